Context: an optimization exercise on an open-source flow, tuned for small area. The choices shown serve that exercise and are no tape-out recipe. At most, simulation tests tie the RTL to the original design; equivalence was not proved. Runs are listed by start time; runs that overlapped did not see each other's results, and the first one shown may already differ from the original design. Some runs may be left out. An edit can pass the tests and still lose a function that they never use. For run 3, only the layout was checked, not whether the RTL still works. Power is estimated from default activity; no workload was simulated.

==> flow/config.mk <==
export PLATFORM = sky130hd
export DESIGN_NAME = wb_top
export DESIGN_NICKNAME = wb_top
export VERILOG_FILES = /design/flow/design.v
export SDC_FILE = /design/flow/constraint.sdc
export NUM_CORES = 4
export LEC_CHECK = 0
export CAP_MARGIN = 20
export CORE_MARGIN = 2
export CORE_UTILIZATION = 40
export SLEW_MARGIN = 20
==> flow/constraint.sdc <==
create_clock -name core_clock -period 7.0 [get_ports {clk}]
set_input_delay 1.4000 -clock core_clock [delete_from_list [all_inputs] [get_ports {clk}]]
set_output_delay 1.4000 -clock core_clock [all_outputs]
set_load 0.01 [all_outputs]
==> flow/design.v <==
`default_nettype none
package mips_pkg;
    localparam int data_w     = 32;
    localparam int reg_addr_w = 5;
    localparam logic [reg_addr_w-1:0] ra_reg      = 5'd31;   
    localparam logic [data_w-1:0]     link_offset = 32'd8;   
    localparam logic [data_w-1:0]     nop_instr   = '0;      
    typedef enum logic [5:0] {
        op_special = 6'b000000,
        op_jal     = 6'b000011,
        op_beq     = 6'b000100,
        op_bne     = 6'b000101,
        op_addi    = 6'b001000,
        op_andi    = 6'b001100,
        op_ori     = 6'b001101,
        op_lui     = 6'b001111,
        op_lb      = 6'b100000,
        op_lh      = 6'b100001,
        op_lw      = 6'b100011,
        op_sb      = 6'b101000,
        op_sh      = 6'b101001,
        op_sw      = 6'b101011
    } opcode_e;
    typedef enum logic [5:0] {
        funct_sll  = 6'b000000,
        funct_jr   = 6'b001000,
        funct_add  = 6'b100000,
        funct_sub  = 6'b100010,
        funct_and  = 6'b100100,
        funct_or   = 6'b100101,
        funct_slt  = 6'b101010,
        funct_sltu = 6'b101011
    } funct_e;
    typedef enum logic [1:0] {
        wb_alu     = 2'd0,
        wb_mem     = 2'd1,
        wb_pc_link = 2'd2
    } wb_src_e;
    typedef enum logic [1:0] {
        ld_word = 2'd0,
        ld_byte = 2'd1,
        ld_half = 2'd2,
        ld_none = 2'd3
    } load_kind_e;
endpackage
`default_nettype wire
`timescale 1ns/100ps
`default_nettype none
module m_w_reg (
    input  logic                        clk,
    input  logic                        reset,
    input  logic                        stall,
    input  logic                        flush,
    input  logic [mips_pkg::data_w-1:0] m_instr,
    input  logic [mips_pkg::data_w-1:0] m_pc,
    input  logic [mips_pkg::data_w-1:0] m_alu_out,
    input  logic [mips_pkg::data_w-1:0] m_dm_out,
    output logic [mips_pkg::data_w-1:0] w_instr,
    output logic [mips_pkg::data_w-1:0] w_pc,
    output logic [mips_pkg::data_w-1:0] w_alu_out,
    output logic [mips_pkg::data_w-1:0] w_dm_out
);
    always_ff @(posedge clk) begin
        if (reset || flush) begin   
            w_instr   <= mips_pkg::nop_instr;
            w_pc      <= '0;
            w_alu_out <= '0;
            w_dm_out  <= '0;
        end else if (!stall) begin
            w_instr   <= m_instr;
            w_pc      <= m_pc;
            w_alu_out <= m_alu_out;
            w_dm_out  <= m_dm_out;
        end
    end
endmodule
`default_nettype wire
`timescale 1ns/100ps
`default_nettype none
module cu_w (
    input  logic [mips_pkg::data_w-1:0]          w_instr,
    output logic [mips_pkg::reg_addr_w-1:0]       reg_addr,
    output logic [1:0]                            wb_src,
    output logic [1:0]                            load_kind
);
    typedef enum logic [2:0] {
        cls_calc_r,
        cls_calc_i,
        cls_load,
        cls_store,
        cls_branch,
        cls_jump,    
        cls_link,    
        cls_other
    } instr_class_e;
    logic [5:0]                       op;
    logic [5:0]                       funct;
    logic [mips_pkg::reg_addr_w-1:0]  rt;
    logic [mips_pkg::reg_addr_w-1:0]  rd;
    instr_class_e                     iclass;
    assign op    = w_instr[31:26];
    assign rt    = w_instr[20:16];
    assign rd    = w_instr[15:11];
    assign funct = w_instr[5:0];
    always_comb begin
        case (op)
            mips_pkg::op_special: begin
                case (funct)
                    mips_pkg::funct_add, mips_pkg::funct_sub,
                    mips_pkg::funct_and, mips_pkg::funct_or,
                    mips_pkg::funct_slt, mips_pkg::funct_sltu,
                    mips_pkg::funct_sll:  iclass = cls_calc_r;
                    mips_pkg::funct_jr:   iclass = cls_jump;
                    default:              iclass = cls_other;
                endcase
            end
            mips_pkg::op_ori, mips_pkg::op_andi,
            mips_pkg::op_addi, mips_pkg::op_lui:   iclass = cls_calc_i;
            mips_pkg::op_lw, mips_pkg::op_lb,
            mips_pkg::op_lh:                       iclass = cls_load;
            mips_pkg::op_sw, mips_pkg::op_sb,
            mips_pkg::op_sh:                       iclass = cls_store;
            mips_pkg::op_beq, mips_pkg::op_bne:    iclass = cls_branch;
            mips_pkg::op_jal:                      iclass = cls_link;
            default:                               iclass = cls_other;
        endcase
    end
    always_comb begin
        case (iclass)
            cls_calc_r: begin
                reg_addr = rd;
                wb_src   = mips_pkg::wb_alu;
            end
            cls_calc_i, cls_load: begin
                reg_addr = rt;
                wb_src   = (iclass == cls_load) ? mips_pkg::wb_mem : mips_pkg::wb_alu;
            end
            cls_link: begin
                reg_addr = mips_pkg::ra_reg;
                wb_src   = mips_pkg::wb_pc_link;
            end
            default: begin   
                reg_addr = '0;
                wb_src   = mips_pkg::wb_alu;
            end
        endcase
    end
    always_comb begin
        case (op)
            mips_pkg::op_lw: load_kind = mips_pkg::ld_word;
            mips_pkg::op_lb: load_kind = mips_pkg::ld_byte;
            mips_pkg::op_lh: load_kind = mips_pkg::ld_half;
            default:         load_kind = mips_pkg::ld_none;
        endcase
    end
endmodule
`default_nettype wire
`timescale 1ns/100ps
`default_nettype none
module wb_data_select (
    input  logic [mips_pkg::data_w-1:0]   w_pc,
    input  logic [mips_pkg::data_w-1:0]   w_alu_out,
    input  logic [mips_pkg::data_w-1:0]   w_dm_out,
    input  logic [1:0]                    wb_src,
    input  logic [1:0]                    load_kind,
    output logic [mips_pkg::data_w-1:0]   wb_data
);
    logic [7:0]                  byte_lane;
    logic [15:0]                 half_lane;
    logic [mips_pkg::data_w-1:0] load_data;
    always_comb begin
        case (w_alu_out[1:0])
            2'd0:    byte_lane = w_dm_out[7:0];
            2'd1:    byte_lane = w_dm_out[15:8];
            2'd2:    byte_lane = w_dm_out[23:16];
            default: byte_lane = w_dm_out[31:24];
        endcase
    end
    assign half_lane = w_alu_out[1] ? w_dm_out[31:16] : w_dm_out[15:0];
    always_comb begin
        case (load_kind)
            mips_pkg::ld_byte: load_data = {{24{byte_lane[7]}}, byte_lane};
            mips_pkg::ld_half: load_data = {{16{half_lane[15]}}, half_lane};
            default:           load_data = w_dm_out;   
        endcase
    end
    always_comb begin
        case (wb_src)
            mips_pkg::wb_mem:     wb_data = load_data;
            mips_pkg::wb_pc_link: wb_data = w_pc + mips_pkg::link_offset;
            default:              wb_data = w_alu_out;
        endcase
    end
endmodule
`default_nettype wire
`timescale 1ns/100ps
`default_nettype none
module reg_file (
    input  logic                            clk,
    input  logic                            reset,
    input  logic [mips_pkg::reg_addr_w-1:0] wr_addr,
    input  logic [mips_pkg::data_w-1:0]     wr_data,
    input  logic [mips_pkg::reg_addr_w-1:0] rd_addr_a,
    input  logic [mips_pkg::reg_addr_w-1:0] rd_addr_b,
    output logic [mips_pkg::data_w-1:0]     rd_data_a,
    output logic [mips_pkg::data_w-1:0]     rd_data_b
);
    localparam int depth = 2 ** mips_pkg::reg_addr_w;
    logic [mips_pkg::data_w-1:0] regs [depth];
    function automatic logic [mips_pkg::data_w-1:0] read_port(
        input logic [mips_pkg::reg_addr_w-1:0] addr
    );
        logic [mips_pkg::data_w-1:0] value;
        if (addr == '0)
            value = '0;
        else if (addr == wr_addr)
            value = wr_data;   
        else
            value = regs[addr];
        read_port = value;
    endfunction
    always_ff @(posedge clk) begin
        if (reset) begin
            for (int i = 0; i < depth; i++) begin
                regs[i] <= '0;
            end
        end else if (wr_addr != '0) begin
            regs[wr_addr] <= wr_data;
        end
    end
    always_comb begin
        rd_data_a = read_port(rd_addr_a);
    end
    always_comb begin
        rd_data_b = read_port(rd_addr_b);
    end
endmodule
`default_nettype wire
`timescale 1ns/100ps
`default_nettype none
module wb_top (
    input  logic                            clk,
    input  logic                            reset,
    input  logic                            stall,
    input  logic                            flush,
    input  logic [mips_pkg::data_w-1:0]     m_instr,
    input  logic [mips_pkg::data_w-1:0]     m_pc,
    input  logic [mips_pkg::data_w-1:0]     m_alu_out,
    input  logic [mips_pkg::data_w-1:0]     m_dm_out,
    input  logic [mips_pkg::reg_addr_w-1:0] rs_addr,
    input  logic [mips_pkg::reg_addr_w-1:0] rt_addr,
    output logic [mips_pkg::data_w-1:0]     rs_data,
    output logic [mips_pkg::data_w-1:0]     rt_data,
    output logic [mips_pkg::reg_addr_w-1:0] w_fwd_addr,
    output logic [mips_pkg::data_w-1:0]     w_fwd_data
);
    logic [mips_pkg::data_w-1:0] w_instr;
    logic [mips_pkg::data_w-1:0] w_pc;
    logic [mips_pkg::data_w-1:0] w_alu_out;   
    logic [mips_pkg::data_w-1:0] w_dm_out;    
    logic [1:0]           wb_src;
    logic [1:0]           load_kind;
    m_w_reg u_m_w_reg (
        .clk       (clk),
        .reset     (reset),
        .stall     (stall),
        .flush     (flush),
        .m_instr   (m_instr),
        .m_pc      (m_pc),
        .m_alu_out (m_alu_out),
        .m_dm_out  (m_dm_out),
        .w_instr   (w_instr),
        .w_pc      (w_pc),
        .w_alu_out (w_alu_out),
        .w_dm_out  (w_dm_out)
    );
    cu_w u_cu_w (
        .w_instr   (w_instr),
        .reg_addr  (w_fwd_addr),
        .wb_src    (wb_src),
        .load_kind (load_kind)
    );
    wb_data_select u_wb_data_select (
        .w_pc      (w_pc),
        .w_alu_out (w_alu_out),
        .w_dm_out  (w_dm_out),
        .wb_src    (wb_src),
        .load_kind (load_kind),
        .wb_data   (w_fwd_data)
    );
    reg_file u_reg_file (
        .clk       (clk),
        .reset     (reset),
        .wr_addr   (w_fwd_addr),
        .wr_data   (w_fwd_data),
        .rd_addr_a (rs_addr),
        .rd_addr_b (rt_addr),
        .rd_data_a (rs_data),
        .rd_data_b (rt_data)
    );
endmodule
`default_nettype wire
==> flow/run.sh <==
#!/bin/bash
# synth_recipe.tcl (not shown) runs the flow's synth.tcl, then flattens the netlist and writes it again
# the make line also repeats each setting of config.mk as NAME=value (left out here)
make -C /OpenROAD-flow-scripts/flow DESIGN_CONFIG=/design/flow/config.mk WORK_HOME=/design/flow/orfs CLKGATE_MAP_FILE= SYNTH_SCRIPT=/design/flow/synth_recipe.tcl finish
==> results of run 1 <==
area by class of cell:
| type | count | share of cell area |
|---|---|---|
| Clock buffer | 159 | 0.0465 |
| Sequential cell | 1142 | 0.479 |
| Timing Repair Buffer | 423 | 0.0612 |
| Tap cell | 1930 | 0.0349 |
| Multi-Input combinational cell | 2701 | 0.367 |
| Inverter | 56 | 0.00318 |
| Clock inverter | 69 | 0.00818 |
metal layers:
metal	global-route usage	up-vias	wire [um]
li1	-	16600	-
met1	0.394	21900	82000
met2	0.457	3107	103000
met3	0.0794	591	29900
met4	0.126	12	11200
met5	0	-	93
cell families after synthesis:
kind of cell / synth area share
flops: 0.553
xor+xnor: 0.00439
fa+ha+maj: 0.000627
buf+inv: 0.0341
other cells: 0.0000626
compound gates: 0.0224
simple gates: 0.111
mux: 0.274
final timing paths:
path | from | to | slack (ps) | cells after the start
worst min register to register | u_m_w_reg.w_instr[20] | u_m_w_reg.w_instr[20] | 490 | 2
worst max register to register | u_m_w_reg.w_instr[30] | u_reg_file.regs[29][18] | 1910 | 8
worst max-delay path | u_m_w_reg.w_instr[30] | rs_data[24] | 410 | 11
worst min-delay path | u_m_w_reg.w_instr[20] | u_m_w_reg.w_instr[20] | 490 | 2
stage by stage:
stage	total power, mW	hold slack [ps]
floorplan	9.06	454
global placement	10.0	479
detailed placement	10.0	482
CTS	16.2	498
global route	16.6	531
finish	16.2	493
cell usage in the layout, fill, tap and decap left out, types with 16 or more instances in the layout:
master	count
clkbuf_16	123
edfxtp_1	1024
mux2_1	36
dfxtp_1	118
nor2_1	1066
nand2b_1	21
mux2_2	21
mux4_2	641
conb_1	32
clkbuf_1	36
or2_2	37
nand3_1	20
clkdlybuf4s50_1	222
o21ai_0	26
clkinv_2	16
buf_4	157
o221ai_2	17
inv_1	48
clkinv_1	35
a21oi_1	73
buf_12	36
nor3_1	144
mux2i_1	134
nand2_1	213
power by group:
part	internal (mW)	switching, mW
registers	7.64	0.127
clock network	3.51	2.81
logic	0.928	1.24
total	12.1	4.18
flip-flops by register name, indices dropped and copies added, names as in the netlist:
signal,flops
u_m_w_reg.w_alu_out,32
u_m_w_reg.w_dm_out,32
u_m_w_reg.w_instr,22
u_m_w_reg.w_pc,32
u_reg_file.regs,1024
critical path, cell delays in order, from the launching register on:
cell             delay (ps)
dfxtp_1                 420
nor3_1                  420
nand2_1                 100
a21o_1                  200
ha_1                    440
a221oi_2                850
o21ai_0                 410
o221ai_2                370
buf_4                   330
nor2_1                   60
mux2_1                  290
clkdlybuf4s50_1         480
==> metrics.md, run 1 <==
| Metric | Value |
|---|---|
| Post-Synthesis Cells | about 4300 |
| Total track usage | 0.295 |
| Post-synth EDFFs | just over 1000 |
| Initial antenna violation count | 7 |
| CTS clock-pin slew for the worst setup and hold paths | 60 ps |
| CP Capture Type | output pin |
| MaxCap Viol Count | 0 |
| DR iter-0 viols | about 6500 |
| Utilization after layout | 0.467 |
| Hold Vio Cnt, Final | 0 |
| Worst skew pair latency | ~800 ps |
| Synth cell types | 71 |
| Hold-fix buffers, CTS | 0 |
| Post-Place Cells | ~6300 |
| Layout fillers | about 13000 |
| Initial DRT Pass Iterations | 6 |
| Post-DR vias/cell | 6.51 |
| Final setup margin | roughly 410 ps |
| Yosys reg bits | approximately 1100 |
| Routed Antenna Nets | 0 |
| Synth async-reset ratio | 0 |
| Synthesized area | around 60000 um2 |
| Worst Hold Class | register to register |
| Dpl ws | between 800 and 900 ps |
| Max-slew violation count | 0 |
| Final setup viols | 0 |
| Area grow syn2layout | 15.5% |
| Clock skew | just under 40 ps |
| Initial core utilization | 0.404 |
| Number of setup buffers added after CTS | 0 |
| Multi-input logic area | approximately 25000 um2 |
| Ant. Diodes | 0 |
| Area share of the largest cell type after synthesis | 0.513 |
| Die X | approximately 400 um |
| Fin nets | approximately 4600 |
| # DRC | 0 |
| CP max FO | 17 |
| Core Area | between 100000 and 150000 um2 |
| Largest net degree at the start of global routing | 96 |
| First-pass GRT wire length | approximately 310000 um |
| Design Area, Final | approximately 70000 um2 |
| Total Neg Setup Slack | 0 ps |
| Reg area | 33100 um2 |
| Mapped Avg Cell Area | 13.9 um2 |
| Grt total ovfl | 0 |
| GP Congestion | between 0.8 and 0.9 |
| Post-CTS sizing | 0 |
| Yosys Warn Count | 4 |
| Fmax | about 150 MHz |
| Placed inst area | between 60000 and 70000 um2 |
| Count leader, synth | nor2_1 |
| Crit path launch type | register |
| Die H | slightly below 400 um |
| Clock buffer count from CTS | between 100 and 150 |
| Power per cell area | 235 nW/um2 |
| Seq/Total Area, Yosys | 0.553 |
| Layout cell share with drive strength beyond 1 | 0.256 |
| WL/cell | between 30 and 40 um |
| Root Buffer Master | clkbuf_16 |
| Crit Path Category | register to output pin |
| Worst VDD drop | approximately 210 uV |
| Unrepaired setup endpoints after global routing | false |
| H-tree depth | 3 |
| CTS tree | done |
| Row cnt | 141 |
| Largest cells by area after synthesis | edfxtp_1 51%, mux4_2 24%, nor2_1 6.7%, dfxtp_1 3.9%, mux2i_1 2.2% |
| Max Buffers Root-to-Sink | 3 |
| Fin crit period | between 6000 and 7000 ps |
| Yosys top cell by area | edfxtp_1 |
| Status | timing/DRC/antenna clean |
| Crit path required time | between 5000 and 6000 ps |
| Leak Pwr | between 20 and 25 nW |
| IO Port Bufs | 232 |
| Critical Path AT | between 5000 and 6000 ps |
| Worst slew margin | 0.206 |
| Post-route insts no fill | between 6000 and 7000 |
| Clk sinks | about 1100 |
| # IOs | 243 |
| Die ar. | ~150000 um2 |
| Total number of vias | about 42000 |
| Final wirelength | 227000 um |
| Number of global-route vias before repair | roughly 42000 |
| Slew @ Worst Pin | between 1000 and 1500 ps |
| Post-DP HPWL | 137000 um |
| Commonest cells in the netlist | 1066 x nor2_1, 1024 x edfxtp_1, 641 x mux4_2, 315 x clkbuf_1, 219 x nand2_1 |
| Tcrit/Tclk final | 0.941 |
| Ys flop type | edfxtp_1 |
==> run 2, diff against run 1 <==
==> flow/design.v (replaced) <==
`default_nettype none
package mips_pkg;
    localparam int data_w     = 32;
    localparam int reg_addr_w = 5;
    localparam logic [reg_addr_w-1:0] ra_reg      = 5'd31;   
    localparam logic [data_w-1:0]     link_offset = 32'd8;   
    localparam logic [data_w-1:0]     nop_instr   = '0;      
    typedef enum logic [5:0] {
        op_special = 6'b000000,
        op_jal     = 6'b000011,
        op_beq     = 6'b000100,
        op_bne     = 6'b000101,
        op_addi    = 6'b001000,
        op_andi    = 6'b001100,
        op_ori     = 6'b001101,
        op_lui     = 6'b001111,
        op_lb      = 6'b100000,
        op_lh      = 6'b100001,
        op_lw      = 6'b100011,
        op_sb      = 6'b101000,
        op_sh      = 6'b101001,
        op_sw      = 6'b101011
    } opcode_e;
    typedef enum logic [5:0] {
        funct_sll  = 6'b000000,
        funct_jr   = 6'b001000,
        funct_add  = 6'b100000,
        funct_sub  = 6'b100010,
        funct_and  = 6'b100100,
        funct_or   = 6'b100101,
        funct_slt  = 6'b101010,
        funct_sltu = 6'b101011
    } funct_e;
    typedef enum logic [1:0] {
        wb_alu     = 2'd0,
        wb_mem     = 2'd1,
        wb_pc_link = 2'd2
    } wb_src_e;
    typedef enum logic [1:0] {
        ld_word = 2'd0,
        ld_byte = 2'd1,
        ld_half = 2'd2,
        ld_none = 2'd3
    } load_kind_e;
endpackage
`default_nettype wire
`timescale 1ns/100ps
`default_nettype none
module m_w_reg (
    input  logic                          clk,
    input  logic                          reset,
    input  logic                          stall,
    input  logic                          flush,
    input  logic [mips_pkg::reg_addr_w-1:0] m_dest,
    input  logic [mips_pkg::data_w-1:0]   m_data,
    output logic [mips_pkg::reg_addr_w-1:0] w_dest,
    output logic [mips_pkg::data_w-1:0]   w_data
);
    always_ff @(posedge clk) begin
        if (reset || flush)   
            w_dest <= '0;
        else if (!stall)
            w_dest <= m_dest;
    end
    always_ff @(posedge clk) begin
        if (!stall)
            w_data <= m_data;
    end
endmodule
`default_nettype wire
`timescale 1ns/100ps
`default_nettype none
module cu_w (
    input  logic [mips_pkg::data_w-1:0]          instr,
    output logic [mips_pkg::reg_addr_w-1:0]       reg_addr,
    output logic                                  sel_mem,
    output logic                                  sel_link
);
    logic [5:0] op;
    logic [5:0] funct;
    logic       r_write;
    logic       rt_write;
    assign op    = instr[31:26];
    assign funct = instr[5:0];
    always_comb begin
        case (funct)
            mips_pkg::funct_add, mips_pkg::funct_sub,
            mips_pkg::funct_and, mips_pkg::funct_or,
            mips_pkg::funct_slt, mips_pkg::funct_sltu,
            mips_pkg::funct_sll:  r_write = (op == mips_pkg::op_special);
            default:              r_write = 1'b0;
        endcase
    end
    always_comb begin
        case (op)
            mips_pkg::op_ori, mips_pkg::op_andi,
            mips_pkg::op_addi, mips_pkg::op_lui,
            mips_pkg::op_lw, mips_pkg::op_lb,
            mips_pkg::op_lh:  rt_write = 1'b1;
            default:          rt_write = 1'b0;
        endcase
    end
    always_comb begin
        if (r_write)
            reg_addr = instr[15:11];
        else if (rt_write)
            reg_addr = instr[20:16];
        else if (op == mips_pkg::op_jal)
            reg_addr = mips_pkg::ra_reg;
        else
            reg_addr = '0;
    end
    assign sel_mem  = op[5];
    assign sel_link = ~op[5] & ~op[3] & op[1] & op[0];
endmodule
`default_nettype wire
`timescale 1ns/100ps
`default_nettype none
module wb_data_select (
    input  logic [mips_pkg::data_w-1:0]   instr,
    input  logic [mips_pkg::data_w-1:0]   pc,
    input  logic [mips_pkg::data_w-1:0]   alu_out,
    input  logic [mips_pkg::data_w-1:0]   dm_out,
    input  logic                          sel_mem,
    input  logic                          sel_link,
    output logic [mips_pkg::data_w-1:0]   wb_data
);
    logic [7:0]                  byte_lane;
    logic [15:0]                 half_lane;
    logic [mips_pkg::data_w-1:0] load_data;
    always_comb begin
        case (alu_out[1:0])
            2'd0:    byte_lane = dm_out[7:0];
            2'd1:    byte_lane = dm_out[15:8];
            2'd2:    byte_lane = dm_out[23:16];
            default: byte_lane = dm_out[31:24];
        endcase
    end
    assign half_lane = alu_out[1] ? dm_out[31:16] : dm_out[15:0];
    always_comb begin
        if (instr[27])
            load_data = dm_out;
        else if (instr[26])
            load_data = {{16{half_lane[15]}}, half_lane};
        else
            load_data = {{24{byte_lane[7]}}, byte_lane};
    end
    always_comb begin
        if (sel_mem)
            wb_data = load_data;
        else if (sel_link)
            wb_data = pc + mips_pkg::link_offset;
        else
            wb_data = alu_out;
    end
endmodule
`default_nettype wire
`timescale 1ns/100ps
`default_nettype none
module reg_file (
    input  logic                            clk,
    input  logic                            reset,
    input  logic                            wr_en,
    input  logic [mips_pkg::reg_addr_w-1:0] wr_addr,
    input  logic [mips_pkg::data_w-1:0]     wr_data,
    input  logic [mips_pkg::reg_addr_w-1:0] rd_addr_a,
    input  logic [mips_pkg::reg_addr_w-1:0] rd_addr_b,
    output logic [mips_pkg::data_w-1:0]     rd_data_a,
    output logic [mips_pkg::data_w-1:0]     rd_data_b
);
    localparam int depth = 2 ** mips_pkg::reg_addr_w;
    logic [mips_pkg::data_w-1:0] regs [1:depth-1];
    logic [mips_pkg::data_w-1:0] wd;
    assign wd = reset ? '0 : wr_data;
    for (genvar i = 1; i < depth; i++) begin : g_reg
        logic en;
        assign en = reset | (wr_en & (wr_addr == i));
        always_ff @(posedge clk) begin
            if (en)
                regs[i] <= wd;
        end
    end
    always_comb begin
        rd_data_a = '0;
        rd_data_b = '0;
        for (int i = 1; i < depth; i++) begin
            rd_data_a = rd_data_a | ({mips_pkg::data_w{rd_addr_a == i}} & regs[i]);
            rd_data_b = rd_data_b | ({mips_pkg::data_w{rd_addr_b == i}} & regs[i]);
        end
    end
endmodule
`default_nettype wire
`timescale 1ns/100ps
`default_nettype none
module wb_top (
    input  logic                            clk,
    input  logic                            reset,
    input  logic                            stall,
    input  logic                            flush,
    input  logic [mips_pkg::data_w-1:0]     m_instr,
    input  logic [mips_pkg::data_w-1:0]     m_pc,
    input  logic [mips_pkg::data_w-1:0]     m_alu_out,
    input  logic [mips_pkg::data_w-1:0]     m_dm_out,
    input  logic [mips_pkg::reg_addr_w-1:0] rs_addr,
    input  logic [mips_pkg::reg_addr_w-1:0] rt_addr,
    output logic [mips_pkg::data_w-1:0]     rs_data,
    output logic [mips_pkg::data_w-1:0]     rt_data,
    output logic [mips_pkg::reg_addr_w-1:0] w_fwd_addr,
    output logic [mips_pkg::data_w-1:0]     w_fwd_data
);
    logic [mips_pkg::reg_addr_w-1:0] m_dest;
    logic [mips_pkg::data_w-1:0]     m_data;
    logic                            sel_mem;
    logic                            sel_link;
    cu_w u_cu_w (
        .instr    (m_instr),
        .reg_addr (m_dest),
        .sel_mem  (sel_mem),
        .sel_link (sel_link)
    );
    wb_data_select u_wb_data_select (
        .instr    (m_instr),
        .pc       (m_pc),
        .alu_out  (m_alu_out),
        .dm_out   (m_dm_out),
        .sel_mem  (sel_mem),
        .sel_link (sel_link),
        .wb_data  (m_data)
    );
    m_w_reg u_m_w_reg (
        .clk    (clk),
        .reset  (reset),
        .stall  (stall),
        .flush  (flush),
        .m_dest (m_dest),
        .m_data (m_data),
        .w_dest (w_fwd_addr),
        .w_data (w_fwd_data)
    );
    reg_file u_reg_file (
        .clk       (clk),
        .reset     (reset),
        .wr_en     (~stall & ~flush),
        .wr_addr   (m_dest),
        .wr_data   (m_data),
        .rd_addr_a (rs_addr),
        .rd_addr_b (rt_addr),
        .rd_data_a (rs_data),
        .rd_data_b (rt_data)
    );
endmodule
`default_nettype wire
==> run 2 against run 1 <==
Critical path type is now input pin to output pin. Clock-buffer cell count decreased by 30. Global-route usage increased by 7.6 points. Via count decreased by 8.0%. Die area decreased by 25%. Utilization increased by 2.5 points. Critical path depth decreased by 1. Final cell count decreased by 20%. Sequential power increased by 1%. Flip-flop and latch count decreased by 113.
==> metrics.md, run 2 <==
| Metric | Value |
|---|---|
| Yosys top cell by area | edfxtp_1 |
| Root Buffer Master | clkbuf_16 |
| Worst slew margin | 0.168 (-0.0377) |
| Seq/Total Area, Yosys | 0.686 (+0.133) |
| Post-route insts no fill | 5156 (-20%) |
| Leak Pwr | 18.5 nW (-21%) |
| Post-DR vias/cell | 7.53 (+16%) |
| # DRC | 0 (unchanged) |
| Layout cell share with drive strength beyond 1 | 0.148 (-0.109) |
| Grt total ovfl | 0 (unchanged) |
| Number of setup buffers added after CTS | 0 (unchanged) |
| Post-synth EDFFs | 1024 (unchanged) |
| Area grow syn2layout | 22.4% |
| Total track usage | 0.372 (+0.0764) |
| Mapped Avg Cell Area | 14.0 um2 (+0.86%) |
| Number of flip-flops in the largest register | 992 (-3.1%) |
| Largest cells by area after synthesis | edfxtp_1 68%, a22oi_1 11%, a221oi_1 2.1%, a22o_1 1.9%, nand2_1 1.5% |
| DR iter-0 viols | 9334 (+44%) |
| Post-CTS sizing | 0 (unchanged) |
| IO Port Bufs | 232 (unchanged) |
| Initial core utilization | 0.402 (-0.00256) |
| WL/cell | 43.2 um (+24%) |
| Unrepaired setup endpoints after global routing | false |
| Yosys Warn Count | 5 (+1) |
| Synthesized area | 45000 um2 (-25%) |
| Worst Hold Class | register to register |
| Max Buffers Root-to-Sink | 3 (unchanged) |
| Final setup viols | 0 (unchanged) |
| CTS tree | done |
| Crit path required time | 5600 ps (about the same) |
| Die X | 339 um (-13%) |
| Clock buffer count from CTS | 110 (-9.1%) |
| Clock skew | 0 ps (-39.0 ps) |
| CTS clock-pin slew for the worst setup and hold paths | 60 ps (about the same) |
| Commonest cells in the netlist | 1024 x edfxtp_1, 689 x a22oi_1, 184 x nand2_1, 151 x clkbuf_1, 132 x nor2_1 |
| MaxCap Viol Count | 0 (unchanged) |
| Largest net degree at the start of global routing | 65 (-32%) |
| Max-slew violation count | 0 (unchanged) |
| Dpl ws | 496 ps (-383 ps) |
| Worst VDD drop | 188 uV (-11%) |
| H-tree depth | 3 (unchanged) |
| Count leader, synth | edfxtp_1 |
| Total number of vias | 38800 (-8.0%) |
| Tcrit/Tclk final | 0.964 (+0.0227) |
| Hold WS | 471 ps (-22.3 ps) |
| CP Capture Type | output pin |
| Power per cell area | 281 nW/um2 (+20%) |
| Final setup margin | 253 ps (-159 ps) |
| # IOs | 243 (unchanged) |
| Ys flop type | edfxtp_1 |
| Post-DP HPWL | 128000 um (-6.4%) |
| Routed Antenna Nets | 0 (unchanged) |
| Synth cell types | 72 (+1.4%) |
| Crit path launch type | input pin |
| First-pass GRT wire length | 296000 um (-5.9%) |
| Number of global-route vias before repair | 36300 (-13%) |
| Largest Register | u_reg_file.regs |
| GP Congestion | 0.944 (+9.0%) |
| Area share of the largest cell type after synthesis | 0.683 (+0.170) |
| Row cnt | 123 (-13%) |
| Die ar. | 115000 um2 (-25%) |
| Clk sinks | 1029 (-9.9%) |
| Fin nets | 3699 (-19%) |
| Hold-fix buffers, CTS | 0 (unchanged) |
| Status | timing/DRC/antenna clean |
| Total Neg Setup Slack | 0 ps (unchanged) |
| Slew @ Worst Pin | 1250 ps (+59.6 ps) |
| Post-Place Cells | 4944 (-21%) |
| Largest regs | u_reg_file.regs x992, u_m_w_reg.w_data x32, u_m_w_reg.w_dest x5 |
| Most frequent cells in the layout | 1024 x edfxtp_1, 689 x a22oi_1, 231 x clkdlybuf4s50_1 |
| Commonest non-fill, non-tap cell in the layout | edfxtp_1 |
| Synth async-reset ratio | 0 (unchanged) |
| Initial DRT Pass Iterations | 12 (+6) |
| Crit Path Category | input pin to output pin |
| Yosys reg bits | 1029 (-9.9%) |
| Worst skew pair latency | 690 ps (-90 ps) |
| Final wirelength | 223000 um (-1.6%) |
| Hold Vio Cnt, Final | 0 (unchanged) |
| Die H | 339 um (-13%) |
| Initial antenna violation count | 5 (-2) |
| Fin crit period | 6750 ps (+159 ps) |
| Core Area | 112000 um2 (-24%) |
| CP max FO | 25 (+8) |
| Post-Synthesis Cells | 3220 (-26%) |
| Critical Path AT | 5350 ps (+160 ps) |
| Fmax | 148 MHz (-2.4%) |
==> run 2: cell types whose count changed after synthesis, sizes merged, moves of 106 or more <==
cell | before | now
a22oi | 0 | 690
clkbuf | 315 | 151
mux4 | 641 | 1
a221oi | 1 | 107
dfxtp | 118 | 5
nor2 | 1066 | 132
mux2i | 134 | 27
==> run 2: worst paths after layout <==
kind | from | to | slack [ps] | cells after the start
setup / recovery | rs_addr[2] | rs_data[26] | 250 | 10
setup reg to reg | u_m_w_reg.w_dest[1] | u_m_w_reg.w_dest[1] | 6390 | 2
hold reg to reg | u_m_w_reg.w_dest[2] | u_m_w_reg.w_dest[2] | 470 | 2
hold / removal | u_m_w_reg.w_dest[2] | u_m_w_reg.w_dest[2] | 470 | 2
==> run 2: power by group <==
group / internal [mW] / switching [mW] / total [mW] / leakage [nW]
Combinational: 0.526 / 1.08 / 1.60 / 6.77
Clock: 3.49 / 2.53 / 6.02 / 1.80
Sequential: 7.49 / 0.364 / 7.86 / 9.91
Total: 11.5 / 3.97 / 15.5 / 18.5
==> run 2: cell families (layout without fill, tap and decap cells) <==
family | after synthesis | after routing | share of synthesized area
AOI/OAI and AO/OA | 1129 | 1129 | 0.195
DFF | 1029 | 1029 | 0.686
and+or+nand+nor | 746 | 746 | 0.0842
buffers and inverters | 259 | 690 | 0.0232
muxes | 30 | 30 | 0.00701
xor gates and xnor gates | 26 | 26 | 0.00506
adders and majority gates | 1 | 1 | 0.000278
other | 0 | 5 | 0
==> run 2: critical path, stage by stage <==
cell	delay, ps
clkdlybuf4s50_1	790
buf_4	390
nand3b_1	450
nor2_4	640
buf_12	350
a22oi_1	130
nand2_1	90
a221oi_1	50
nand3_1	360
clkdlybuf4s50_1	630
==> run 2: routing by layer <==
metal  up-vias  track usage  wire [um]
met4         2        0.229      17500
met5         -            0         11
met3      1169        0.166      41600
met2      4791        0.520      90200
met1     18600        0.471      73500
li1      14200            -          -
==> run 2: cell type report <==
cell class	count	area, um2
timing repair buffer	467	4760
clock buffer	129	2870
fill	9660	56900
antenna	5	12.5
sequential	1029	30800
multi-input combinational	1932	13800
tap	1500	1880
clock inverter	78	832
inverter	16	60.1
==> run 2: stage by stage <==
stage / power [mW] / cell area, um2 / utilization
3_3_place_gp: 9.46 / 51300 / 0.458
6_report: 15.5 / 55100 / 0.492
5_1_grt: 15.7 / 55100 / 0.492
2_1_floorplan: 8.43 / 45000 / -
3_5_place_dp: 9.47 / 51300 / 0.458
4_1_cts: 15.4 / 55000 / 0.491
==> run 3, diff against run 2 <==
--- a/flow/design.v
+++ b/flow/design.v
@@ -128,15 +128,10 @@
     logic [7:0]                  byte_lane;
     logic [15:0]                 half_lane;
     logic [mips_pkg::data_w-1:0] load_data;
-    always_comb begin
-        case (alu_out[1:0])
-            2'd0:    byte_lane = dm_out[7:0];
-            2'd1:    byte_lane = dm_out[15:8];
-            2'd2:    byte_lane = dm_out[23:16];
-            default: byte_lane = dm_out[31:24];
-        endcase
-    end
+    logic [mips_pkg::data_w-1:0] link;
+    logic                        carry;
     assign half_lane = alu_out[1] ? dm_out[31:16] : dm_out[15:0];
+    assign byte_lane = alu_out[0] ? half_lane[15:8] : half_lane[7:0];
     always_comb begin
         if (instr[27])
             load_data = dm_out;
@@ -146,10 +141,18 @@
             load_data = {{24{byte_lane[7]}}, byte_lane};
     end
     always_comb begin
+        link[2:0] = pc[2:0];
+        carry     = 1'b1;
+        for (int i = 3; i < mips_pkg::data_w; i++) begin
+            link[i] = pc[i] ^ carry;
+            carry   = carry & pc[i];
+        end
+    end
+    always_comb begin
         if (sel_mem)
             wb_data = load_data;
         else if (sel_link)
-            wb_data = pc + mips_pkg::link_offset;
+            wb_data = link;
         else
             wb_data = alu_out;
     end
@@ -180,14 +183,44 @@
                 regs[i] <= wd;
         end
     end
-    always_comb begin
-        rd_data_a = '0;
-        rd_data_b = '0;
-        for (int i = 1; i < depth; i++) begin
-            rd_data_a = rd_data_a | ({mips_pkg::data_w{rd_addr_a == i}} & regs[i]);
-            rd_data_b = rd_data_b | ({mips_pkg::data_w{rd_addr_b == i}} & regs[i]);
+    logic [mips_pkg::data_w*(depth-1)-1:0] flat;
+    for (genvar i = 1; i < depth; i++) begin : g_flat
+        assign flat[mips_pkg::data_w*(i-1) +: mips_pkg::data_w] = regs[i];
+    end
+    read_port u_port_a (.addr(rd_addr_a), .regs(flat), .data(rd_data_a));
+    read_port u_port_b (.addr(rd_addr_b), .regs(flat), .data(rd_data_b));
+endmodule
+`default_nettype wire
+`default_nettype none
+module read_port (
+    input  logic [mips_pkg::reg_addr_w-1:0] addr,
+    input  logic [mips_pkg::data_w*31-1:0]  regs,   
+    output logic [mips_pkg::data_w-1:0]     data
+);
+    logic [31:0] sel;
+    assign sel = 32'd1 << addr;
+    for (genvar b = 0; b < mips_pkg::data_w; b++) begin : g_bit
+        logic [10:0] grp_n;   
+        for (genvar g = 0; g < 11; g++) begin : g_grp
+            if (g < 10) begin : g_three
+                aoi3 u_aoi (
+                    .s0 (sel[3*g+1]), .d0 (regs[32*(3*g)+b]),
+                    .s1 (sel[3*g+2]), .d1 (regs[32*(3*g+1)+b]),
+                    .s2 (sel[3*g+3]), .d2 (regs[32*(3*g+2)+b]),
+                    .y  (grp_n[g])
+                );
+            end else begin : g_one
+                assign grp_n[g] = ~(sel[31] & regs[32*30+b]);
+            end
         end
-    end
+        assign data[b] = ~&grp_n;
+    end
+endmodule
+module aoi3 (
+    input  logic s0, d0, s1, d1, s2, d2,
+    output logic y
+);
+    assign y = ~((s0 & d0) | (s1 & d1) | (s2 & d2));
 endmodule
 `default_nettype wire
 `timescale 1ns/100ps
==> flow/flow/run.sh (new file) <==
#!/bin/bash
# Standard synthesis and layout, with two changes to the layout: the port
# buffers are the smallest buffer cell, and clock tree synthesis uses small
# clock buffers and adds no dummy loads.
set -euo pipefail
bash standard.sh synth > synth.log 2>&1
export BUFFER_PORTS_ARGS="-buffer_cell sky130_fd_sc_hd__buf_1"
export CTS_ARGS="-sink_clustering_enable -repair_clock_nets -dont_use_dummy_load -buf_list {sky130_fd_sc_hd__clkbuf_4 sky130_fd_sc_hd__clkbuf_8}"
bash standard.sh > layout.log 2>&1
==> flow/standard.sh (new file) <==
#!/bin/bash
# synth_recipe.tcl (not shown) runs the flow's synth.tcl, then flattens the netlist and writes it again
# the make line also repeats each setting of config.mk as NAME=value (left out here)
make -C /OpenROAD-flow-scripts/flow DESIGN_CONFIG=/design/flow/config.mk WORK_HOME=/design/flow/orfs CLKGATE_MAP_FILE= SYNTH_SCRIPT=/design/flow/synth_recipe.tcl "${@:-finish}"
--- a/flow/config.mk
+++ b/flow/config.mk
@@ -7,5 +7,7 @@
 export LEC_CHECK = 0
 export CAP_MARGIN = 20
 export CORE_MARGIN = 2
-export CORE_UTILIZATION = 40
+export CORE_UTILIZATION = 45
 export SLEW_MARGIN = 20
+export SYNTH_HIERARCHICAL = 1
+export SYNTH_MINIMUM_KEEP_SIZE = 0
removed: flow/run.sh
==> run 3 against run 2 <==
Setup slack lost 76 ps. Via count shrank 20%. Register-to-register slack got worse by 50 ps. Largest cell class unchanged. Critical path type is now input pin to register. Total power fell by 14%. Critical path depth grew 21. Still clean. Combinational power shrank about 20%.
==> metrics.md, run 3 <==
| Metric | Value |
|---|---|
| Layout cell share with drive strength beyond 1 | 0.169 (+0.0218) |
| Worst slew margin | 0.204 (+0.0358) |
| Grt total ovfl | 0 (unchanged) |
| Post-DR vias/cell | 7.57 (+0.48%) |
| Largest net degree at the start of global routing | 41 (-37%) |
| Final wirelength | 155000 um (-30%) |
| Leak Pwr | 15.8 nW (-15%) |
| Clock skew | 0 ps (unchanged) |
| CP Capture Type | register |
| Design Area, Final | 48400 um2 (-12%) |
| Placed inst area | 45800 um2 (-11%) |
| Yosys reg bits | 1029 (unchanged) |
| MaxCap Viol Count | 0 (unchanged) |
| Worst skew pair latency | 820 ps (+130 ps) |
| Sw frac | 0.251 (-0.00620) |
| Commonest cells in the netlist | 1024 x edfxtp_1, 640 x a222oi_1, 129 x nand4_1, 86 x nand2_1, 80 x nor2_1 |
| Slew @ Worst Pin | 1190 ps (-54.9 ps) |
| Worst VDD drop | 155 uV (-18%) |
| Fmax | 147 MHz (-1.1%) |
| Most frequent cells in the layout | 1024 x edfxtp_1, 640 x a222oi_1, 230 x buf_1 |
| Fin nets | 3034 (-18%) |
| H-tree depth | 4 (+1) |
| Crit path required time | 7470 ps (+1870 ps) |
| Switching pwr | 3.32 mW (-16%) |
| Core Area | 92900 um2 (-17%) |
| Unrepaired setup endpoints after global routing | false |
| Dpl ws | -1040 ps (-1540 ps) |
| Final setup margin | 177 ps (-75.8 ps) |
| Commonest non-fill, non-tap cell in the layout | edfxtp_1 |
| CTS clock-pin slew for the worst setup and hold paths | 60 ps (about the same) |
| Comb power frac | 0.096 (-0.008) |
| Row cnt | 112 (-8.9%) |
| Number of global-route vias before repair | 31400 (-13%) |
| Initial core utilization | 0.452 (+0.0509) |
| Crit-path slowest cell | nor2b_4 |
| Initial antenna violation count | 7 (+2) |
| Routed Antenna Nets | 0 (unchanged) |
| Max-slew violation count | 0 (unchanged) |
| Total track usage | 0.317 (-0.0550) |
| Yosys Warn Count | 11 (+6) |
| Area share of the largest cell type after synthesis | 0.731 (+0.0480) |
| Final setup viols | 0 (unchanged) |
| Reg area | 30800 um2 (unchanged) |
| Seq/Total Area, Yosys | 0.734 (+0.0482) |
| WL/cell | 37.6 um (-13%) |
| Ys flop type | edfxtp_1 |
| Synthesized area | 42000 um2 (-6.6%) |
| Largest cells by area after synthesis | edfxtp_1 73%, a222oi_1 15%, nand4_1 1.9%, a2111o_1 1.7%, ha_1 0.80% |
| CTS tree | done |
| IO Port Bufs | 232 (unchanged) |
| Hold-fix buffers, CTS | 0 (unchanged) |
| Worst Hold Class | register to register |
| Utilization after layout | 0.521 (+0.0288) |
| GP Congestion | 0.889 (-5.9%) |
| Multi-input logic area | 11600 um2 (-16%) |
| Tcrit/Tclk final | 0.975 (+0.0108) |
| Power per cell area | 274 nW/um2 (-2.4%) |
| Root Buffer Master | clkbuf_8 |
| Post-route insts no fill | 4124 (-20%) |
| Status | timing/DRC/antenna clean |
| Hold Vio Cnt, Final | 0 (unchanged) |
| Post-synth EDFFs | 1024 (unchanged) |
| Hold WS | 535 ps (+63.9 ps) |
| Area grow syn2layout | 15.0% |
| Initial DRT Pass Iterations | 12 (unchanged) |
| Die ar. | 95900 um2 (-17%) |
| Post-Place Cells | 3939 (-20%) |
| Max incr delay on CP | 630 ps (-160 ps) |
| Post-Synthesis Cells | 2370 (-26%) |
| Fin crit period | 6820 ps (+75.8 ps) |
| Yosys top cell by area | edfxtp_1 |
| # DRC | 0 (unchanged) |
| # IOs | 243 (unchanged) |
| Largest Register | u_reg_file.regs |
| Count leader, synth | edfxtp_1 |
| DR iter-0 viols | 7787 (-17%) |
| Max Buffers Root-to-Sink | 3 (unchanged) |
| Synth async-reset ratio | 0 (unchanged) |
| Layout fillers | 7535 (-22%) |
| Die H | 310 um (-8.8%) |
| Largest regs | u_reg_file.regs x992, u_m_w_reg.w_data x32, u_m_w_reg.w_dest x5 |
| Clk sinks | 1029 (unchanged) |
| Die X | 310 um (-8.8%) |
| Clock power share | 0.316 (-0.073) |
| Critical Path AT | 7290 ps (+1940 ps) |
| Post-DP HPWL | 92400 um (-28%) |
| Total number of vias | 31200 (-20%) |
| First-pass GRT wire length | 217000 um (-27%) |
| CP max FO | 31 (+24%) |
| Worst path most repeated cell | ha_1 |
| Internal power | 9.94 mW (-14%) |
| Crit path launch type | input pin |
| Seq pwr share | 0.588 (+0.081) |
| Mapped Avg Cell Area | 17.7 um2 (+27%) |
| Synth cell types | 60 (-17%) |
| Crit Path Category | input pin to register |
| Number of flip-flops in the largest register | 992 (unchanged) |
| Clock buffer count from CTS | 166 (+51%) |
run 3: changes by cell type in the layout (fill, tap and decap cells not counted), moves of 44 or more:
cell,change
a2111o_1,+64
a221oi_1,-107
a222oi_1,+596
a22o_1,-99
a22oi_1,-689
buf_1,+230
buf_12,-44
buf_4,-60
clkbuf_16,-112
clkbuf_8,+166
clkdlybuf4s50_1,-231
nand2_1,-98
nand3_1,-109
nor2_1,-75
run 3: power groups by stage:
stage	Combinational, mW	Sequential, mW	Clock [mW]
floorplan	0.580	7.84	0
global placement	1.20	7.85	0
detailed placement	1.22	7.91	0
CTS	1.24	7.79	4.23
global route	1.32	7.85	4.49
finish	1.28	7.80	4.19
run 3: cell families (layout without fill, tap and decap cells):
logic type,Yosys count,after routing,share of synthesized area
other,0,7,0
AO/OA/AOI/OAI,814,814,0.187
buffers and inverters,49,540,0.00702
AND/OR/NAND/NOR,412,414,0.0542
flip-flops,1029,1029,0.734
XOR/XNOR,1,1,0.000208
adder cells (fa/ha/maj),27,27,0.00804
multiplexers,38,38,0.00988
run 3: path summary, 6_finish.rpt:
check | startpoint | to | slack [ps] | depth (start not counted)
worst min-delay path | u_m_w_reg.w_dest[1] | u_m_w_reg.w_dest[1] | 540 | 2
worst max-delay path | m_pc[3] | u_reg_file.regs[16][29] | 180 | 31
worst max register to register | u_m_w_reg.w_dest[2] | u_m_w_reg.w_dest[2] | 6340 | 2
worst min register to register | u_m_w_reg.w_dest[1] | u_m_w_reg.w_dest[1] | 540 | 2
run 3: per-module statistics from Yosys (local to each module, per instance), a selection:
| module | cells | area [um2] |
|---|---|---|
| aoi3 | 1 | 10.0 |
| read_port | 178 | 1140 |
| m_w_reg | 49 | 1150 |
| cu_w | 31 | 244 |
| wb_data_select | 207 | 1540 |
| wb_top | 1 | 3.75 |
run 3: routing by layer:
| metal | up-vias | wire length (um) | GRT usage |
|---|---|---|---|
| met5 | - | 12 | 0 |
| met4 | 2 | 8870 | 0.182 |
| met3 | 452 | 22200 | 0.0756 |
| met2 | 2829 | 70800 | 0.489 |
| met1 | 15500 | 53200 | 0.412 |
| li1 | 12400 | - | - |
run 3: repair_timing:
item | in CTS | in global routing
gates resized for setup | 5 | 8
pin swaps | 0 | 3
cloned | 2 | 0
setup buffers | 7 | 4
setup endpoints to repair | 93 | 93
run 3: layout make-up:
type                    count  share of cell area
flip-flops and latches   1029               0.638
clock buffers             166              0.0472
diodes                      7            0.000362
multi-input cells        1294               0.240
well taps                1254              0.0324
repair buffers            366              0.0416
inverters                   8            0.000621
run 3: worst max-delay path, delay by kind of cell:
| kind | cells | cell delay [ps] |
|---|---|---|
| compound gates | 1 | 80 |
| buf+inv | 1 | 90 |
| mux | 1 | 130 |
| fa+ha+maj | 26 | 4820 |
| simple gates | 2 | 760 |
run 3: stage by stage:
step / TNS, ps / power [mW]
6_report: 0 / 13.3
5_1_grt: 0 / 13.7
4_1_cts: 0 / 13.3
3_5_place_dp: -134080 / 9.12
3_3_place_gp: -105550 / 9.05
2_1_floorplan: -2650 / 8.42
==> run 4, diff against run 3 <==
--- a/flow/design.v
+++ b/flow/design.v
@@ -128,10 +128,15 @@
     logic [7:0]                  byte_lane;
     logic [15:0]                 half_lane;
     logic [mips_pkg::data_w-1:0] load_data;
-    logic [mips_pkg::data_w-1:0] link;
-    logic                        carry;
+    always_comb begin
+        case (alu_out[1:0])
+            2'd0:    byte_lane = dm_out[7:0];
+            2'd1:    byte_lane = dm_out[15:8];
+            2'd2:    byte_lane = dm_out[23:16];
+            default: byte_lane = dm_out[31:24];
+        endcase
+    end
     assign half_lane = alu_out[1] ? dm_out[31:16] : dm_out[15:0];
-    assign byte_lane = alu_out[0] ? half_lane[15:8] : half_lane[7:0];
     always_comb begin
         if (instr[27])
             load_data = dm_out;
@@ -141,18 +146,10 @@
             load_data = {{24{byte_lane[7]}}, byte_lane};
     end
     always_comb begin
-        link[2:0] = pc[2:0];
-        carry     = 1'b1;
-        for (int i = 3; i < mips_pkg::data_w; i++) begin
-            link[i] = pc[i] ^ carry;
-            carry   = carry & pc[i];
-        end
-    end
-    always_comb begin
         if (sel_mem)
             wb_data = load_data;
         else if (sel_link)
-            wb_data = link;
+            wb_data = pc + mips_pkg::link_offset;
         else
             wb_data = alu_out;
     end
--- a/flow/config.mk
+++ b/flow/config.mk
@@ -7,7 +7,7 @@
 export LEC_CHECK = 0
 export CAP_MARGIN = 20
 export CORE_MARGIN = 2
-export CORE_UTILIZATION = 45
+export CORE_UTILIZATION = 50
 export SLEW_MARGIN = 20
 export SYNTH_HIERARCHICAL = 1
 export SYNTH_MINIMUM_KEEP_SIZE = 0
==> run 4 against run 3 <==
Register-to-register slack worse by 40 ps. Critical path depth is 23 lower. Sequential power about the same. Hold slack better by 3.0 ps. Synthesized cell count up 1.8%. Maximum frequency grew 18%. First-iteration DRC count shrank 5.3%. Routed wire length fell by 1.7%. Total power is 0.64% lower. Sequential share of layout area is 0.20 points higher.
==> metrics.md, run 4 <==
| Metric | Value |
|---|---|
| Tcrit/Tclk final | 0.829 (-0.146) |
| Synth cell types | 74 (+23%) |
| Routing usage on met3 | 0.0857 (+0.0101) |
| Multi-input logic area | 11800 um2 (+2.1%) |
| Die ar. | 86900 um2 (-9.4%) |
| Ys flop type | edfxtp_1 |
| Synthesized area | 42300 um2 (+0.52%) |
| CTS tree | done |
| Hold WS | 538 ps (+3.05 ps) |
| Final wirelength | 152000 um (-1.7%) |
| Root Buffer Master | clkbuf_8 |
| Layout fillers | 6527 (-13%) |
| Total number of vias | 31300 (+0.39%) |
| Post-DP HPWL | 93300 um (+0.93%) |
| Grt peak-use layer | met2 |
| Clk sinks | 1029 (unchanged) |
| Total Neg Setup Slack | 0 ps (unchanged) |
| Largest Register | u_reg_file.regs |
| Post-synth EDFFs | 1024 (unchanged) |
| CP Capture Type | output pin |
| CP max FO | 18 (-42%) |
| Yosys top cell by area | edfxtp_1 |
| Number of setup buffers added after CTS | 0 (-7) |
| Commonest non-fill, non-tap cell in the layout | edfxtp_1 |
| Post-Synthesis Cells | 2413 (+1.8%) |
| Max-slew violation count | 0 (unchanged) |
| Commonest cells in the netlist | 1024 x edfxtp_1, 641 x a222oi_1, 137 x nand4_1, 94 x nand2_1, 80 x nor2_1 |
| Largest net degree at the start of global routing | 47 (+15%) |
| # IOs | 243 (unchanged) |
| Worst skew pair latency | 820 ps (about the same) |
| Dpl ws | 1300 ps (+2340 ps) |
| Worst Hold Class | register to register |
| Power per cell area | 273 nW/um2 (-0.34%) |
| Largest cells by area after synthesis | edfxtp_1 73%, a222oi_1 15%, nand4_1 2.0%, a2111o_1 1.7%, nand2_1 0.83% |
| Switching pwr | 3.29 mW (-1.0%) |
| H-tree depth | 4 (unchanged) |
| Crit path launch type | input pin |
| CTS clock-pin slew for the worst setup and hold paths | 60 ps (about the same) |
| Met2 Use GR | 0.528 (+0.0388) |
| Fin nets | 3025 (-0.30%) |
| Largest regs | u_reg_file.regs x992, u_m_w_reg.w_data x32, u_m_w_reg.w_dest x5 |
| Number of global-route vias before repair | 30700 (-2.2%) |
| Die H | 295 um (-4.8%) |
| Slew @ Worst Pin | 1200 ps (+6.07 ps) |
| Leak Pwr | 15.5 nW (-1.4%) |
| Max Buffers Root-to-Sink | 3 (unchanged) |
| Final setup viols | 0 (unchanged) |
| Reg area | 30800 um2 (unchanged) |
| Initial core utilization | 0.505 (+0.0525) |
| Yosys Warn Count | 11 (unchanged) |
| Internal power | 9.89 mW (-0.51%) |
| Crit path required time | 5600 ps (-1870 ps) |
| Hold-fix buffers, CTS | 0 (unchanged) |
| Seq/Total Area, Yosys | 0.730 (-0.00378) |
| Area share of the largest cell type after synthesis | 0.728 (-0.00377) |
| IO Port Bufs | 232 (unchanged) |
| Count leader, synth | edfxtp_1 |
| Yosys reg bits | 1029 (unchanged) |
| Fin crit period | 5800 ps (-1020 ps) |
| Synth async-reset ratio | 0 (unchanged) |
| WL/cell | 38.0 um (+0.91%) |
| Status | timing/DRC/antenna clean |
| Hold Vio Cnt, Final | 0 (unchanged) |
| Unrepaired setup endpoints after global routing | false |
| Initial DRT Pass Iterations | 14 (+2) |
| Worst VDD drop | 178 uV (+15%) |
| Seq pwr share | 0.589 (about the same) |
| Area grow syn2layout | 14.1% |
| Crit Path Category | input pin to output pin |
| Final setup margin | 1200 ps (+1020 ps) |
| Initial antenna violation count | 2 (-5) |
| Die X | 295 um (-4.8%) |
| Comb power frac | 0.096 (about the same) |
| Most frequent cells in the layout | 1024 x edfxtp_1, 641 x a222oi_1, 230 x buf_1 |
| Post-DR vias/cell | 7.80 (+3.1%) |
| Clock skew | 0 ps (unchanged) |
| Total track usage | 0.346 (+0.0288) |
| DR iter-0 viols | 7375 (-5.3%) |
| Grt total ovfl | 0 (unchanged) |
| Critical Path AT | 4400 ps (-2890 ps) |
| Met1 Track Usage GR | 0.473 (+0.0607) |
| # DRC | 0 (unchanged) |
| Layout cell share with drive strength beyond 1 | 0.156 (-0.0135) |
| Post-CTS sizing | 0 (-5) |
| Row cnt | 106 (-5.4%) |
| Fmax | 172 MHz (+18%) |
| Number of flip-flops in the largest register | 992 (unchanged) |
| GP Congestion | 0.940 (+5.8%) |
| Core Area | 83700 um2 (-9.9%) |
| First-pass GRT wire length | 214000 um (-1.3%) |
| MaxCap Viol Count | 0 (unchanged) |
| Clock buffer count from CTS | 165 (-0.60%) |
| Worst slew margin | 0.201 (-0.00319) |
| Routed Antenna Nets | 0 (unchanged) |
| Mapped Avg Cell Area | 17.5 um2 (-1.3%) |
| Clock power share | 0.315 (about the same) |
| Sw frac | 0.250 (-0.000986) |
==> run 4: through the flow <==
stage	area (um2)	total power, mW	std cells	util
final	48200	13.2	4017	0.576
after global placement	45800	9.02	3847	0.547
after CTS	48100	13.2	4013	0.574
after detailed placement	45800	9.09	3848	0.547
after floorplan	42300	8.40	2413	-
after global routing	48200	13.6	4015	0.576
==> run 4: path summary, 6_finish.rpt <==
| check | from | endpoint | slack, ps | cells past startpoint |
|---|---|---|---|---|
| max | rt_addr[2] | rt_data[5] | 1200 | 8 |
| min | u_m_w_reg.w_dest[0] | u_m_w_reg.w_dest[0] | 540 | 2 |
| max reg2reg | u_m_w_reg.w_dest[3] | u_m_w_reg.w_dest[3] | 6300 | 2 |
| min reg2reg | u_m_w_reg.w_dest[0] | u_m_w_reg.w_dest[0] | 540 | 2 |
==> run 4: kinds of logic after synthesis <==
kind of cell	Yosys count	synth area share
AOI/OAI and AO/OA	836	0.191
xor gates and xnor gates	25	0.00518
adders and majority gates	1	0.000296
buffers and inverters	52	0.00808
DFF	1029	0.730
muxes	20	0.00542
and+or+nand+nor	450	0.0597
==> run 4: layer usage <==
layer	up-vias	routed length, um
met5	-	13
met4	2	6850
met3	377	21700
met2	2749	68900
met1	15600	54900
li1	12600	-
==> run 4: layout make-up <==
class / instances / share of cell area
tap: 1134 / 0.0294
clock buffer: 165 / 0.0471
antenna: 3 / 0.000156
timing repair buffer: 348 / 0.0374
sequential: 1029 / 0.640
inverter: 6 / 0.000467
multi-input combinational: 1332 / 0.246
==> run 4: worst max-delay path: stages <==
cell and delay (ps):
buf_1 140, nand2b_1 750, nor2_4 290, buf_4 340
a222oi_1 410, nand4_1 340, a2111o_1 520, buf_1 190
==> run 4: per-module statistics from Yosys (local to each module, per instance) <==
module          cell area (um2)  times used  cells  flops+latches
m_w_reg                    1150           1     49             37
read_port                  1140           2    178              0
reg_file                  30400           1   1086            992
wb_data_select             1760           1    250              0
cu_w                        244           1     31              0
aoi3                       10.0         640      1              0
wb_top                     3.75           1      1              0
==> run 4: power groups by stage <==
stage          Combinational [mW]  Sequential [mW]  Clock [mW]
6_report                     1.26             7.77        4.16
5_1_grt                      1.30             7.82        4.46
4_1_cts                      1.22             7.75        4.20
3_5_place_dp                 1.21             7.87           0
3_3_place_gp                 1.20             7.82           0
2_1_floorplan               0.588             7.81           0
==> run 5, diff against run 4 <==
--- a/flow/design.v
+++ b/flow/design.v
@@ -128,15 +128,9 @@
     logic [7:0]                  byte_lane;
     logic [15:0]                 half_lane;
     logic [mips_pkg::data_w-1:0] load_data;
-    always_comb begin
-        case (alu_out[1:0])
-            2'd0:    byte_lane = dm_out[7:0];
-            2'd1:    byte_lane = dm_out[15:8];
-            2'd2:    byte_lane = dm_out[23:16];
-            default: byte_lane = dm_out[31:24];
-        endcase
-    end
+    logic [mips_pkg::data_w-1:0] link;
     assign half_lane = alu_out[1] ? dm_out[31:16] : dm_out[15:0];
+    assign byte_lane = alu_out[0] ? half_lane[15:8] : half_lane[7:0];
     always_comb begin
         if (instr[27])
             load_data = dm_out;
@@ -145,11 +139,15 @@
         else
             load_data = {{24{byte_lane[7]}}, byte_lane};
     end
+    assign link[3:0] = {~pc[3], pc[2:0]};
+    for (genvar i = 4; i < mips_pkg::data_w; i++) begin : g_link
+        assign link[i] = pc[i] ^ (&pc[i-1:3]);
+    end
     always_comb begin
         if (sel_mem)
             wb_data = load_data;
         else if (sel_link)
-            wb_data = pc + mips_pkg::link_offset;
+            wb_data = link;
         else
             wb_data = alu_out;
     end
==> flow/flow/run.sh (replaced) <==
#!/bin/bash
# Standard synthesis and layout, with these changes to the layout: the port
# buffers are the smallest buffer cell, and clock tree synthesis clusters more
# flip-flops per leaf buffer, uses small clock buffers and adds no dummy loads.
set -euo pipefail
bash standard.sh synth > synth.log 2>&1
export BUFFER_PORTS_ARGS="-buffer_cell sky130_fd_sc_hd__buf_1"
export CTS_ARGS="-sink_clustering_enable -repair_clock_nets -dont_use_dummy_load -sink_clustering_size 15 -sink_clustering_max_diameter 60 -buf_list {sky130_fd_sc_hd__clkbuf_8}"
bash standard.sh > layout.log 2>&1
--- a/flow/config.mk
+++ b/flow/config.mk
@@ -7,7 +7,7 @@
 export LEC_CHECK = 0
 export CAP_MARGIN = 20
 export CORE_MARGIN = 2
-export CORE_UTILIZATION = 50
+export CORE_UTILIZATION = 45
 export SLEW_MARGIN = 20
 export SYNTH_HIERARCHICAL = 1
 export SYNTH_MINIMUM_KEEP_SIZE = 0
==> run 5 against run 4 <==
Still clean on timing, DRC and antenna. Total power shrank 8.9%. Non-clock buffer count shrank 6. First-iteration DRC count grew 1.7%. Die area grew 11%. Final cell count grew 1.2%. Critical path type unchanged.
==> metrics.md, run 5 <==
| Metric | Value |
|---|---|
| CTS clock-pin slew for the worst setup and hold paths | 60 ps (about the same) |
| Max Buffers Root-to-Sink | 3 (unchanged) |
| Area grow syn2layout | 12.2% |
| Total number of vias | 30900 (-1.5%) |
| Crit Path Category | input pin to output pin |
| Power per cell area | 254 nW/um2 (-7.0%) |
| Reg-to-Reg Start | u_m_w_reg.w_dest[1] |
| Initial antenna violation count | 9 (+7) |
| Metal3 WL | 19000 um (-13%) |
| Largest family of logic cells by synthesized area | compound AO/OA/AOI/OAI gates |
| Clock skew | 0 ps (unchanged) |
| Worst Hold Class | register to register |
| Fin nets | 2953 (-2.4%) |
| Seq/Total Area, Yosys | 0.732 (+0.00219) |
| Adder-Cell Fraction of Synth Area | 0.00148 (+0.00119) |
| Final wirelength | 150000 um (-1.5%) |
| GP Congestion | 0.997 (+6.0%) |
| Largest regs | u_reg_file.regs x992, u_m_w_reg.w_data x32, u_m_w_reg.w_dest x5 |
| Met2 wire length | 70300 um (+2.0%) |
| CP Capture Type | output pin |
| Total Neg Setup Slack | 0 ps (unchanged) |
| Fmax | 172 MHz (about the same) |
| Compound-Gate Fraction of Synth Area | 0.191 (about the same) |
| Critical Path End | rs_data[0] |
| Max-slew violation count | 0 (unchanged) |
| Worst slew margin | 0.195 (-0.00573) |
| Die ar. | 96100 um2 (+11%) |
| Post-DR vias/cell | 7.59 (-2.7%) |
| Fin crit period | 5800 ps (-1.66 ps) |
| Commonest cells in the netlist | 1024 x edfxtp_1, 640 x a222oi_1, 135 x nand4_1, 96 x nand2_1, 84 x nor2_1 |
| Layout cell share with drive strength beyond 1 | 0.125 (-0.0307) |
| Routed Antenna Nets | 0 (unchanged) |
| Initial core utilization | 0.453 (-0.0522) |
| Tcrit/Tclk final | 0.829 (about the same) |
| Row cnt | 112 (+5.7%) |
| Xor/xnor share of the synthesized area | 0.00374 (-0.00144) |
| Worst skew pair latency | 690 ps (-130 ps) |
| Core Area | 93000 um2 (+11%) |
| Number of global-route vias before repair | 30300 (-1.3%) |
| Number of flip-flops in the largest register | 992 (unchanged) |
| FF-to-FF End | u_m_w_reg.w_dest[1] |
| Crit-path slowest cell | nand2b_1 |
| Most frequent cells in the layout | 1024 x edfxtp_1, 640 x a222oi_1, 230 x buf_1 |
| Post-DP HPWL | 91600 um (-1.7%) |
| Post-Synthesis Cells | 2413 (unchanged) |
| Crit path cell chain | buf_1, nand2b_1, nor2_4, buf_4, a222oi_1, nand4_1, a2111o_1, buf_1 |
| DR top layer | met5 |
| Die H | 310 um (+5.2%) |
| Max incr delay on CP | 720 ps (-30 ps) |
| Setup crit start | rs_addr[0] |
| Synthesized area | 42100 um2 (-0.30%) |
| Post-CTS sizing | 0 (unchanged) |
| Leak Pwr | 15.0 nW (-3.5%) |
| CTS tree | done |
| Critical Path AT | 4400 ps (about the same) |
| Yosys top cell by area | edfxtp_1 |
| Largest cells by area after synthesis | edfxtp_1 73%, a222oi_1 15%, nand4_1 2.0%, a2111o_1 1.7%, nand2_1 0.86% |
| Post-synth EDFFs | 1024 (unchanged) |
| Hold depth | 2 (unchanged) |
| Simple-Gate Fraction of Synth Area | 0.0590 (-0.000712) |
| Hold Vio Cnt, Final | 0 (unchanged) |
| H-tree depth | 3 (-1) |
| WL/cell | 36.9 um (-2.8%) |
| Number of setup buffers added after CTS | 0 (unchanged) |
| Ys flop type | edfxtp_1 |
| Initial DRT Pass Iterations | 11 (-3) |
| DR iter-0 viols | 7497 (+1.7%) |
| Worst reg2reg path depth | 2 (unchanged) |
| Clock buffer count from CTS | 90 (-45%) |
| Largest Register | u_reg_file.regs |
| Met1 wire length | 53500 um (-2.6%) |
| Total track usage | 0.305 (-0.0407) |
| Worst VDD drop | 162 uV (-9.3%) |
| Clk sinks | 1029 (unchanged) |
| Yosys Warn Count | 11 (unchanged) |
| Yosys reg bits | 1029 (unchanged) |
| CP max FO | 19 (+1) |
| Final setup viols | 0 (unchanged) |
| Area share of the largest cell type after synthesis | 0.730 (+0.00218) |
| Synth async-reset ratio | 0 (unchanged) |
| Utilization after layout | 0.508 (-0.0682) |
| Reg area | 30800 um2 (unchanged) |
| Unrepaired setup endpoints after global routing | false |
| Hold-fix buffers, CTS | 0 (unchanged) |
| Layout fillers | 7734 (+18%) |
| Crit path launch type | input pin |
| Crit path required time | 5600 ps (about the same) |
| # IOs | 243 (unchanged) |
| Commonest non-fill, non-tap cell in the layout | edfxtp_1 |
| Status | timing/DRC/antenna clean |
| Largest net degree at the start of global routing | 45 (-4.3%) |
| Post-synthesis mux area share | 0.00541 (-0.0000134) |
| # DRC | 0 (unchanged) |
| Mapped Avg Cell Area | 17.5 um2 (-0.30%) |
| Count leader, synth | edfxtp_1 |
| IO Port Bufs | 232 (unchanged) |
| Multi-input logic area | 11800 um2 (-0.52%) |
| First-pass GRT wire length | 210000 um (-1.8%) |
| Die X | 310 um (+5.2%) |
| Root Buffer Master | clkbuf_8 |
| Synth cell types | 67 (-9.5%) |
| FF-to-FF setup slack | 6310 ps (about the same) |
| Worst path most repeated cell | buf_1 |
| Grt total ovfl | 0 (unchanged) |
| Slew @ Worst Pin | 1200 ps (+5.74 ps) |
| MaxCap Viol Count | 0 (unchanged) |
## run 5: changes by cell type in the layout (fill, tap and decap cells not counted), moves of 5 or more
cell and delta:
buf_4 -6, nor3b_1 -5, o21ai_0 -13, a22oi_1 -13, xor2_1 -13, clkbuf_8 -75
o221ai_1 +6, a21o_2 -12, a21oi_1 +10, xnor2_1 +6, inv_1 +7, diode_2 +6
## run 5: final cells by class
cell class,instances,area share
well taps,1254,0.0332
flip-flops and latches,1029,0.653
inverters,13,0.00103
diodes,9,0.000476
repair buffers,342,0.0371
clock buffers,90,0.0262
multi-input cells,1330,0.249
## run 5: power by group
group / switching [mW] / internal (mW)
clock: 1.87 / 1.15
sequential: 0.285 / 7.46
combinational: 0.907 / 0.340
total: 3.07 / 8.95
## run 5: Yosys stat by module, one instance, submodules excluded
module,area [um2],cells inside,copies in the design
wb_data_select,1630,250,1
cu_w,244,31,1
wb_top,3.75,1,1
reg_file,30400,1086,1
aoi3,10.0,1,640
m_w_reg,1150,49,1
read_port,1140,178,2
## run 5: how the worst min path moves through the flow
stage	startpoint	end	slack, ps
after floorplan	u_m_w_reg.w_dest[0]	u_m_w_reg.w_dest[0]	540
after global placement	u_m_w_reg.w_dest[3]	u_m_w_reg.w_dest[3]	530
after detailed placement	u_m_w_reg.w_dest[2]	u_m_w_reg.w_dest[2]	520
after CTS	u_m_w_reg.w_dest[2]	u_m_w_reg.w_dest[2]	540
after global routing	u_m_w_reg.w_dest[2]	u_m_w_reg.w_dest[2]	550
final	u_m_w_reg.w_dest[2]	u_m_w_reg.w_dest[2]	540
## run 5: layer usage
| metal | track usage | up-vias |
|---|---|---|
| met5 | 0 | - |
| li1 | - | 12400 |
| met1 | 0.401 | 15600 |
| met3 | 0.0644 | 353 |
| met2 | 0.487 | 2507 |
| met4 | 0.142 | 2 |
## run 5: kinds of logic (layout without fill, tap and decap cells)
family                     after synthesis  in the layout
other                                    0              9
muxes                                   21             21
adders and majority gates                5              5
AOI/OAI and AO/OA                      834            834
xor gates and xnor gates                18             18
buffers and inverters                   54            445
DFF                                   1029           1029
and+or+nand+nor                        452            452
## run 5: stage by stage
stage	area (um2)	hold WS [ps]	setup WS (ps)	total power, mW	cells
finish	47300	541	1200	12.0	4067
global route	47300	553	1120	12.4	4067
CTS	47000	538	1250	12.0	4054
detailed placement	45800	525	1260	9.07	3964
global placement	45800	527	1330	9.00	3964
floorplan	42100	542	1280	8.39	2413
## run 5: critical path, delay by kind of cell
kind,cells,cell delay (ps)
and+or+nand+nor,3,1340
AOI/OAI and AO/OA,2,980
buffers and inverters,3,650
==> run 6, diff against run 5 <==
--- a/flow/flow/run.sh
+++ b/flow/flow/run.sh
@@ -5,5 +5,5 @@
 set -euo pipefail
 bash standard.sh synth > synth.log 2>&1
 export BUFFER_PORTS_ARGS="-buffer_cell sky130_fd_sc_hd__buf_1"
-export CTS_ARGS="-sink_clustering_enable -repair_clock_nets -dont_use_dummy_load -sink_clustering_size 15 -sink_clustering_max_diameter 60 -buf_list {sky130_fd_sc_hd__clkbuf_8}"
+export CTS_ARGS="-sink_clustering_enable -repair_clock_nets -dont_use_dummy_load -sink_clustering_size 30 -sink_clustering_max_diameter 80 -buf_list {sky130_fd_sc_hd__clkbuf_16}"
 bash standard.sh > layout.log 2>&1
--- a/flow/config.mk
+++ b/flow/config.mk
@@ -5,9 +5,9 @@
 export SDC_FILE = /design/flow/constraint.sdc
 export NUM_CORES = 4
 export LEC_CHECK = 0
-export CAP_MARGIN = 20
+export CAP_MARGIN = 0
 export CORE_MARGIN = 2
 export CORE_UTILIZATION = 45
-export SLEW_MARGIN = 20
+export SLEW_MARGIN = 0
 export SYNTH_HIERARCHICAL = 1
 export SYNTH_MINIMUM_KEEP_SIZE = 0
==> run 6 against run 5 <==
Clock power about the same. Largest cell class unchanged. Non-clock buffer count decreased by 3. Final cell count decreased by 1.2%. Register-to-register slack improved by 20 ps. Still clean on timing, DRC and antenna. Global-route usage decreased by 0.15 points. Via count decreased by 0.39%. Combinational power about the same. Hold slack got worse by 12 ps.
==> metrics.md, run 6 <==
| Metric | Value |
|---|---|
| Largest Register | u_reg_file.regs |
| Tcrit/Tclk final | 0.830 (about the same) |
| Max Buffers Root-to-Sink | 3 (unchanged) |
| Number of global-route vias before repair | 30000 (-0.98%) |
| Largest regs | u_reg_file.regs x992, u_m_w_reg.w_data x32, u_m_w_reg.w_dest x5 |
| Fin nets | 2907 (-1.6%) |
| Status | timing/DRC/antenna clean |
| Final setup viols | 0 (unchanged) |
| Slew @ Worst Pin | 1400 ps (+193 ps) |
| Die ar. | 96100 um2 (unchanged) |
| Synth cell types | 67 (unchanged) |
| First-pass GRT wire length | 209000 um (-0.31%) |
| Worst skew pair latency | 590 ps (-100 ps) |
| Layout fillers | 7763 (+0.37%) |
| Commonest cells in the netlist | 1024 x edfxtp_1, 640 x a222oi_1, 135 x nand4_1, 96 x nand2_1, 84 x nor2_1 |
| Die H | 310 um (unchanged) |
| Initial core utilization | 0.453 (unchanged) |
| Row cnt | 112 (unchanged) |
| DR iter-0 viols | 7472 (-0.33%) |
| Reg-to-Reg Start | u_m_w_reg.w_dest[1] |
| # DRC | 0 (unchanged) |
| Synth async-reset ratio | 0 (unchanged) |
| CTS tree | done |
| Hold Vio Cnt, Final | 0 (unchanged) |
| Total track usage | 0.303 (-0.00154) |
| Number of setup buffers added after CTS | 0 (unchanged) |
| Yosys reg bits | 1029 (unchanged) |
| Clock buffer count from CTS | 47 (-48%) |
| Comb power frac | 0.103 (about the same) |
| CP Capture Type | output pin |
| MaxCap Viol Count | 0 (unchanged) |
| Yosys top cell by area | edfxtp_1 |
| Seq pwr share | 0.646 (about the same) |
| Area grow syn2layout | 11.6% |
| Met2 wire length | 69500 um (-1.2%) |
| Layout cell share with drive strength beyond 1 | 0.111 (-0.0146) |
| Unrepaired setup endpoints after global routing | false |
| Grt total ovfl | 0 (unchanged) |
| Most frequent cells in the layout | 1024 x edfxtp_1, 640 x a222oi_1, 230 x buf_1 |
| Fmax | 172 MHz (about the same) |
| GP Congestion | 0.997 (unchanged) |
| Die X | 310 um (unchanged) |
| Ys flop type | edfxtp_1 |
| Crit path required time | 5600 ps (about the same) |
| DR top layer | met5 |
| Power per cell area | 255 nW/um2 (+0.34%) |
| Total Neg Setup Slack | 0 ps (unchanged) |
| Largest cells by area after synthesis | edfxtp_1 73%, a222oi_1 15%, nand4_1 2.0%, a2111o_1 1.7%, nand2_1 0.86% |
| H-tree depth | 2 (-1) |
| Crit path launch type | input pin |
| Clock skew | 0 ps (unchanged) |
| Hold-fix buffers, CTS | 0 (unchanged) |
| Internal power | 9.00 mW (+0.55%) |
| Final wirelength | 149000 um (-0.65%) |
| Area share of the largest cell type after synthesis | 0.730 (unchanged) |
| Yosys Warn Count | 11 (unchanged) |
| Seq/Total Area, Yosys | 0.732 (unchanged) |
| CTS clock-pin slew for the worst setup and hold paths | 60 ps (about the same) |
| Worst slew margin | 0.0642 (-0.131) |
| Root Buffer Master | clkbuf_16 |
| Clk sinks | 1029 (unchanged) |
| Routed Antenna Nets | 0 (unchanged) |
| Worst Hold Class | register to register |
| Fin crit period | 5810 ps (+4.54 ps) |
| Initial antenna violation count | 9 (unchanged) |
| Post-DR vias/cell | 7.66 (+0.85%) |
| Post-synth EDFFs | 1024 (unchanged) |
| Switching pwr | 2.99 mW (-2.4%) |
| Mapped Avg Cell Area | 17.5 um2 (unchanged) |
| WL/cell | 37.1 um (+0.59%) |
| Utilization after layout | 0.505 (-0.00276) |
| Source of the worst hold timing path | u_m_w_reg.w_dest[2] |
| Met1 wire length | 52700 um (-1.5%) |
| Initial DRT Pass Iterations | 14 (+3) |
| Metal3 WL | 19400 um (+2.5%) |
| Largest net degree at the start of global routing | 45 (unchanged) |
| Hold depth | 2 (unchanged) |
| FF-to-FF setup slack | 6330 ps (+20 ps) |
| Worst reg2reg path depth | 2 (unchanged) |
| Setup crit start | rs_addr[0] |
| Post-CTS sizing | 0 (unchanged) |
| Max-slew violation count | 0 (unchanged) |
| Commonest non-fill, non-tap cell in the layout | edfxtp_1 |
| Number of flip-flops in the largest register | 992 (unchanged) |
| Total number of vias | 30800 (-0.39%) |
| Count leader, synth | edfxtp_1 |
| # IOs | 243 (unchanged) |
| Synthesized area | 42100 um2 (unchanged) |
| Post-DP HPWL | 91500 um (-0.20%) |
| Core Area | 93000 um2 (unchanged) |
| Post-Synthesis Cells | 2413 (unchanged) |
| Worst VDD drop | 173 uV (+6.9%) |
| IO Port Bufs | 232 (unchanged) |
| Sw frac | 0.250 (-0.00564) |
| Leak Pwr | 14.8 nW (-1.2%) |
| Clock power share | 0.251 (about the same) |
| Crit Path Category | input pin to output pin |
| CP max FO | 19 (unchanged) |
| Critical Path AT | 4410 ps (about the same) |
## run 6: logic make-up (layout without fill, tap and decap cells)
kind of cell / Yosys count / in the layout / share of synthesized area
compound gates: 834 / 834 / 0.191
flops: 1029 / 1029 / 0.732
xor+xnor: 18 / 18 / 0.00374
buf+inv: 54 / 399 / 0.00668
simple gates: 452 / 452 / 0.0590
other cells: 0 / 5 / 0
fa+ha+maj: 5 / 5 / 0.00148
mux: 21 / 21 / 0.00540
## run 6: path summary, 6_finish.rpt
check / endpoint
hold reg to reg: u_m_w_reg.w_dest[2]
setup / recovery: rs_data[0]
hold / removal: u_m_w_reg.w_dest[2]
setup reg to reg: u_m_w_reg.w_dest[1]
## run 6: critical path, cell delays in order
cell and delay (ps):
buf_1 150, nand2b_1 720, nor2_4 350, buf_4 330, a222oi_1 420, nand4_1 270, a2111o_1 550, buf_1 180
## run 6: through the flow
| stage | setup WS, ps | power (mW) | hold slack [ps] | instances | cell area (um2) |
|---|---|---|---|---|---|
| after floorplan | 1280 | 8.39 | 542 | 2413 | 42100 |
| after global placement | 1330 | 9.00 | 527 | 3964 | 45800 |
| after detailed placement | 1270 | 9.07 | 520 | 3964 | 45800 |
| after CTS | 1270 | 12.0 | 534 | 4011 | 47000 |
| after global routing | 1130 | 12.3 | 554 | 4017 | 47000 |
| final | 1190 | 12.0 | 529 | 4017 | 47000 |
## run 6: power groups by stage
stage / Combinational (mW) / Clock, mW / Sequential, mW
6_report: 1.23 / 3.01 / 7.75
5_1_grt: 1.27 / 3.25 / 7.81
4_1_cts: 1.20 / 3.04 / 7.73
3_5_place_dp: 1.20 / 0 / 7.87
3_3_place_gp: 1.18 / 0 / 7.82
2_1_floorplan: 0.580 / 0 / 7.81
## run 6: modules after synthesis, one instance, submodules excluded
module          cell area, um2  flops+latches  copies in the design
read_port                 1140              0                     2
wb_top                    3.75              0                     1
cu_w                       244              0                     1
reg_file                 30400            992                     1
m_w_reg                   1150             37                     1
wb_data_select            1630              0                     1
aoi3                      10.0              0                   640
## run 6: layout make-up
cell class | count | area (um2) | share of cell area
antenna | 5 | 12.5 | 0.000266
timing repair buffer | 339 | 1700 | 0.0361
clock buffer | 47 | 1180 | 0.0250
multi-input combinational | 1330 | 11700 | 0.248
sequential | 1029 | 30800 | 0.656
tap | 1254 | 1570 | 0.0334
inverter | 13 | 48.8 | 0.00104
## run 6: layer usage
layer | GRT usage | vias up
met2 | 0.486 | 2598
met1 | 0.407 | 15500
met3 | 0.0501 | 357
met5 | 0.00506 | -
li1 | - | 12300
met4 | 0.142 | 6
==> run 7, diff against run 6 <==
==> flow/flow/run.sh (replaced) <==
#!/bin/bash
# Standard synthesis and layout, with these changes to the layout: the port
# buffers are the smallest buffer cell, and clock tree synthesis clusters more
# flip-flops per leaf buffer, uses small clock buffers and adds no dummy loads.
set -euo pipefail
bash standard.sh synth > synth.log 2>&1
export BUFFER_PORTS_ARGS="-buffer_cell sky130_fd_sc_hd__buf_1"
export CTS_ARGS="-sink_clustering_enable -repair_clock_nets -dont_use_dummy_load -sink_clustering_size 15 -sink_clustering_max_diameter 60 -buf_list {sky130_fd_sc_hd__clkbuf_8}"
bash standard.sh > layout.log 2>&1
==> run 7 against run 6 <==
Still clean. Combinational power hardly changed. Clock-buffer cell count up 39. Register-to-register slack about the same. Hold slack hardly changed. Flip-flop and latch count stayed put. Critical path depth stayed put. Synthesized cell count did not move. Final cell count rose by 0.95%. Maximum frequency grew 0.18%. Via count fell by 0.24%. Largest cell class unchanged.
==> metrics.md, run 7 <==
| Metric | Value |
|---|---|
| MaxCap Viol Count | 0 (unchanged) |
| Hold path endpoint | u_m_w_reg.w_dest[2] |
| Yosys reg bits | 1029 (unchanged) |
| Crit path launch type | input pin |
| IO Port Bufs | 232 (unchanged) |
| Layout cell share with drive strength beyond 1 | 0.123 (+0.0121) |
| Critical Path AT | 4400 ps (about the same) |
| Commonest non-fill, non-tap cell in the layout | edfxtp_1 |
| Hold-fix buffers, CTS | 0 (unchanged) |
| Final wirelength | 150000 um (+0.58%) |
| Initial DRT Pass Iterations | 14 (unchanged) |
| Most frequent cells in the layout | 1024 x edfxtp_1, 640 x a222oi_1, 230 x buf_1 |
| Status | timing/DRC/antenna clean |
| Power per cell area | 254 nW/um2 (-0.36%) |
| Largest family of logic cells by synthesized area | compound AO/OA/AOI/OAI gates |
| Fin crit period | 5800 ps (-10.6 ps) |
| Utilization after layout | 0.505 (about the same) |
| Hold Vio Cnt, Final | 0 (unchanged) |
| CP max FO | 19 (unchanged) |
| Routed Antenna Nets | 0 (unchanged) |
| Synth cell types | 67 (unchanged) |
| Commonest cells in the netlist | 1024 x edfxtp_1, 640 x a222oi_1, 135 x nand4_1, 96 x nand2_1, 84 x nor2_1 |
| Hold WS | 529 ps (+0.0700 ps) |
| CTS clock-pin slew for the worst setup and hold paths | 60 ps (about the same) |
| Initial core utilization | 0.453 (unchanged) |
| Post-DP HPWL | 91500 um (unchanged) |
| Max Buffers Root-to-Sink | 3 (unchanged) |
| Post-Synthesis Cells | 2413 (unchanged) |
| Seq/Total Area, Yosys | 0.732 (unchanged) |
| CP Capture Type | output pin |
| Die X | 310 um (unchanged) |
| Ys flop type | edfxtp_1 |
| Crit path required time | 5600 ps (about the same) |
| Synth async-reset ratio | 0 (unchanged) |
| Metal3 WL | 19500 um (+0.31%) |
| Worst reg2reg path depth | 2 (unchanged) |
| Final Power | 11.9 mW (-0.39%) |
| DR iter-0 viols | 7377 (-1.3%) |
| Post-Place Cells | 3964 (unchanged) |
| First-pass GRT wire length | 211000 um (+0.66%) |
| Total number of vias | 30700 (-0.24%) |
| Met2 wire length | 70700 um (+1.7%) |
| Count leader, synth | edfxtp_1 |
| Die ar. | 96100 um2 (unchanged) |
| Post-route insts no fill | 4055 (+0.95%) |
| Worst Hold Class | register to register |
| Number of setup buffers added after CTS | 0 (unchanged) |
| Yosys top cell by area | edfxtp_1 |
| Fin nets | 2945 (+1.3%) |
| GP Congestion | 0.997 (unchanged) |
| Placed inst area | 45800 um2 (unchanged) |
| Simple-Gate Fraction of Synth Area | 0.0590 (unchanged) |
| Die H | 310 um (unchanged) |
| Grt total ovfl | 0 (unchanged) |
| # DRC | 0 (unchanged) |
| Unrepaired setup endpoints after global routing | false |
| Area grow syn2layout | 11.5% (about the same) |
| Adder-Cell Fraction of Synth Area | 0.00148 (unchanged) |
| Worst path most repeated cell | buf_1 |
| Post-synthesis mux area share | 0.00541 (unchanged) |
| CTS tree | done |
| Xor/xnor share of the synthesized area | 0.00374 (unchanged) |
| Largest cells by area after synthesis | edfxtp_1 73%, a222oi_1 15%, nand4_1 2.0%, a2111o_1 1.7%, nand2_1 0.86% |
| Max incr delay on CP | 720 ps (about the same) |
| DR top layer | met5 |
| Reg-to-Reg Start | u_m_w_reg.w_dest[1] |
| FF-to-FF End | u_m_w_reg.w_dest[1] |
| Number of global-route vias before repair | 30300 (+0.93%) |
| Clock skew | 0 ps (unchanged) |
| Row cnt | 112 (unchanged) |
| Design Area, Final | 47000 um2 (about the same) |
| Leak Pwr | 14.9 nW (+0.21%) |
| Crit path cell chain | buf_1, nand2b_1, nor2_4, buf_4, a222oi_1, nand4_1, a2111o_1, buf_1 |
| Worst slew margin | 0.0915 (+0.0273) |
| Synthesized area | 42100 um2 (unchanged) |
| Dpl ws | 1270 ps (unchanged) |
| Largest regs | u_reg_file.regs x992, u_m_w_reg.w_data x32, u_m_w_reg.w_dest x5 |
| Mapped Avg Cell Area | 17.5 um2 (unchanged) |
| Crit Path Category | input pin to output pin |
| H-tree depth | 3 (+1) |
| Total track usage | 0.306 (+0.00261) |
| Initial antenna violation count | 8 (-1) |
| WL/cell | 37.0 um (-0.37%) |
| Root Buffer Master | clkbuf_8 |
| Post-DR vias/cell | 7.57 (-1.2%) |
| Fmax | 173 MHz (+0.18%) |
| Slew @ Worst Pin | 1360 ps (-40.8 ps) |
| Total Neg Setup Slack | 0 ps (unchanged) |
| Number of flip-flops in the largest register | 992 (unchanged) |
| Largest net degree at the start of global routing | 45 (unchanged) |
| Compound-Gate Fraction of Synth Area | 0.191 (unchanged) |
| Post-CTS sizing | 0 (unchanged) |
| Clk sinks | 1029 (unchanged) |
| # IOs | 243 (unchanged) |
| Hold depth | 2 (unchanged) |
| Final setup viols | 0 (unchanged) |
| Final setup margin | 1200 ps (+10.6 ps) |
| Source of the worst hold timing path | u_m_w_reg.w_dest[2] |
| Worst skew pair latency | 680 ps (+90 ps) |
| Crit-path slowest cell | nand2b_1 |
| Core Area | 93000 um2 (unchanged) |
| FF-to-FF setup slack | 6330 ps (about the same) |
| Clock buffer count from CTS | 86 (+83%) |
| Post-synth EDFFs | 1024 (unchanged) |
| Largest Register | u_reg_file.regs |
| Worst VDD drop | 176 uV (+1.8%) |
| Max-slew violation count | 0 (unchanged) |
| Yosys Warn Count | 11 (unchanged) |
| Area share of the largest cell type after synthesis | 0.730 (unchanged) |
| Met1 wire length | 52800 um (+0.23%) |
| Tcrit/Tclk final | 0.828 (-0.00152) |
==> run 7: cells by family (layout without fill, tap and decap cells) <==
group / after synthesis / after routing
AO/OA/AOI/OAI: 834 / 834
XOR/XNOR: 18 / 18
buffers and inverters: 54 / 437
multiplexers: 21 / 21
flip-flops: 1029 / 1029
AND/OR/NAND/NOR: 452 / 452
adder cells (fa/ha/maj): 5 / 5
other: 0 / 5
==> run 7: worst max-delay path by stage <==
stage	from	to	slack, ps	cells past startpoint
final	rs_addr[0]	rs_data[0]	1200	8
after global routing	rs_addr[0]	rs_data[0]	1130	8
after CTS	rs_addr[0]	rs_data[0]	1270	8
after detailed placement	rs_addr[0]	rs_data[0]	1270	8
after global placement	rt_addr[0]	rt_data[19]	1330	8
after floorplan	m_instr[1]	u_reg_file.regs[24][0]	1280	6
==> run 7: critical path: cells and delay by family <==
family                 cells  cell delay [ps]
AOI/OAI and AO/OA          2              960
and+or+nand+nor            3             1330
buffers and inverters      3              660
==> run 7: per-layer routing <==
metal / vias up / track usage
met3: 355 / 0.0573
li1: 12400 / -
met4: 6 / 0.132
met1: 15400 / 0.406
met2: 2507 / 0.494
met5: - / 0.00708
==> run 7: modules after synthesis, one instance, submodules excluded <==
module | cell area, um2 | copies in the design
cu_w | 244 | 1
reg_file | 30400 | 1
m_w_reg | 1150 | 1
wb_top | 3.75 | 1
aoi3 | 10.0 | 640
read_port | 1140 | 2
wb_data_select | 1630 | 1
==> run 7: final cells by class <==
cell class	count	area (um2)
Antenna cell	5	12.5
Clock buffer	86	1180
Fill cell	7776	46100
Inverter	13	48.8
Multi-Input combinational cell	1330	11700
Sequential cell	1029	30800
Tap cell	1254	1570
Timing Repair Buffer	338	1670
==> run 7: power by group <==
| group | total (mW) | switching [mW] | internal, mW |
|---|---|---|---|
| Combinational | 1.23 | 0.900 | 0.329 |
| Sequential | 7.75 | 0.285 | 7.46 |
| Clock | 2.96 | 1.87 | 1.10 |
==> run 8, diff against run 7 <==
--- a/flow/config.mk
+++ b/flow/config.mk
@@ -8,6 +8,7 @@
 export CAP_MARGIN = 0
 export CORE_MARGIN = 2
 export CORE_UTILIZATION = 45
+export GPL_TIMING_DRIVEN = 0
 export SLEW_MARGIN = 0
 export SYNTH_HIERARCHICAL = 1
 export SYNTH_MINIMUM_KEEP_SIZE = 0
==> run 8 against run 7 <==
Setup slack worse by 450 ps. Sequential power about the same. Still clean on timing, DRC and antenna. Clock skew unchanged. Synthesized cell count unchanged. Cell area up 4.3%. Maximum frequency down 7.3%. Clock-buffer cell count down 1. Routed wire length up 3.2%.
==> metrics.md, run 8 <==
| Metric | Value |
|---|---|
| Number of flip-flops in the largest register | 992 (unchanged) |
| Post-DR vias/cell | 7.66 (+1.2%) |
| Crit path required time | 5600 ps (about the same) |
| Root Buffer Master | clkbuf_8 |
| Largest cells by area after synthesis | edfxtp_1 73%, a222oi_1 15%, nand4_1 2.0%, a2111o_1 1.7%, nand2_1 0.86% |
| Number of global-route vias before repair | 30800 (+1.6%) |
| Crit-path leading delay family | buffers and inverters |
| Hold-fix buffers, CTS | 0 (unchanged) |
| Met2 wire length | 71400 um (+1.0%) |
| Fin nets | 2996 (+1.7%) |
| DR iter-0 viols | 7710 (+4.5%) |
| Total number of vias | 31400 (+2.5%) |
| CP Capture Type | output pin |
| Largest regs | u_reg_file.regs x992, u_m_w_reg.w_data x32, u_m_w_reg.w_dest x5 |
| Max incr delay on CP | 830 ps (+110 ps) |
| H-tree depth | 3 (unchanged) |
| Seq/Total Area, Yosys | 0.732 (unchanged) |
| Ys flop type | edfxtp_1 |
| Fin crit period | 6250 ps (+455 ps) |
| Status | timing/DRC/antenna clean |
| Hold Vio Cnt, Final | 0 (unchanged) |
| Post-route insts no fill | 4105 (+1.2%) |
| Yosys top cell by area | edfxtp_1 |
| MaxCap Viol Count | 0 (unchanged) |
| Unrepaired setup endpoints after global routing | false |
| Critical Path AT | 4850 ps (+450 ps) |
| Area share of the largest cell type after synthesis | 0.730 (unchanged) |
| Initial core utilization | 0.453 (unchanged) |
| Max Buffers Root-to-Sink | 3 (unchanged) |
| Hold depth | 2 (unchanged) |
| WP buf/inv | 4 (+1) |
| Synthesized area | 42100 um2 (unchanged) |
| Number of setup buffers added after CTS | 0 (unchanged) |
| WL/cell | 37.7 um (+1.9%) |
| Crit path cell chain | buf_1, nand2b_1, clkbuf_1, nor2_4, buf_12, a222oi_1, nand4_1, a2111o_1, buf_1 |
| First-pass GRT wire length | 216000 um (+2.3%) |
| Synth async-reset ratio | 0 (unchanged) |
| Tcrit/Tclk final | 0.893 (+0.0649) |
| Area grow syn2layout | 16.3% |
| Met1 wire length | 53600 um (+1.5%) |
| Final wirelength | 155000 um (+3.2%) |
| CTS tree | done |
| Worst path most repeated cell | buf_1 |
| Commonest cells in the netlist | 1024 x edfxtp_1, 640 x a222oi_1, 135 x nand4_1, 96 x nand2_1, 84 x nor2_1 |
| Max-slew violation count | 0 (unchanged) |
| Clock buffer count from CTS | 85 (-1.2%) |
| Largest net degree at the start of global routing | 33 (-27%) |
| Initial DRT Pass Iterations | 14 (unchanged) |
| Post-Synthesis Cells | 2413 (unchanged) |
| Worst Hold Class | register to register |
| Crit-path slowest cell | clkbuf_1 |
| Crit path launch type | input pin |
| Post-Place Cells | 4016 (+1.3%) |
| Layout cell share with drive strength beyond 1 | 0.130 (+0.00693) |
| Post-DP HPWL | 98100 um (+7.2%) |
| Fmax | 160 MHz (-7.3%) |
| CTS clock-pin slew for the worst setup and hold paths | 60 ps (about the same) |
| Hold WS | 543 ps (+14.0 ps) |
| Worst slew margin | 0.0588 (-0.0327) |
| Die X | 310 um (unchanged) |
| Yosys reg bits | 1029 (unchanged) |
| Yosys Warn Count | 11 (unchanged) |
| Power per cell area | 246 nW/um2 (-3.3%) |
| # IOs | 243 (unchanged) |
| CP max FO | 20 (+1) |
| Slew @ Worst Pin | 1410 ps (+55.2 ps) |
| Leak Pwr | 15.5 nW (+4.5%) |
| Clk sinks | 1029 (unchanged) |
| FF-to-FF setup slack | 6350 ps (+20 ps) |
| Total track usage | 0.315 (+0.00871) |
| FF-to-FF End | u_m_w_reg.w_dest[0] |
| Routed Antenna Nets | 0 (unchanged) |
| Die H | 310 um (unchanged) |
| Metal3 WL | 20800 um (+6.5%) |
| Die ar. | 96100 um2 (unchanged) |
| Final setup viols | 0 (unchanged) |
| Clock skew | 0 ps (unchanged) |
| Crit Path Category | input pin to output pin |
| Utilization after layout | 0.527 (+0.0218) |
| Reg-to-Reg Start | u_m_w_reg.w_dest[0] |
| Hold path endpoint | u_m_w_reg.w_dest[1] |
| Worst skew pair latency | 710 ps (+30 ps) |
| IO Port Bufs | 232 (unchanged) |
| # DRC | 0 (unchanged) |
| Commonest non-fill, non-tap cell in the layout | edfxtp_1 |
| DR top layer | met4 |
| Count leader, synth | edfxtp_1 |
| Core Area | 93000 um2 (unchanged) |
| Most frequent cells in the layout | 1024 x edfxtp_1, 640 x a222oi_1, 233 x buf_1 |
| Post-synth EDFFs | 1024 (unchanged) |
| Post-CTS sizing | 0 (unchanged) |
| Synth cell types | 67 (unchanged) |
| Source of the worst hold timing path | u_m_w_reg.w_dest[1] |
| GP Congestion | 0.970 (-2.8%) |
| Worst VDD drop | 158 uV (-10%) |
| Grt total ovfl | 0 (unchanged) |
| Mapped Avg Cell Area | 17.5 um2 (unchanged) |
| Initial antenna violation count | 4 (-4) |
| Largest Register | u_reg_file.regs |
| Worst reg2reg path depth | 2 (unchanged) |
| Row cnt | 112 (unchanged) |
==> run 8: cell counts after synthesis <==
No cell type changed its count.
==> run 8: worst max-delay path by stage <==
stage	from	endpoint	slack (ps)	depth (start not counted)
after detailed placement	rs_addr[0]	rs_data[16]	1020	9
after CTS	rs_addr[0]	rs_data[16]	1010	9
after global routing	rs_addr[0]	rs_data[16]	800	9
after global placement	m_instr[26]	u_reg_file.regs[26][28]	-2800	7
final	rs_addr[0]	rs_data[16]	750	9
after floorplan	m_instr[1]	u_reg_file.regs[24][0]	1280	6
==> run 8: cell families after synthesis <==
family	share of synthesized area
buffers and inverters	0.00668
AO/OA/AOI/OAI	0.191
flip-flops	0.732
multiplexers	0.00540
adder cells (fa/ha/maj)	0.00148
XOR/XNOR	0.00374
AND/OR/NAND/NOR	0.0590
==> run 8: worst register-to-register path, cell delays in order (launching register included) <==
cell	delay, ps
dfxtp_1	320
mux2i_1	160
nor3_1	60
==> run 8: cell type report <==
cell class,count,area (um2)
Inverter,13,48.8
Fill cell,7538,44000
Buffer,41,233
Clock buffer,85,1170
Sequential cell,1029,30800
Tap cell,1254,1570
Timing Repair Buffer,349,3410
Antenna cell,4,10.0
Multi-Input combinational cell,1330,11700
==> run 8: through the flow <==
step / area (um2) / setup slack, ps / total power [mW] / setup TNS, ps
3_5_place_dp: 47800 / 1020 / 9.19 / 0
2_1_floorplan: 42100 / 1280 / 8.39 / 0
5_1_grt: 49000 / 803 / 12.4 / 0
3_3_place_gp: 44600 / -2800 / 8.99 / -1250130
6_report: 49000 / 749 / 12.0 / 0
4_1_cts: 49000 / 1010 / 12.0 / 0
==> run 8: per-module statistics from Yosys (local to each module, per instance) <==
| module | cell area, um2 | flip-flops and latches | cells |
|---|---|---|---|
| read_port | 1140 | 0 | 178 |
| wb_data_select | 1630 | 0 | 250 |
| m_w_reg | 1150 | 37 | 49 |
| reg_file | 30400 | 992 | 1086 |
| aoi3 | 10.0 | 0 | 1 |
| wb_top | 3.75 | 0 | 1 |
| cu_w | 244 | 0 | 31 |
==> run 8: power breakdown <==
| group | internal [mW] | switching [mW] |
|---|---|---|
| Sequential | 7.46 | 0.284 |
| Combinational | 0.415 | 0.944 |
| Clock | 1.08 | 1.86 |
==> run 8: per-layer routing <==
layer  up-vias  track usage
li1      12500            -
met1     15600        0.410
met2      2814        0.493
met3       503       0.0703
met4         0        0.172
met5         -            0
==> run 9, diff against run 8 <==
==> flow/config.mk (replaced) <==
export PLATFORM = sky130hd
export DESIGN_NAME = wb_top
export DESIGN_NICKNAME = wb_top
export VERILOG_FILES = /design/flow/design.v
export SDC_FILE = /design/flow/constraint.sdc
export NUM_CORES = 4
export LEC_CHECK = 0
export CAP_MARGIN = 5
export CORE_MARGIN = 2
export CORE_UTILIZATION = 45
export PLACE_DENSITY = 0.72
export SLEW_MARGIN = 5
export SYNTH_HIERARCHICAL = 1
export SYNTH_MINIMUM_KEEP_SIZE = 0
==> run 9 against run 8 <==
Still clean. Global-route usage shrank 1.6 points. Sequential power is essentially flat. Non-clock buffer count shrank 58. Cell area shrank 4.7%. Critical endpoint is now rs_data[15]. Highest routed layer is now met5.
==> metrics.md, run 9 <==
| Metric | Value |
|---|---|
| Reg area | 30800 um2 (unchanged) |
| Area grow syn2layout | 10.9% |
| Slew @ Worst Pin | 1390 ps (-17.9 ps) |
| Setup crit start | rs_addr[4] |
| Yosys reg bits | 1029 (unchanged) |
| Design Area, Final | 46700 um2 (-4.7%) |
| Fmax | 172 MHz (+7.8%) |
| MaxCap Viol Count | 0 (unchanged) |
| Fin crit period | 5800 ps (-450 ps) |
| Total number of vias | 31400 (-0.17%) |
| Row cnt | 112 (unchanged) |
| Number of flip-flops in the largest register | 992 (unchanged) |
| Largest cells by area after synthesis | edfxtp_1 73%, a222oi_1 15%, nand4_1 2.0%, a2111o_1 1.7%, nand2_1 0.86% |
| GP Congestion | 0.987 (+1.8%) |
| Largest net degree at the start of global routing | 45 (+36%) |
| Leak Pwr | 14.8 nW (-4.6%) |
| Fin nets | 2938 (-1.9%) |
| Die ar. | 96100 um2 (unchanged) |
| # DRC | 0 (unchanged) |
| Source of the worst hold timing path | u_m_w_reg.w_dest[1] |
| Crit path launch type | input pin |
| Mapped Avg Cell Area | 17.5 um2 (unchanged) |
| Worst skew pair latency | 670 ps (-40 ps) |
| Worst path most repeated cell | buf_1 |
| Grt peak-use layer | met2 |
| Die X | 310 um (unchanged) |
| # IOs | 243 (unchanged) |
| Post-DR vias/cell | 7.75 (+1.2%) |
| Most frequent cells in the layout | 1024 x edfxtp_1, 640 x a222oi_1, 230 x buf_1 |
| Commonest non-fill, non-tap cell in the layout | edfxtp_1 |
| Crit-path slowest cell | nor2_2 |
| CTS clock-pin slew for the worst setup and hold paths | 50 ps (about the same) |
| Largest Register | u_reg_file.regs |
| CP Capture Type | output pin |
| Seq/Total Area, Yosys | 0.732 (unchanged) |
| Count leader, synth | edfxtp_1 |
| Total track usage | 0.298 (-0.0165) |
| Number of setup buffers added after CTS | 0 (unchanged) |
| CTS tree | done |
| Crit path cell chain | buf_1, or3b_1, nor2_2, buf_12, a222oi_1, nand4_1, a2111o_1, buf_1 |
| Max incr delay on CP | 920 ps (+90 ps) |
| Clk sinks | 1029 (unchanged) |
| Unrepaired setup endpoints after global routing | false |
| Number of global-route vias before repair | 30200 (-2.0%) |
| Worst Hold Class | register to register |
| Worst slew margin | 0.0665 (+0.00773) |
| Met2 Use GR | 0.451 (-0.0414) |
| Post-DP HPWL | 86200 um (-12%) |
| Post-Synthesis Cells | 2413 (unchanged) |
| IO Port Bufs | 232 (unchanged) |
| Initial core utilization | 0.453 (unchanged) |
| Core Area | 93000 um2 (unchanged) |
| Clock buffer count from CTS | 85 (unchanged) |
| Die H | 310 um (unchanged) |
| CP max FO | 18 (-10%) |
| Synth cell types | 67 (unchanged) |
| Final setup viols | 0 (unchanged) |
| Crit-path leading delay family | simple AND/OR/NAND/NOR gates |
| Max Buffers Root-to-Sink | 3 (unchanged) |
| Tcrit/Tclk final | 0.829 (-0.0643) |
| WL/cell | 36.7 um (-2.7%) |
| Hold-fix buffers, CTS | 0 (unchanged) |
| Largest regs | u_reg_file.regs x992, u_m_w_reg.w_data x32, u_m_w_reg.w_dest x5 |
| Routing usage on met3 | 0.0793 (+0.00906) |
| Yosys top cell by area | edfxtp_1 |
| Reg-to-Reg Start | u_m_w_reg.w_dest[4] |
| Total Neg Setup Slack | 0 ps (unchanged) |
| Area share of the largest cell type after synthesis | 0.730 (unchanged) |
| Placed inst area | 45500 um2 (-4.8%) |
| DR iter-0 viols | 9701 (+26%) |
| WP buf/inv | 3 (-1) |
| Post-synth EDFFs | 1024 (unchanged) |
| Status | timing/DRC/antenna clean |
| Crit path required time | 5600 ps (about the same) |
| Yosys Warn Count | 11 (unchanged) |
| Clock skew | 0 ps (unchanged) |
| Synthesized area | 42100 um2 (unchanged) |
| Layout fillers | 7641 (+1.4%) |
| Layout cell share with drive strength beyond 1 | 0.120 (-0.00985) |
| Initial antenna violation count | 8 (+4) |
| Post-CTS sizing | 0 (unchanged) |
| H-tree depth | 3 (unchanged) |
| Hold Vio Cnt, Final | 0 (unchanged) |
| Critical Path AT | 4400 ps (-450 ps) |
| First-pass GRT wire length | 206000 um (-4.4%) |
| Multi-input logic area | 11400 um2 (-2.4%) |
| Max-slew violation count | 0 (unchanged) |
| Routed Antenna Nets | 0 (unchanged) |
| Root Buffer Master | clkbuf_8 |
| Grt total ovfl | 0 (unchanged) |
| Commonest cells in the netlist | 1024 x edfxtp_1, 640 x a222oi_1, 135 x nand4_1, 96 x nand2_1, 84 x nor2_1 |
| Crit Path Category | input pin to output pin |
| Worst VDD drop | 118 uV (-25%) |
| Final wirelength | 149000 um (-4.0%) |
| Met1 Track Usage GR | 0.395 (-0.0148) |
| Initial DRT Pass Iterations | 17 (+3) |
| Ys flop type | edfxtp_1 |
| Power per cell area | 255 nW/um2 (+3.9%) |
| Synth async-reset ratio | 0 (unchanged) |
==> run 9: worst paths after layout <==
kind,to,slack [ps],depth (start not counted)
hold reg to reg,u_m_w_reg.w_dest[1],550,2
hold / removal,u_m_w_reg.w_dest[1],550,2
setup reg to reg,u_m_w_reg.w_dest[4],6320,2
setup / recovery,rs_data[15],1200,8
==> run 9: area by class of cell <==
cell class | count | share of cell area
diodes | 5 | 0.000268
clock buffers | 85 | 0.0250
inverters | 13 | 0.00104
multi-input cells | 1330 | 0.245
flip-flops and latches | 1029 | 0.660
well taps | 1254 | 0.0336
repair buffers | 332 | 0.0350
==> run 9: worst reg2reg max path: stages (launching register included) <==
cell and delay, ps:
dfxtp_1 310, mux2i_1 150, nor3_1 70
==> run 9: layer usage <==
| metal | vias to the layer above | wire length, um | share of wire |
|---|---|---|---|
| li1 | 12400 | - | - |
| met2 | 3353 | 66100 | 0.45 |
| met5 | - | 27 | 0.00018 |
| met1 | 15200 | 48500 | 0.33 |
| met4 | 4 | 8760 | 0.059 |
| met3 | 473 | 25200 | 0.17 |
==> run 9: logic make-up after synthesis <==
family	after synthesis	synth area share
flops	1029	0.732
compound gates	834	0.191
simple gates	452	0.0590
buf+inv	54	0.00668
mux	21	0.00540
xor+xnor	18	0.00374
fa+ha+maj	5	0.00148
==> run 9: modules after synthesis (local to each module, per instance) <==
module | flops+latches | cells inside | area [um2]
read_port | 0 | 178 | 1140
wb_data_select | 0 | 250 | 1630
m_w_reg | 37 | 49 | 1150
wb_top | 0 | 1 | 3.75
aoi3 | 0 | 1 | 10.0
reg_file | 992 | 1086 | 30400
cu_w | 0 | 31 | 244
==> run 9: where the power goes <==
group / total (mW) / switching, mW / internal, mW
logic: 1.23 / 0.909 / 0.325
clock network: 2.93 / 1.84 / 1.08
registers: 7.77 / 0.299 / 7.47
==> run 9: per-stage QoR <==
step	std cells	total power [mW]	hold slack [ps]	utilization	worst slack (ps)
2_1_floorplan	2413	8.39	542	-	1280
3_3_place_gp	3958	8.98	521	0.489	1480
3_5_place_dp	3958	9.07	535	0.489	1390
4_1_cts	4043	11.9	549	0.502	1390
5_1_grt	4048	12.2	566	0.502	1250
6_report	4048	11.9	546	0.502	1200
==> run 10, diff against run 9 <==
--- a/flow/config.mk
+++ b/flow/config.mk
@@ -5,10 +5,10 @@
 export SDC_FILE = /design/flow/constraint.sdc
 export NUM_CORES = 4
 export LEC_CHECK = 0
-export CAP_MARGIN = 5
+export CAP_MARGIN = 10
 export CORE_MARGIN = 2
 export CORE_UTILIZATION = 45
 export PLACE_DENSITY = 0.72
-export SLEW_MARGIN = 5
+export SLEW_MARGIN = 10
 export SYNTH_HIERARCHICAL = 1
 export SYNTH_MINIMUM_KEEP_SIZE = 0
==> run 10 against run 9 <==
Still clean on timing, DRC and antenna. Routed wire length is 0.20% lower. Sequential share of layout area is 0.071 points lower. Synthesized cell count stayed put. Non-clock buffer count is 3 higher. Sequential power hardly changed. Combinational power hardly changed. Clock-buffer cell count stayed put. Critical path depth stayed put. Utilization is 0.054 points higher. Global-route usage stayed put. Total power hardly changed. Clock power hardly changed.
==> metrics.md, run 10 <==
| Metric | Value |
|---|---|
| Status | timing/DRC/antenna clean |
| Max Buffers Root-to-Sink | 3 (unchanged) |
| Core Area | 93000 um2 (unchanged) |
| Power per cell area | 255 nW/um2 (about the same) |
| Synth async-reset ratio | 0 (unchanged) |
| MaxCap Viol Count | 0 (unchanged) |
| Largest regs | u_reg_file.regs x992, u_m_w_reg.w_data x32, u_m_w_reg.w_dest x5 |
| Fmax | 171 MHz (-0.52%) |
| DR iter-0 viols | 9726 (+0.26%) |
| Unrepaired setup endpoints after global routing | false |
| Largest cells by area after synthesis | edfxtp_1 73%, a222oi_1 15%, nand4_1 2.0%, a2111o_1 1.7%, nand2_1 0.86% |
| Worst Hold Class | register to register |
| CTS tree | done |
| Grt total ovfl | 0 (unchanged) |
| Initial core utilization | 0.453 (unchanged) |
| Worst VDD drop | 119 uV (+0.85%) |
| Final wirelength | 148000 um (-0.20%) |
| Area share of the largest cell type after synthesis | 0.730 (unchanged) |
| Number of global-route vias before repair | 30200 (unchanged) |
| H-tree depth | 3 (unchanged) |
| Leak Pwr | 14.8 nW (+0.17%) |
| CTS clock-pin slew for the worst setup and hold paths | 50 ps (about the same) |
| Fin nets | 2941 (+0.10%) |
| Initial DRT Pass Iterations | 14 (-3) |
| Mapped Avg Cell Area | 17.5 um2 (unchanged) |
| Largest Register | u_reg_file.regs |
| Area grow syn2layout | 11.0% |
| IO Port Bufs | 232 (unchanged) |
| Die X | 310 um (unchanged) |
| # IOs | 243 (unchanged) |
| Layout cell share with drive strength beyond 1 | 0.121 (+0.000946) |
| Number of setup buffers added after CTS | 0 (unchanged) |
| WL/cell | 36.6 um (-0.28%) |
| Tcrit/Tclk final | 0.833 (+0.00437) |
| Hold Vio Cnt, Final | 0 (unchanged) |
| Met2 wire length | 65600 um (-0.80%) |
| # DRC | 0 (unchanged) |
| Synthesized area | 42100 um2 (unchanged) |
| Most frequent cells in the layout | 1024 x edfxtp_1, 640 x a222oi_1, 230 x buf_1 |
| Row cnt | 112 (unchanged) |
| Seq/Total Area, Yosys | 0.732 (unchanged) |
| CP Capture Type | output pin |
| Clock buffer count from CTS | 85 (unchanged) |
| Yosys top cell by area | edfxtp_1 |
| Worst skew pair latency | 670 ps (about the same) |
| Worst slew margin | 0.122 (+0.0559) |
| Initial antenna violation count | 8 (unchanged) |
| Post-synth EDFFs | 1024 (unchanged) |
| Total number of vias | 31500 (+0.24%) |
| Yosys Warn Count | 11 (unchanged) |
| Yosys reg bits | 1029 (unchanged) |
| Final setup viols | 0 (unchanged) |
| Post-DP HPWL | 86200 um (unchanged) |
| Clk sinks | 1029 (unchanged) |
| Largest net degree at the start of global routing | 45 (unchanged) |
| Commonest cells in the netlist | 1024 x edfxtp_1, 640 x a222oi_1, 135 x nand4_1, 96 x nand2_1, 84 x nor2_1 |
| Die ar. | 96100 um2 (unchanged) |
| Post-Synthesis Cells | 2413 (unchanged) |
| Slew @ Worst Pin | 1310 ps (-78.9 ps) |
| Final setup margin | 1170 ps (-30.6 ps) |
| Utilization after layout | 0.503 (+0.000538) |
| Critical Path AT | 4430 ps (+30 ps) |
| Number of flip-flops in the largest register | 992 (unchanged) |
| Total track usage | 0.298 (unchanged) |
| CP max FO | 18 (unchanged) |
| Count leader, synth | edfxtp_1 |
| Final Power | 11.9 mW (about the same) |
| Crit Path Category | input pin to output pin |
| DR top layer | met5 |
| Fin crit period | 5830 ps (+30.6 ps) |
| Crit path launch type | input pin |
| Post-DR vias/cell | 7.77 (+0.17%) |
| Commonest non-fill, non-tap cell in the layout | edfxtp_1 |
| Max-slew violation count | 0 (unchanged) |
| Synth cell types | 67 (unchanged) |
| Hold-fix buffers, CTS | 0 (unchanged) |
| Design Area, Final | 46800 um2 (+0.11%) |
| Clock skew | 0 ps (unchanged) |
| Crit path required time | 5600 ps (about the same) |
| Metal3 WL | 25100 um (-0.39%) |
| Die H | 310 um (unchanged) |
| Total Neg Setup Slack | 0 ps (unchanged) |
| Routed Antenna Nets | 0 (unchanged) |
| Post-CTS sizing | 0 (unchanged) |
| Met1 wire length | 48500 um (about the same) |
| Placed inst area | 45500 um2 (unchanged) |
| First-pass GRT wire length | 206000 um (unchanged) |
| GP Congestion | 0.987 (unchanged) |
| Dpl ws | 1390 ps (unchanged) |
| Root Buffer Master | clkbuf_8 |
| Ys flop type | edfxtp_1 |
==> run 10: cell counts after synthesis <==
No cell type changed its count.
==> run 10: path summary, 6_finish.rpt <==
check / start / to / slack (ps) / cells after the start
hold / removal: u_m_w_reg.w_dest[1] / u_m_w_reg.w_dest[1] / 550 / 2
setup reg to reg: u_m_w_reg.w_dest[4] / u_m_w_reg.w_dest[4] / 6320 / 2
hold reg to reg: u_m_w_reg.w_dest[1] / u_m_w_reg.w_dest[1] / 550 / 2
setup / recovery: rt_addr[4] / rt_data[15] / 1170 / 8
==> run 10: area by class of cell <==
cell class	instances	area, um2
timing repair buffer	335	1680
antenna	5	12.5
clock buffer	85	1170
tap	1254	1570
inverter	13	48.8
multi-input combinational	1330	11500
sequential	1029	30800
fill	7635	46300
==> run 10: per-layer routing <==
layer | up-vias | global-route usage
met1 | 15200 | 0.395
met2 | 3331 | 0.451
li1 | 12400 | -
met5 | - | 0
met4 | 4 | 0.160
met3 | 551 | 0.0793
==> run 10: Yosys stat by module, one instance, submodules excluded <==
module	times used	cell area [um2]	flops+latches	cells inside
wb_top	1	3.75	0	1
aoi3	640	10.0	0	1
reg_file	1	30400	992	1086
m_w_reg	1	1150	37	49
read_port	2	1140	0	178
cu_w	1	244	0	31
wb_data_select	1	1630	0	250
==> run 10: cells by family (layout without fill, tap and decap cells) <==
group | Yosys count | after routing | synth area share
buf+inv | 54 | 433 | 0.00668
compound gates | 834 | 834 | 0.191
other cells | 0 | 5 | 0
xor+xnor | 18 | 18 | 0.00374
fa+ha+maj | 5 | 5 | 0.00148
mux | 21 | 21 | 0.00540
flops | 1029 | 1029 | 0.732
simple gates | 452 | 452 | 0.0590
==> run 10: worst max-delay path: stages <==
cell      delay [ps]
buf_1            320
nand3_2          240
nor2_2          1050
buf_4            470
a222oi_1         160
nand4_1          200
a2111o_1         340
buf_1            220
==> run 10: where the power goes <==
group          switching, mW  internal [mW]
registers              0.300           7.47
clock network           1.85           1.08
logic                  0.908          0.329
total                   3.05           8.88
==> run 10: metrics by stage <==
| stage | instances | hold WS, ps |
|---|---|---|
| after floorplan | 2413 | 542 |
| after global placement | 3958 | 521 |
| after detailed placement | 3958 | 535 |
| after CTS | 4043 | 549 |
| after global routing | 4051 | 566 |
| final | 4051 | 546 |
==> run 11, diff against run 10 <==
--- a/flow/config.mk
+++ b/flow/config.mk
@@ -8,7 +8,7 @@
 export CAP_MARGIN = 10
 export CORE_MARGIN = 2
 export CORE_UTILIZATION = 45
-export PLACE_DENSITY = 0.72
+export PLACE_DENSITY = 0.8
 export SLEW_MARGIN = 10
 export SYNTH_HIERARCHICAL = 1
 export SYNTH_MINIMUM_KEEP_SIZE = 0
==> run 11 against run 10 <==
Total power decreased by 0.79%. Clock power decreased by 3%. Synthesized cell count unchanged. Cell area decreased by 0.16%. Global-route usage decreased by 0.88 points. Utilization decreased by 0.078 points. Hold slack got worse by 12 ps. Non-clock buffer count decreased by 31. Setup slack got worse by 22 ps. Sequential power about the same. Register-to-register slack improved by 30 ps. Critical path type unchanged. Largest power group unchanged.
==> metrics.md, run 11 <==
| Metric | Value |
|---|---|
| Status | timing/DRC/antenna clean |
| Unrepaired setup endpoints after global routing | false |
| Largest family of logic cells by synthesized area | compound AO/OA/AOI/OAI gates |
| Most frequent cells in the layout | 1024 x edfxtp_1, 640 x a222oi_1, 230 x buf_1 |
| Post-DR vias/cell | 7.76 (about the same) |
| Core Area | 93000 um2 (unchanged) |
| Largest regs | u_reg_file.regs x992, u_m_w_reg.w_data x32, u_m_w_reg.w_dest x5 |
| # DRC | 0 (unchanged) |
| Adder-Cell Fraction of Synth Area | 0.00148 (unchanged) |
| Utilization after layout | 0.502 (-0.000780) |
| Final wirelength | 143000 um (-3.8%) |
| Hold-fix buffers, CTS | 0 (unchanged) |
| Initial core utilization | 0.453 (unchanged) |
| Yosys top cell by area | edfxtp_1 |
| Post-CTS sizing | 0 (unchanged) |
| Initial antenna violation count | 9 (+1) |
| Root Buffer Master | clkbuf_8 |
| Area grow syn2layout | 10.9% |
| Post-Synthesis Cells | 2413 (unchanged) |
| Tcrit/Tclk final | 0.836 (+0.00317) |
| Number of flip-flops in the largest register | 992 (unchanged) |
| Met2 wire length | 62200 um (-5.1%) |
| Met1 wire length | 45800 um (-5.6%) |
| Hold Vio Cnt, Final | 0 (unchanged) |
| Mapped Avg Cell Area | 17.5 um2 (unchanged) |
| Simple-Gate Fraction of Synth Area | 0.0590 (unchanged) |
| Crit Path Category | input pin to output pin |
| Metal3 WL | 24500 um (-2.2%) |
| Total number of vias | 31200 (-0.80%) |
| Synthesized area | 42100 um2 (unchanged) |
| Crit path launch type | input pin |
| Largest Register | u_reg_file.regs |
| Die H | 310 um (unchanged) |
| Clock skew | 0 ps (unchanged) |
| Total Neg Setup Slack | 0 ps (unchanged) |
| Max Buffers Root-to-Sink | 3 (unchanged) |
| Seq/Total Area, Yosys | 0.732 (unchanged) |
| Leak Pwr | 14.7 nW (-1.1%) |
| Worst slew margin | 0.0697 (-0.0527) |
| Compound-Gate Fraction of Synth Area | 0.191 (unchanged) |
| Slew @ Worst Pin | 1390 ps (+77.2 ps) |
| Worst VDD drop | 130 uV (+9.6%) |
| Routed Antenna Nets | 0 (unchanged) |
| Number of setup buffers added after CTS | 0 (unchanged) |
| Die X | 310 um (unchanged) |
| MaxCap Viol Count | 0 (unchanged) |
| Number of global-route vias before repair | 29700 (-1.7%) |
| Initial DRT Pass Iterations | 15 (+1) |
| Critical Path AT | 4450 ps (+20 ps) |
| Fin crit period | 5850 ps (+22.2 ps) |
| Count leader, synth | edfxtp_1 |
| Fmax | 171 MHz (-0.38%) |
| Fin nets | 2905 (-1.2%) |
| Yosys reg bits | 1029 (unchanged) |
| Clock buffer count from CTS | 80 (-5.9%) |
| Xor/xnor share of the synthesized area | 0.00374 (unchanged) |
| Synth async-reset ratio | 0 (unchanged) |
| IO Port Bufs | 232 (unchanged) |
| CP max FO | 18 (unchanged) |
| DR top layer | met5 |
| Commonest non-fill, non-tap cell in the layout | edfxtp_1 |
| # IOs | 243 (unchanged) |
| Yosys Warn Count | 11 (unchanged) |
| Power per cell area | 253 nW/um2 (-0.64%) |
| Max-slew violation count | 0 (unchanged) |
| Largest net degree at the start of global routing | 36 (-20%) |
| Grt total ovfl | 0 (unchanged) |
| Post-synth EDFFs | 1024 (unchanged) |
| DR iter-0 viols | 9136 (-6.1%) |
| Die ar. | 96100 um2 (unchanged) |
| Synth cell types | 67 (unchanged) |
| Layout cell share with drive strength beyond 1 | 0.110 (-0.0111) |
| Post-synthesis mux area share | 0.00541 (unchanged) |
| CTS tree | done |
| CP Capture Type | output pin |
| Final setup viols | 0 (unchanged) |
| Ys flop type | edfxtp_1 |
| Area share of the largest cell type after synthesis | 0.730 (unchanged) |
| CTS clock-pin slew for the worst setup and hold paths | 40 ps (about the same) |
| H-tree depth | 3 (unchanged) |
| Crit path required time | 5600 ps (about the same) |
| Largest cells by area after synthesis | edfxtp_1 73%, a222oi_1 15%, nand4_1 2.0%, a2111o_1 1.7%, nand2_1 0.86% |
| Post-DP HPWL | 86900 um (+0.85%) |
| GP Congestion | 0.933 (-5.4%) |
| First-pass GRT wire length | 201000 um (-2.2%) |
| WL/cell | 35.5 um (-3.0%) |
| Total track usage | 0.289 (-0.00876) |
| Clk sinks | 1029 (unchanged) |
| Worst Hold Class | register to register |
| Commonest cells in the netlist | 1024 x edfxtp_1, 640 x a222oi_1, 135 x nand4_1, 96 x nand2_1, 84 x nor2_1 |
| Row cnt | 112 (unchanged) |
| Worst skew pair latency | 650 ps (-20 ps) |
## run 11: modules after synthesis, one instance, submodules excluded
module          cells inside  area [um2]  copies in the design  flip-flops and latches
aoi3                       1        10.0                   640                       0
cu_w                      31         244                     1                       0
m_w_reg                   49        1150                     1                      37
read_port                178        1140                     2                       0
reg_file                1086       30400                     1                     992
wb_data_select           250        1630                     1                       0
wb_top                     1        3.75                     1                       0
## run 11: worst max-delay path, cell delays in order
cell and delay (ps):
buf_1 160, nand2b_1 680, nor2_2 390, buf_4 350, a222oi_1 430, nand4_1 300, a2111o_1 530, buf_1 170
## run 11: logic make-up after synthesis
| logic type | after synthesis |
|---|---|
| XOR/XNOR | 18 |
| AO/OA/AOI/OAI | 834 |
| flip-flops | 1029 |
| multiplexers | 21 |
| AND/OR/NAND/NOR | 452 |
| buffers and inverters | 54 |
| adder cells (fa/ha/maj) | 5 |
## run 11: worst paths after layout
check,slack [ps],start,cells after the start,end
worst max-delay path,1150,rt_addr[3],8,rt_data[31]
worst min-delay path,530,u_m_w_reg.w_dest[0],2,u_m_w_reg.w_dest[0]
worst max register to register,6350,u_m_w_reg.w_dest[2],2,u_m_w_reg.w_dest[2]
worst min register to register,530,u_m_w_reg.w_dest[0],2,u_m_w_reg.w_dest[0]
## run 11: stage by stage
stage	hold WS, ps	cells	setup WS, ps	area (um2)	total power [mW]
5_1_grt	559	4016	1110	46700	12.1
3_5_place_dp	523	3929	1270	45500	9.06
4_1_cts	533	4009	1270	46600	11.7
3_3_place_gp	515	3929	1330	45500	8.97
2_1_floorplan	542	2413	1280	42100	8.39
6_report	534	4020	1150	46700	11.8
## run 11: power breakdown
group	switching [mW]	internal, mW
sequential	0.292	7.46
clock	1.82	1.02
combinational	0.913	0.326
total	3.02	8.81
## run 11: layer usage
layer,up-vias,track usage
li1,12300,-
met1,14900,0.380
met4,4,0.162
met2,3396,0.442
met5,-,0
met3,575,0.0727
## run 11: final cells by class
class                           count  area, um2
Antenna cell                       10       25.0
Clock buffer                       80       1100
Fill cell                        7567      46300
Inverter                           13       48.8
Multi-Input combinational cell   1330      11700
Sequential cell                  1029      30800
Tap cell                         1254       1570
Timing Repair Buffer              304       1430
==> run 12, diff against run 11 <==
==> flow/config.mk (replaced) <==
export PLATFORM = sky130hd
export DESIGN_NAME = wb_top
export DESIGN_NICKNAME = wb_top
export VERILOG_FILES = /design/flow/design.v
export SDC_FILE = /design/flow/constraint.sdc
export NUM_CORES = 4
export LEC_CHECK = 0
export CAP_MARGIN = 5
export CORE_MARGIN = 2
export CORE_UTILIZATION = 45
export PLACE_DENSITY = 0.76
export SLEW_MARGIN = 5
export SYNTH_HIERARCHICAL = 1
export SYNTH_MINIMUM_KEEP_SIZE = 0
==> run 12 against run 11 <==
Setup slack gained 24 ps. Clock skew is the same. Largest cell class unchanged. Global-route usage shrank 0.46 points. Total power shrank 0.18%. Maximum frequency grew 0.41%. Clock-buffer cell count grew 1. Clock power is essentially flat. Critical path depth is the same. Routed wire length shrank 0.80%. Largest power group unchanged.
==> metrics.md, run 12 <==
| Metric | Value |
|---|---|
| Status | timing/DRC/antenna clean |
| Most frequent cells in the layout | 1024 x edfxtp_1, 640 x a222oi_1, 230 x buf_1 |
| Fin crit period | 5830 ps (-23.9 ps) |
| Worst slew margin | 0.102 (+0.0321) |
| Seq pwr share | 0.656 (about the same) |
| Area grow syn2layout | 10.9% (about the same) |
| Layout cell share with drive strength beyond 1 | 0.112 (+0.00193) |
| Multi-input logic area | 11700 um2 (unchanged) |
| Fmax | 172 MHz (+0.41%) |
| Critical Path AT | 4430 ps (-20 ps) |
| Largest Register | u_reg_file.regs |
| Hold WS | 524 ps (-9.20 ps) |
| Internal power | 8.82 mW (+0.11%) |
| Mapped Avg Cell Area | 17.5 um2 (unchanged) |
| Power per cell area | 253 nW/um2 (-0.24%) |
| Total number of vias | 30900 (-1.1%) |
| Row cnt | 112 (unchanged) |
| Xor/xnor share of the synthesized area | 0.00374 (unchanged) |
| WP buf/inv | 3 (unchanged) |
| Area share of the largest cell type after synthesis | 0.730 (unchanged) |
| Comb power frac | 0.103 (-0.002) |
| Yosys top cell by area | edfxtp_1 |
| Max Buffers Root-to-Sink | 3 (unchanged) |
| Total track usage | 0.285 (-0.00463) |
| Post-synth EDFFs | 1024 (unchanged) |
| Largest regs | u_reg_file.regs x992, u_m_w_reg.w_data x32, u_m_w_reg.w_dest x5 |
| MaxCap Viol Count | 0 (unchanged) |
| Crit Path Category | input pin to output pin |
| Reg area | 30800 um2 (unchanged) |
| CTS clock-pin slew for the worst setup and hold paths | 40 ps (about the same) |
| H-tree depth | 3 (unchanged) |
| Hold-fix buffers, CTS | 0 (unchanged) |
| Crit path required time | 5600 ps (about the same) |
| WL/cell | 35.2 um (-0.90%) |
| Hold Vio Cnt, Final | 0 (unchanged) |
| Root Buffer Master | clkbuf_8 |
| # DRC | 0 (unchanged) |
| Final setup viols | 0 (unchanged) |
| Commonest cells in the netlist | 1024 x edfxtp_1, 640 x a222oi_1, 135 x nand4_1, 96 x nand2_1, 84 x nor2_1 |
| Crit path cell chain | buf_1, nand2b_1, nor2_4, buf_4, a222oi_1, nand4_1, a2111o_1, buf_1 |
| Clock power share | 0.241 (about the same) |
| Clock skew | 0 ps (unchanged) |
| Worst Hold Class | register to register |
| Layout fillers | 7554 (-0.17%) |
| Initial antenna violation count | 9 (unchanged) |
| Worst skew pair latency | 650 ps (about the same) |
| Final wirelength | 142000 um (-0.80%) |
| Post-DR vias/cell | 7.67 (-1.2%) |
| Largest cells by area after synthesis | edfxtp_1 73%, a222oi_1 15%, nand4_1 2.0%, a2111o_1 1.7%, nand2_1 0.86% |
| Max-slew violation count | 0 (unchanged) |
| Die X | 310 um (unchanged) |
| Worst VDD drop | 153 uV (+18%) |
| Crit path launch type | input pin |
| CP Capture Type | output pin |
| Worst reg2reg path depth | 2 (unchanged) |
| Initial DRT Pass Iterations | 13 (-2) |
| Grt total ovfl | 0 (unchanged) |
| Ys flop type | edfxtp_1 |
| Compound-Gate Fraction of Synth Area | 0.191 (unchanged) |
| Fin nets | 2911 (+0.21%) |
| IO Port Bufs | 232 (unchanged) |
| Largest net degree at the start of global routing | 48 (+33%) |
| Synthesized area | 42100 um2 (unchanged) |
| Number of global-route vias before repair | 29100 (-1.9%) |
| Core Area | 93000 um2 (unchanged) |
| Total Neg Setup Slack | 0 ps (unchanged) |
| Routed Antenna Nets | 0 (unchanged) |
| Post-synthesis mux area share | 0.00541 (unchanged) |
| Synth async-reset ratio | 0 (unchanged) |
| Post-Synthesis Cells | 2413 (unchanged) |
| Crit-path leading delay family | simple AND/OR/NAND/NOR gates |
| Adder-Cell Fraction of Synth Area | 0.00148 (unchanged) |
| Die H | 310 um (unchanged) |
| Hold depth | 2 (unchanged) |
| Leak Pwr | 14.7 nW (about the same) |
| Simple-Gate Fraction of Synth Area | 0.0590 (unchanged) |
| First-pass GRT wire length | 198000 um (-1.7%) |
| Clk sinks | 1029 (unchanged) |
| Post-DP HPWL | 86100 um (-0.91%) |
| Sw frac | 0.253 (-0.00213) |
| Unrepaired setup endpoints after global routing | false |
| Initial core utilization | 0.453 (unchanged) |
| CP max FO | 18 (unchanged) |
| Crit-path slowest cell | nand2b_1 |
| Placed inst area | 45600 um2 (+0.15%) |
| Worst path most repeated cell | buf_1 |
| Post-CTS sizing | 0 (unchanged) |
| # IOs | 243 (unchanged) |
| Clock buffer count from CTS | 81 (+1.3%) |
| Stages on the worst setup path | 8 (unchanged) |
| Number of flip-flops in the largest register | 992 (unchanged) |
| Synth cell types | 67 (unchanged) |
| Yosys Warn Count | 11 (unchanged) |
| CTS tree | done |
| Largest family of logic cells by synthesized area | compound AO/OA/AOI/OAI gates |
| Die ar. | 96100 um2 (unchanged) |
| Switching pwr | 2.99 mW (-1.0%) |
| Slew @ Worst Pin | 1340 ps (-48.0 ps) |
| Tcrit/Tclk final | 0.833 (-0.00341) |
| DR iter-0 viols | 8535 (-6.6%) |
| GP Congestion | 0.928 (-0.51%) |
| Commonest non-fill, non-tap cell in the layout | edfxtp_1 |
| Yosys reg bits | 1029 (unchanged) |
| Seq/Total Area, Yosys | 0.732 (unchanged) |
| Count leader, synth | edfxtp_1 |
| Design Area, Final | 46700 um2 (about the same) |
| Number of setup buffers added after CTS | 0 (unchanged) |
| Max incr delay on CP | 710 ps (+30 ps) |
## run 12: power groups by stage
stage | registers, mW | clock network [mW] | logic [mW]
floorplan | 7.81 | 0 | 0.580
global placement | 7.82 | 0 | 1.16
detailed placement | 7.87 | 0 | 1.18
CTS | 7.73 | 2.85 | 1.18
global route | 7.80 | 3.04 | 1.26
finish | 7.75 | 2.85 | 1.22
## run 12: final cells by class
class / instances / area share
multi-input cells: 1330 / 0.250
diodes: 8 / 0.000428
well taps: 1254 / 0.0336
clock buffers: 81 / 0.0239
inverters: 13 / 0.00104
repair buffers: 309 / 0.0311
flip-flops and latches: 1029 / 0.660
## run 12: worst paths after layout
path,startpoint,slack (ps),end
worst max-delay path,rt_addr[0],1170,rt_data[1]
worst min-delay path,u_m_w_reg.w_dest[3],520,u_m_w_reg.w_dest[3]
worst max register to register,u_m_w_reg.w_dest[2],6350,u_m_w_reg.w_dest[2]
worst min register to register,u_m_w_reg.w_dest[3],520,u_m_w_reg.w_dest[3]
## run 12: logic make-up after synthesis
kind of cell	after synthesis
compound gates	834
xor+xnor	18
fa+ha+maj	5
buf+inv	54
flops	1029
mux	21
simple gates	452
## run 12: Yosys stat by module (local to each module, per instance)
module	cells inside	flip-flops and latches	area, um2
read_port	178	0	1140
reg_file	1086	992	30400
cu_w	31	0	244
wb_data_select	250	0	1630
aoi3	1	0	10.0
m_w_reg	49	37	1150
wb_top	1	0	3.75
## run 12: metrics by stage
step                      setup slack [ps]  utilization  std cells  power (mW)
after floorplan                       1280            -       2413        8.39
after global placement                1370        0.490       3935        8.98
after detailed placement              1340        0.490       3935        9.05
after CTS                             1320        0.502       4016        11.8
after global routing                  1120        0.502       4023        12.1
final                                 1170        0.502       4024        11.8
## run 12: worst min-delay path: cells and delay by family, from the launching register on
| kind | cells | cell delay (ps) |
|---|---|---|
| flops | 1 | 300 |
| mux | 1 | 120 |
| simple gates | 1 | 50 |
## run 12: layer usage
metal | routed length, um | global-route usage
met1 | 46900 | 0.374
met2 | 62300 | 0.432
met3 | 23000 | 0.0721
met4 | 9250 | 0.164
met5 | 11 | 0

==> re-timing with driven ports <==
How much do the figures lean on ideal ports? The routed layouts below were timed once more, with nothing changed but the port constraints.
Step 1, drivers: a clkbuf_16 drives clk and a buf_2 each remaining input, both assumed.
Step 2 moves the port delays by t, midway between the first and last clock arrival at a register: inputs arrive t later, outputs are due t later. That takes back most of the time a late clock gives input paths.
Slacks: ideal / step 1 / step 2; pairs: ideal / step 1.
run	t (ns)	setup WS [ns]	worst setup path after step 2	latest minus earliest clock arrival (ns)	worst data-port slew with drivers (ns)
run 1	0.843	0.411 / 0.328 / 0.779	input to output	0.043 / 0.044	0.07
run 2	0.778	0.253 / 0.223 / 0.223	input to output	0.053 / 0.053	0.05
run 3	0.865	0.177 / 0.218 / -0.647	input to register	0.077 / 0.078	0.13
run 4	0.850	1.196 / 1.171 / 1.171	input to output	0.101 / 0.101	0.06
run 5	0.752	1.198 / 1.090 / 1.090	input to output	0.117 / 0.117	0.12
run 6	0.679	1.193 / 1.093 / 1.093	input to output	0.077 / 0.077	0.11
run 7	0.764	1.204 / 1.106 / 1.106	input to output	0.082 / 0.083	0.11
run 8	0.772	0.749 / 0.724 / 0.724	input to output	0.086 / 0.086	0.12
run 9	0.746	1.199 / 1.094 / 1.094	input to output	0.149 / 0.150	0.14
run 10	0.751	1.169 / 1.029 / 1.029	input to output	0.150 / 0.150	0.14
run 11	0.769	1.147 / 1.017 / 1.017	input to output	0.107 / 0.108	0.13
run 12	0.743	1.171 / 1.094 / 1.094	input to output	0.117 / 0.117	0.13
Met with ideal ports but missed after step 2: setup timing in run 3. For run 3, which loses most, drivers alone change the setup slack by +0.041 ns; drivers and shift together by -0.824 ns.
